What follows belongs to an exercise in optimizing a design on an open flow for small area and a short achievable clock period; a production flow would make more cautious choices.
Where RTL was checked, it was by simulation tests only, not by an equivalence proof against the original.
The runs stand in the order in which they began. Some may have run side by side, so a run need not build on the results above it, and the first need not be the original design.
Some runs may be left out. An edit can pass the tests and still lose a function that they never use.
Function not checked in run 3: the RTL went through the layout flow alone.

<file path="design/flow/run.sh">
#!/bin/bash
# synth_recipe.tcl (not shown) runs the flow's synth.tcl, then flattens the netlist and writes it again
# the make line also repeats each setting of config.mk as NAME=value (left out here)
make -C /OpenROAD-flow-scripts/flow DESIGN_CONFIG=/design/flow/config.mk WORK_HOME=/design/flow/orfs CLKGATE_MAP_FILE= SYNTH_SCRIPT=/design/flow/synth_recipe.tcl finish
</file>
<file path="design/flow/config.mk">
export PLATFORM = sky130hd
export DESIGN_NAME = dmem_responder
export DESIGN_NICKNAME = dmem_responder
export VERILOG_FILES = /design/flow/design.v
export SDC_FILE = /design/flow/constraint.sdc
export NUM_CORES = 4
export LEC_CHECK = 0
export CAP_MARGIN = 20
export CORE_MARGIN = 2
export CORE_UTILIZATION = 40
export SLEW_MARGIN = 20
</file>
<file path="design/flow/constraint.sdc">
create_clock -name core_clock -period 5.0 [get_ports {clk}]
set_input_delay 1.0000 -clock core_clock [delete_from_list [all_inputs] [get_ports {clk}]]
set_output_delay 1.0000 -clock core_clock [all_outputs]
set_load 0.01 [all_outputs]
</file>
<file path="design/flow/design.v">
package mem_pkg;
  typedef enum logic [1:0] {
    IDLE = 2'd0,
    WAIT = 2'd1,
    DONE = 2'd2
  } mem_state_t;
  localparam int unsigned WAIT_W       = 4;
  localparam int unsigned DEF_ADDR_W   = 6;
  localparam int unsigned DEF_WAIT_CYC = 2;
  function automatic logic mem_fault_chk(input logic [31:0] addr, input logic is_byte,
                                         input int unsigned addr_w);
    logic [31:0] hi;
    hi = addr >> (addr_w + 2);
    mem_fault_chk = (!is_byte && (addr[1:0] != 2'b00)) || (hi != 32'd0);
  endfunction
endpackage
module dmem_ram #(
  parameter int unsigned ADDR_W = 6
) (
  input  logic              clk,
  input  logic              we,
  input  logic [3:0]        be,
  input  logic [ADDR_W-1:0] addr,
  input  logic [31:0]       wdata,
  output logic [31:0]       rdata
);
  logic [31:0] mem [0:(1<<ADDR_W)-1];
  always_ff @(posedge clk) begin
    if (we) begin
      for (int i = 0; i < 4; i++) begin
        if (be[i]) mem[addr][8*i +: 8] <= wdata[8*i +: 8];
      end
    end
  end
  assign rdata = mem[addr];
endmodule
module dmem_responder #(
  parameter int unsigned ADDR_W   = mem_pkg::DEF_ADDR_W,
  parameter int unsigned WAIT_CYC = mem_pkg::DEF_WAIT_CYC
) (
  input  logic        clk,
  input  logic        reset_n,
  input  logic        MemReq_M,
  input  logic        MemWrite_M,
  input  logic        ByteM,
  input  logic [31:0] ALUO_M,
  input  logic [31:0] WriteDataM,
  output logic [31:0] DataR_M,
  output logic        Mem_stall,
  output logic        Mem_fault
);
  localparam bit ZERO_WAIT = (WAIT_CYC == 0);
  mem_pkg::mem_state_t        state_q, state_d;
  logic [mem_pkg::WAIT_W-1:0] cnt_q, cnt_d;
  logic [31:0]       addr_q, wdata_q;
  logic              write_q, byte_q;
  logic [31:0]       data_q;
  logic              fault_q;
  logic [31:0] acc_addr, acc_wdata;
  logic        acc_byte, acc_fault;
  logic [1:0]  lane;
  logic [31:0] rword, load_data, ram_wdata;
  logic [3:0]  ram_be;
  logic        commit, ram_we;
  assign acc_addr  = ZERO_WAIT ? ALUO_M     : addr_q;
  assign acc_wdata = ZERO_WAIT ? WriteDataM : wdata_q;
  assign acc_byte  = ZERO_WAIT ? ByteM      : byte_q;
  assign acc_fault = mem_pkg::mem_fault_chk(acc_addr, acc_byte, ADDR_W);
  assign lane      = acc_addr[1:0];
  assign load_data = acc_fault ? 32'd0 :
                     acc_byte  ? {24'd0, rword[{lane, 3'b000} +: 8]} : rword;
  assign ram_be    = acc_byte ? (4'b0001 << lane) : 4'hF;
  assign ram_wdata = acc_byte ? {4{acc_wdata[7:0]}} : acc_wdata;
  assign commit = ZERO_WAIT ? (MemReq_M & MemWrite_M)
                            : ((state_q == mem_pkg::WAIT) && (cnt_q == '0) && write_q);
  assign ram_we = commit & ~acc_fault & reset_n;
  dmem_ram #(
    .ADDR_W (ADDR_W)
  ) u_ram (
    .clk   (clk),
    .we    (ram_we),
    .be    (ram_be),
    .addr  (acc_addr[ADDR_W+1:2]),
    .wdata (ram_wdata),
    .rdata (rword)
  );
  always_comb begin
    state_d = state_q;
    cnt_d   = cnt_q;
    unique case (state_q)
      mem_pkg::IDLE: begin
        if (MemReq_M && !ZERO_WAIT) begin
          state_d = mem_pkg::WAIT;
          cnt_d   = mem_pkg::WAIT_W'(WAIT_CYC - 1);
        end
      end
      mem_pkg::WAIT: begin
        if (cnt_q == '0) state_d = mem_pkg::DONE;
        else             cnt_d   = cnt_q - 1'b1;
      end
      mem_pkg::DONE:    state_d = mem_pkg::IDLE;
      default: state_d = mem_pkg::IDLE;
    endcase
  end
  always_ff @(posedge clk or negedge reset_n) begin
    if (!reset_n) begin
      state_q <= mem_pkg::IDLE;
      cnt_q   <= '0;
      addr_q  <= '0;
      wdata_q <= '0;
      write_q <= 1'b0;
      byte_q  <= 1'b0;
      data_q  <= '0;
      fault_q <= 1'b0;
    end else begin
      state_q <= state_d;
      cnt_q   <= cnt_d;
      if (state_q == mem_pkg::IDLE && MemReq_M) begin
        addr_q  <= ALUO_M;
        wdata_q <= WriteDataM;
        write_q <= MemWrite_M;
        byte_q  <= ByteM;
      end
      if (!ZERO_WAIT && state_q == mem_pkg::WAIT && cnt_q == '0) begin
        data_q  <= load_data;
        fault_q <= acc_fault;
      end
    end
  end
  assign Mem_stall = reset_n & (((state_q == mem_pkg::IDLE) & MemReq_M & !ZERO_WAIT) |
                                (state_q == mem_pkg::WAIT));
  assign Mem_fault = reset_n & (ZERO_WAIT ? (MemReq_M & acc_fault)
                                          : ((state_q == mem_pkg::DONE) & fault_q));
  assign DataR_M   = ZERO_WAIT ? (reset_n ? load_data : 32'd0) : data_q;
endmodule
</file>
==> metrics.yaml, run 1 <==
floorplanning:
  die_x_um: 462
  core_um2: 209000
  die_h_um: 462
  rows: 168
  design.die.area_um2: 214000
  io-pin-count: 103
  initial_core_util_pct: 40.1
setup_path:
  critPathArrivalTime_ps: 5260
  timing.setup.critical_path_class: "flop to flop"
  crit_fanout: 44
  cp_data_required_time_ps: 5750
  end_kind: "flop"
  cp-start-kind: "flop"
yosys:
  synth_edf_count: 2048
  synth_top_area_share_pct: 73.3
  synth_top_flop_cell: "edfxtp_1"
  synth_nets: 4951
  synth.cell_area_um2: 84000
  yosysTopAreaCell: "edfxtp_1"
  ys_types: 78
  synth_area_per_cell_um2: 17.2
  synth.area.top_cells: "edfxtp_1, dfrtp_1, mux4_2"
  syn_inst: 4881
  ys_seq_elements: 2153
  synth-seq-area-share_pct: 76.4
  ys_async_sr_fraction_pct: 4.88
  yosys_warnings: 2
sta:
  finalCritPeriodShare_pct: 90.2
  rsz0062_at_grt: "no"
  finalHoldWorstSlack_ps: 494
  fin_skew_ps: 53.2
  fin_crit_ps: 4510
  hold_violations: 0
  setup_tns_ps: 0
  max_freq_mhz: 222
  finalMaxSlewViolations: 0
  tightest_slew_ps: 1200
  relSlewSlack_pct: 19.7
  setup-violations-final: 0
grt:
  grt_pass1_vias: 48877
  antenna_found_initial: 9
  track_usage_pct: 26.0
  grt_pass1_wl_mm: 390
  grt_max_degree: 79
  overflow: 0
layout:
  area_growth_syn_to_layout_pct: 16.7
  drive_gt1_share_pct: 20.8
  final_cell_mix: "edfxtp_1, buf_4, nor2_1"
  n_fill_cell: 17584
  final_common_cell: "edfxtp_1"
  layout.nets: 5340
clocking:
  cts_buffer_depth: 3
  htree_levels: 4
  cts_made_buffers: 210
  cts_tree: "done"
  post-cts-setup-buffers: 0
  clk_latency_ps: 870
  hold_buffers: 1
  cts_resized: 0
  cts.sinks: 2153
  cts_root_buf: "clkbuf_16"
  clkTransAtPathRegs_ps: 60
placement:
  io_buffers: 102
  hpwl_mm: 178
  gp_congestion: 0.924
routing:
  post_drt_wl_per_cell_um: 34.3
  drt_wl_total_mm: 283
  initialDrtViolationCount: 8089
  ant_nets: 0
  vias: 50932
  drtPass1Iterations: 8
  drc_errors: 0
  via_per_inst: 6.17
worst_hold_path:
  worstHoldPathType: "flop to flop"
run:
  max_cap_viol_count: 0
status:
  status: "finished clean"
flip-flops by register name, summed over array words and instances (netlist names):
signal     cells
addr_q        32
byte_q         1
cnt_q          4
data_q        32
fault_q        1
state_q        2
u_ram.mem   2048
wdata_q       32
write_q        1
synthesized netlist by cell type (7+ instances only):
master and instances:
a211oi_1 10, a21oi_1 94, a221o_1 40, a221oi_1 263, a222oi_1 18, a22o_1 42, a22oi_1 174, a31oi_1 21
and2_1 10, and3b_1 11, buf_1 50, buf_2 105, buf_4 28, buf_6 12, clkbuf_1 157, dfrtp_1 105
edfxtp_1 2048, inv_1 30, mux2_1 9, mux2_2 198, mux2i_1 217, mux4_2 111, nand2_1 227, nand2b_1 14
nand3_1 20, nand3b_1 7, nand4_1 20, nor2_1 381, nor2b_1 12, nor3_1 14, nor4_1 16, o211ai_1 12
o21ai_0 154, o221ai_1 11, o22a_1 21, o22ai_1 103, o2bb2ai_1 23, or2_2 9
kinds of logic (layout without fill, tap and decap cells):
family / after synthesis / after routing / share of synthesized area [%]
xor gates and xnor gates: 2 / 2 / 0.0209
buffers and inverters: 384 / 950 / 2.11
DFF: 2153 / 2153 / 76.4
muxes: 537 / 537 / 8.38
other: 0 / 6 / 0
and+or+nand+nor: 777 / 777 / 4.06
AOI/OAI and AO/OA: 1027 / 1027 / 9.04
adders and majority gates: 1 / 1 / 0.0149
path summary, 6_finish.rpt:
path / cells past startpoint / slack, ps / end / start
worst max-delay path: 11 / 490 / data_q[7] / addr_q[4]
worst min-delay path: 2 / 490 / data_q[2] / data_q[2]
worst max register to register: 11 / 490 / data_q[7] / addr_q[4]
worst min register to register: 2 / 490 / data_q[2] / data_q[2]
max in group asynchronous: 3 / 3050 / byte_q / reset_n
min in group asynchronous: 2 / 570 / data_q[16] / reset_n
routing by layer:
layer | vias to the layer above | GRT usage, % | part of all wire (%)
met5 | - | 0 | 0.012
met1 | 26124 | 34.5 | 37
met3 | 658 | 7.39 | 13
met4 | 6 | 12.9 | 5.6
met2 | 3573 | 39.4 | 44
li1 | 20571 | - | -
worst max-delay path: stages, from the launching register on:
cell and delay (ps):
dfrtp_4 970, buf_12 330, buf_12 290, buf_4 280
mux4_2 310, mux2i_1 170, o22ai_1 150, nor3_1 480
o211ai_1 530, o32a_1 480, nor2_1 100, o31ai_1 90
metrics by stage:
step / instance area, um^2 / util (%) / setup WS (ps) / instances
6_report: 98000 / 46.8 / 492 / 8258
3_5_place_dp: 90800 / 43.4 / 728 / 7860
5_1_grt: 97900 / 46.8 / 508 / 8253
3_3_place_gp: 90800 / 43.4 / 735 / 7860
2_1_floorplan: 84000 / - / 780 / 4881
4_1_cts: 97900 / 46.8 / 714 / 8250
cell type report:
type / count / area (um^2) / area share [%]
antenna: 6 / 15.0 / 0.0153
sequential: 2153 / 64200 / 65.5
clock inverter: 145 / 1600 / 1.63
tap: 2805 / 3510 / 3.58
inverter: 32 / 133 / 0.135
clock buffer: 244 / 5480 / 5.60
multi-input combinational: 2344 / 18500 / 18.8
timing repair buffer: 529 / 4610 / 4.71
Power of run 1 is not shown: the default activity estimate is doubtful for this run.
==> run 2: changes to the inputs <==
==> design/flow/design.v (replaced) <==
package mem_pkg;
  localparam int unsigned DEF_ADDR_W   = 6;
  localparam int unsigned DEF_WAIT_CYC = 2;
  function automatic logic mem_fault_chk(input logic [31:0] addr, input logic is_byte,
                                         input int unsigned addr_w);
    logic [31:0] hi;
    hi = addr >> (addr_w + 2);
    mem_fault_chk = (!is_byte && (addr[1:0] != 2'b00)) || (hi != 32'd0);
  endfunction
endpackage
module dmem_ram #(
  parameter int unsigned ADDR_W = 6
) (
  input  logic                        clk,
  input  logic [(1<<ADDR_W)*4-1:0]    we,
  input  logic [31:0]                 wdata,
  input  logic [(1<<ADDR_W)-1:0]      rsel,
  output logic [31:0]                 rdata
);
  localparam int unsigned N = 1 << ADDR_W;
  logic [31:0] mem [0:N-1];
  always_ff @(posedge clk) begin
    for (int w = 0; w < N; w++) begin
      for (int i = 0; i < 4; i++) begin
        if (we[4*w+i]) mem[w][8*i +: 8] <= wdata[8*i +: 8];
      end
    end
  end
  always_comb begin
    rdata = '0;
    for (int w = 0; w < N; w++) rdata = rdata | (mem[w] & {32{rsel[w]}});
  end
endmodule
module dmem_responder #(
  parameter int unsigned ADDR_W   = mem_pkg::DEF_ADDR_W,
  parameter int unsigned WAIT_CYC = mem_pkg::DEF_WAIT_CYC
) (
  input  logic        clk,
  input  logic        reset_n,
  input  logic        MemReq_M,
  input  logic        MemWrite_M,
  input  logic        ByteM,
  input  logic [31:0] ALUO_M,
  input  logic [31:0] WriteDataM,
  output logic [31:0] DataR_M,
  output logic        Mem_stall,
  output logic        Mem_fault
);
  localparam int unsigned N = 1 << ADDR_W;
  logic              s0, s1;
  logic [ADDR_W+1:0] addr_q;
  logic              write_q, byte_q, fault_q;
  logic [31:0]       data_q;
  always_ff @(posedge clk or negedge reset_n) begin
    if (!reset_n) begin
      s0 <= 1'b0;
      s1 <= 1'b0;
    end else begin
      s0 <= ~s1 & (s0 | MemReq_M);
      s1 <= s0;
    end
  end
  always_ff @(posedge clk) begin
    addr_q  <= ALUO_M[ADDR_W+1:0];
    write_q <= MemWrite_M;
    byte_q  <= ByteM;
    fault_q <= mem_pkg::mem_fault_chk(ALUO_M, ByteM, ADDR_W);
  end
  logic [N-1:0] wsel;
  logic [3:0]   lsel;
  always_comb begin
    for (int w = 0; w < N; w++) wsel[w] = (addr_q[ADDR_W+1:2] == ADDR_W'(w)) & ~fault_q;
    for (int i = 0; i < 4; i++) lsel[i] = ~byte_q | (addr_q[1:0] == 2'(i));
  end
  logic         commit;
  logic [N*4-1:0] we;
  logic [31:0]  wdata, rword, load_data;
  assign commit = s1 & s0 & write_q;
  always_comb begin
    for (int w = 0; w < N; w++)
      for (int i = 0; i < 4; i++) we[4*w+i] = commit & wsel[w] & lsel[i];
  end
  assign wdata = byte_q ? {4{WriteDataM[7:0]}} : WriteDataM;
  dmem_ram #(
    .ADDR_W (ADDR_W)
  ) u_ram (
    .clk   (clk),
    .we    (we),
    .wdata (wdata),
    .rsel  (wsel),
    .rdata (rword)
  );
  always_comb begin
    if (byte_q) load_data = {24'd0, rword[{addr_q[1:0], 3'b000} +: 8]};
    else        load_data = rword;
  end
  always_ff @(posedge clk or negedge reset_n) begin
    if (!reset_n)     data_q <= '0;
    else if (s1 & s0) data_q <= load_data;
  end
  assign Mem_stall = s0 | (MemReq_M & reset_n & ~s1);
  assign Mem_fault = s1 & ~s0 & fault_q;
  assign DataR_M   = data_q;
endmodule
==> run 2 against run 1 <==
Net effect: critical path depth is the same; clock skew shrank 3.5 ps; sequential share of layout area grew 1.1 points; worst hold slack lost 300 ps; setup slack lost 350 ps; critical path type unchanged; highest routed layer unchanged.
==> metrics.yaml, run 2 <==
setup_path:
  cp-start-kind: "flop"
  cp_data_required_time_ps: 5830  # +80 ps
  cpMaxStageDelayCell: "a21oi_1"
  reg2reg_to: "data_q[1]"
  r2r_slack_ps: 150  # -350 ps
  cp-startpoint: "addr_q[2]"
  path_cells: "buf_4 > nor4b_4 > buf_4 > buf_4 > a22oi_1 > a21oi_1 > a2111oi_0 > and3_1 > nor2_1 > buf_4 > o32a_1"
  critical_path.most_common_cell: "buf_4"
  regToRegStartpoint: "addr_q[2]"
  ff2ff_path_depth: 11  # unchanged
  crit_end: "data_q[1]"
  critPathArrivalTime_ps: 5680  # +420 ps
  end_kind: "flop"
  timing.setup.critical_path_class: "flop to flop"
  slowest_delay_ps: 750  # -220 ps
  crit_fanout: 41  # -6.8%
layout:
  final_common_cell: "edfxtp_1"
  top_register: "u_ram.mem"
  largest_reg_flops: 2048  # unchanged
  n_fill_cell: 16710  # -5.0%
  register_area_um2: 62600  # -2.4%
  area_growth_syn_to_layout_pct: 18.8
  reg.largest.list: "u_ram.mem: 2048 flops, data_q: 32 flops, addr_q: 8 flops"
  layout.cells.non_filler: 8155  # -1.2%
  final_cell_mix: "edfxtp_1, a22oi_1, buf_4"
  multi_input_area_um2: 15700  # -15%
  drive_gt1_share_pct: 19.5  # -1.3 points
  layout.nets: 5381  # +0.77%
sta:
  max_freq_mhz: 206  # -7.1%
  rsz0062_at_grt: "no"
  setup_tns_ps: 0  # unchanged
  fin_skew_ps: 49.7  # -3.50 ps
  relSlewSlack_pct: 13.7  # -6.0 points
  fin_crit_ps: 4850  # +345 ps
  setup-violations-final: 0  # unchanged
  tightest_slew_ps: 1290  # +93.1 ps
  finalCritPeriodShare_pct: 97.1  # +6.9 points
  hold_violations: 0  # unchanged
  setup_slack_ps: 146  # -345 ps
  finalHoldWorstSlack_ps: 196  # -297 ps
  finalMaxSlewViolations: 0  # unchanged
grt:
  grt_pass1_vias: 51454  # +5.3%
  overflow: 0  # unchanged
  grt_max_degree: 67  # -15%
  grt_pass1_wl_mm: 505  # +30%
  track_usage_pct: 38.0  # +12 points
  antenna_found_initial: 38  # +29
routing:
  vias: 57250  # +12%
  ant_nets: 0  # unchanged
  initialDrtViolationCount: 12848  # +59%
  drc_errors: 0  # unchanged
  drt_wl_total_mm: 391  # +38%
  via_per_inst: 7.02  # +14%
  drtPass1Iterations: 10  # +2
  post_drt_wl_per_cell_um: 48.0  # +40%
floorplanning:
  initial_core_util_pct: 40.2  # +0.045 points
  die_x_um: 449  # -2.9%
  rows: 163  # -3.0%
  die_h_um: 449  # -2.9%
  io-pin-count: 103  # unchanged
  design.die.area_um2: 201000  # -5.7%
  core_um2: 197000  # -5.9%
yosys:
  synth_nets: 4846  # -2.1%
  synth_edf_count: 2048  # unchanged
  synth.cell_area_um2: 79100  # -5.8%
  synth_area_per_cell_um2: 16.6  # -3.7%
  synth.area.top_cells: "edfxtp_1, a22oi_1, nor2_1"
  ys_seq_elements: 2093  # -2.8%
  yosys_warnings: 3  # +1
  synth_top_flop_cell: "edfxtp_1"
  synth-seq-area-share_pct: 79.1  # +2.7 points
  synth_common_cells: "edfxtp_1, a22oi_1, nor2_1"
  yosysTopAreaCell: "edfxtp_1"
  syn_inst: 4777  # -2.1%
  ys_types: 83  # +6.4%
  synth_top_area_share_pct: 77.8  # +4.5 points
  synth.most_common_cell: "edfxtp_1"
  ys_async_sr_fraction_pct: 1.62  # -3.3 points
placement:
  gp_congestion: 1.12  # +22%
  io_buffers: 102  # unchanged
  hpwl_mm: 259  # +46%
  dp.cells: 7739  # -1.5%
  dp_slack_ps: 205  # -523 ps
clocking:
  clk_latency_ps: 900  # +30 ps
  htree_levels: 4  # unchanged
  cts_root_buf: "clkbuf_16"
  cts_resized: 0  # unchanged
  hold_buffers: 0  # -1
  cts_made_buffers: 208  # -0.95%
  cts_buffer_depth: 3  # unchanged
  post-cts-setup-buffers: 0  # unchanged
  cts.sinks: 2093  # -2.8%
  clkTransAtPathRegs_ps: 60  # about the same
  cts_tree: "done"
worst_hold_path:
  worstHoldPathType: "primary input to async pin"
run:
  max_cap_viol_count: 0  # unchanged
status:
  status: "finished clean"
[run 2: cell count changes in the layout (fill, tap and decap cells not counted), moves of 120 or more]
cell      before  now
nor2_2         1  121
mux2i_1      217   39
buf_4        397  520
nor2_1       377  236
a22oi_1      174  589
nand3_1       20  198
a221oi_1     263   55
mux2_2       198   25
[run 2: worst min path at each step]
stage          slack (ps)  cells past startpoint    endpoint        from
3_5_place_dp          460                      2  data_q[14]  data_q[14]
5_1_grt               230                      2          s1     reset_n
6_report              200                      2  data_q[15]     reset_n
2_1_floorplan         420                      0          s1          s0
3_3_place_gp          460                      2  data_q[29]  data_q[29]
4_1_cts               200                      2          s0     reset_n
[run 2: per-stage QoR]
step	cell area, um^2	utilization (%)
6_report	93900	47.7
3_5_place_dp	87200	44.3
5_1_grt	93900	47.7
2_1_floorplan	79100	-
4_1_cts	93800	47.7
3_3_place_gp	87000	44.2
[run 2: area by class of cell]
type,instances,area share [%]
Multi-Input combinational cell,2327,16.7
Clock inverter,112,1.13
Timing Repair Buffer,654,5.89
Sequential cell,2093,66.6
Inverter,28,0.112
Tap cell,2640,3.52
Antenna cell,26,0.0693
Clock buffer,275,5.94
[run 2: worst max-delay path, delay by kind of cell, from the launching register on]
family | cells | cell delay [ps]
compound gates | 4 | 1200
buf+inv | 4 | 1580
flops | 1 | 690
simple gates | 3 | 1240
[run 2: kinds of logic after synthesis]
| family | Yosys count | synth area share [%] |
|---|---|---|
| buf+inv | 357 | 2.04 |
| flops | 2093 | 79.1 |
| compound gates | 1182 | 11.2 |
| mux | 66 | 0.878 |
| simple gates | 1079 | 6.80 |
[run 2: layer usage]
layer	wire length, um	vias up	part of all wire [%]	track usage [%]
met5	582	-	0.15	1.68
met4	37100	30	9.5	27.9
met3	65200	1526	17	16.9
met2	159000	6235	41	52.6
met1	129000	28757	33	46.8
li1	-	20702	-	-
Power of run 2 is not shown: the default activity estimate is doubtful for this run.
==> run 3: changes to the inputs <==
--- a/design/flow/design.v
+++ b/design/flow/design.v
@@ -48,36 +48,38 @@
 );
   localparam int unsigned N = 1 << ADDR_W;
-  logic              s0, s1;
-  logic [ADDR_W+1:0] addr_q;
-  logic              write_q, byte_q, fault_q;
-  logic [31:0]       data_q;
+  logic           s0, s1, fault_o;
+  logic [N-1:0]   wsel_q;
+  logic [1:0]     lane_q;
+  logic           write_q, byte_q;
+  logic [31:0]    data_q;
+  logic           fault_c;
+  assign fault_c = mem_pkg::mem_fault_chk(ALUO_M, ByteM, ADDR_W);
   always_ff @(posedge clk or negedge reset_n) begin
     if (!reset_n) begin
-      s0 <= 1'b0;
-      s1 <= 1'b0;
+      s0      <= 1'b0;
+      s1      <= 1'b0;
+      fault_o <= 1'b0;
     end else begin
-      s0 <= ~s1 & (s0 | MemReq_M);
-      s1 <= s0;
+      s0      <= ~s1 & (s0 | MemReq_M);
+      s1      <= s0;
+      fault_o <= s1 & s0 & fault_c;
     end
   end
   always_ff @(posedge clk) begin
-    addr_q  <= ALUO_M[ADDR_W+1:0];
+    for (int w = 0; w < N; w++)
+      wsel_q[w] <= (ALUO_M[ADDR_W+1:2] == ADDR_W'(w)) & ~fault_c;
+    lane_q  <= ALUO_M[1:0];
     write_q <= MemWrite_M;
     byte_q  <= ByteM;
-    fault_q <= mem_pkg::mem_fault_chk(ALUO_M, ByteM, ADDR_W);
   end
-  logic [N-1:0] wsel;
-  logic [3:0]   lsel;
-  always_comb begin
-    for (int w = 0; w < N; w++) wsel[w] = (addr_q[ADDR_W+1:2] == ADDR_W'(w)) & ~fault_q;
-    for (int i = 0; i < 4; i++) lsel[i] = ~byte_q | (addr_q[1:0] == 2'(i));
-  end
-  logic         commit;
+  logic           commit;
+  logic [3:0]     lsel;
   logic [N*4-1:0] we;
-  logic [31:0]  wdata, rword, load_data;
+  logic [31:0]    wdata, rword;
   assign commit = s1 & s0 & write_q;
   always_comb begin
+    for (int i = 0; i < 4; i++) lsel[i] = ~byte_q | (lane_q == 2'(i));
     for (int w = 0; w < N; w++)
-      for (int i = 0; i < 4; i++) we[4*w+i] = commit & wsel[w] & lsel[i];
+      for (int i = 0; i < 4; i++) we[4*w+i] = commit & wsel_q[w] & lsel[i];
   end
   assign wdata = byte_q ? {4{WriteDataM[7:0]}} : WriteDataM;
@@ -88,17 +90,16 @@
     .we    (we),
     .wdata (wdata),
-    .rsel  (wsel),
+    .rsel  (wsel_q),
     .rdata (rword)
   );
-  always_comb begin
-    if (byte_q) load_data = {24'd0, rword[{addr_q[1:0], 3'b000} +: 8]};
-    else        load_data = rword;
-  end
   always_ff @(posedge clk or negedge reset_n) begin
-    if (!reset_n)     data_q <= '0;
-    else if (s1 & s0) data_q <= load_data;
+    if (!reset_n) data_q <= '0;
+    else if (s0) begin
+      if (!s1)         data_q <= rword;
+      else if (byte_q) data_q <= {24'd0, data_q[{lane_q, 3'b000} +: 8]};
+    end
   end
   assign Mem_stall = s0 | (MemReq_M & reset_n & ~s1);
-  assign Mem_fault = s1 & ~s0 & fault_q;
+  assign Mem_fault = fault_o;
   assign DataR_M   = data_q;
 endmodule
--- a/design/flow/config.mk
+++ b/design/flow/config.mk
@@ -9,3 +9,4 @@
 export CORE_MARGIN = 2
 export CORE_UTILIZATION = 40
+export SETUP_SLACK_MARGIN = 2.4
 export SLEW_MARGIN = 20
==> run 3 against run 2 <==
Net effect: still clean on timing, DRC and antenna; register-to-register slack improved by 2100 ps; clock skew decreased by 13 ps; cell count decreased by 9.7%; count of clock-buffer cells in the layout increased by 2; die area decreased by 0.70%; flip-flop and latch count increased by 58; area after synthesis decreased by 0.70%; worst hold slack improved by 330 ps; critical path type is now flop to primary output; critical endpoint is now Mem_stall.
==> metrics.yaml, run 3 <==
yosys:
  synth.area.top_cells: "edfxtp_1, a22o_1, a221oi_1"
  ys_async_sr_fraction_pct: 1.63  # +0.0027 points
  ys_types: 36  # -57%
  synth.most_common_cell: "edfxtp_1"
  synth-seq-area-share_pct: 81.2  # +2.0 points
  synth_area_per_cell_um2: 18.5  # +12%
  synth.cell_area_um2: 78500  # -0.70%
  synth_edf_count: 2048  # unchanged
  synth_top_flop_cell: "edfxtp_1"
  syn_inst: 4238  # -11%
  yosysTopAreaCell: "edfxtp_1"
  synth_top_area_share_pct: 78.3  # +0.55 points
  synth_nets: 4307  # -11%
  ys_seq_elements: 2151  # +2.8%
  synth_common_cells: "edfxtp_1, a22o_1, a221oi_1"
  yosys_warnings: 3  # unchanged
layout:
  drive_gt1_share_pct: 23.8  # +4.3 points
  area_growth_syn_to_layout_pct: 18.3
  reg.largest.list: "u_ram.mem: 2048 flops, wsel_q: 64 flops, data_q: 32 flops"
  layout.nets: 4619  # -14%
  largest_reg_flops: 2048  # unchanged
  final_cell_mix: "edfxtp_1, a22o_1, a221oi_1"
  top_register: "u_ram.mem"
  final_common_cell: "edfxtp_1"
  n_fill_cell: 16179  # -3.2%
clocking:
  cts_tree: "done"
  cts_root_buf: "clkbuf_16"
  hold_buffers: 0  # unchanged
  htree_levels: 4  # unchanged
  cts.sinks: 2151  # +2.8%
  cts_buffer_depth: 3  # unchanged
  clkTransAtPathRegs_ps: 60  # about the same
  clk_latency_ps: 870  # -30 ps
  cts_made_buffers: 211  # +1.4%
routing:
  post_drt_wl_per_cell_um: 45.7  # -4.7%
  vias: 51562  # -9.9%
  via_per_inst: 7.00  # -0.27%
  drt_wl_total_mm: 337  # -14%
  drtPass1Iterations: 8  # -2
  drc_errors: 0  # unchanged
  ant_nets: 0  # unchanged
  initialDrtViolationCount: 10892  # -15%
grt:
  overflow: 0  # unchanged
  track_usage_pct: 33.1  # -4.9 points
  grt_pass1_vias: 47206  # -8.3%
  grt_pass1_wl_mm: 439  # -13%
  antenna_found_initial: 19  # -50%
  grt_max_degree: 65  # -3.0%
status:
  status: "finished clean"
floorplanning:
  die_x_um: 447  # -0.35%
  io-pin-count: 103  # unchanged
  design.die.area_um2: 200000  # -0.70%
  die_h_um: 447  # -0.35%
  core_um2: 195000  # -0.92%
  initial_core_util_pct: 40.3  # +0.089 points
  rows: 162  # -0.61%
placement:
  gp_congestion: 1.01  # -10%
  io_buffers: 102  # unchanged
  hpwl_mm: 213  # -18%
sta:
  fin_skew_ps: 36.6  # -13.1 ps
  finalCritPeriodShare_pct: 56.1  # -41 points
  finalMaxSlewViolations: 0  # unchanged
  setup_tns_ps: 0  # unchanged
  hold_violations: 0  # unchanged
  fin_crit_ps: 2810  # -2050 ps
  relSlewSlack_pct: 33.2  # +19 points
  tightest_slew_ps: 999  # -295 ps
  setup-violations-final: 0  # unchanged
  max_freq_mhz: 356  # +73%
  rsz0062_at_grt: "yes"
setup_path:
  cp_data_required_time_ps: 4000  # -1830 ps
  critPathArrivalTime_ps: 1810  # -3870 ps
  cp-start-kind: "flop"
  regToRegStartpoint: "s1"
  r2r_slack_ps: 2200  # +2050 ps
  cp-startpoint: "s1"
  crit_end: "Mem_stall"
  crit_fanout: 2  # -95%
  reg2reg_to: "u_ram.mem[27][26]"
  timing.setup.critical_path_class: "flop to primary output"
  ff2ff_path_depth: 5  # -6
  end_kind: "primary output"
worst_hold_path:
  worstHoldPathType: "primary input to flop"
run:
  max_cap_viol_count: 0  # unchanged
## run 3: stage by stage
step           hold slack, ps  worst slack [ps]  utilization, %  instances  instance area, um^2
3_5_place_dp              555              1570            42.7       6870                83400
6_report                  526              2190            47.7       7365                92900
2_1_floorplan             454              2580               -       4238                78600
5_1_grt                   522              2160            47.6       7359                92900
4_1_cts                   490              2150            47.2       7331                92000
3_3_place_gp              558              1310            42.6       6855                83000
## run 3: metal layers
layer	wire length (um)	GRT usage (%)
met1	109000	41.4
met2	140000	46.9
met3	57900	13.1
met4	29800	22.9
met5	255	0.415
## run 3: layout make-up
class	count	area (um^2)	share of cell area (%)
sequential	2151	64000	68.9
antenna	8	20.0	0.0215
clock buffer	277	5680	6.11
timing repair buffer	420	3860	4.16
tap	2624	3280	3.53
inverter	26	124	0.133
clock inverter	119	1260	1.36
multi-input combinational	1740	14700	15.8
## run 3: timing repair
item	CTS	global route
setup endpoints to repair	2304	1299
setup buffers	65	25
resized for setup	438	136
pin swaps	18	23
## run 3: kinds of logic (layout without fill, tap and decap cells)
group / after synthesis / count (layout) / share of synthesized area (%)
muxes: 8 / 8 / 0.113
AOI/OAI and AO/OA: 1095 / 1095 / 12.1
DFF: 2151 / 2151 / 81.2
and+or+nand+nor: 637 / 637 / 3.98
other: 0 / 8 / 0
buffers and inverters: 347 / 842 / 2.61
## run 3: worst max-delay path, cell delays in order, from the launching register on
cell and delay [ps]:
dfrtp_1 400, buf_12 160, clkinv_16 60, a31o_2 200, buf_6 110
## run 3: worst min-delay path by stage
stage / cells past startpoint / endpoint / slack, ps / startpoint
2_1_floorplan: 0 / s1 / 450 / s0
3_3_place_gp: 2 / data_q[2] / 560 / data_q[2]
3_5_place_dp: 2 / data_q[2] / 560 / data_q[2]
4_1_cts: 1 / u_ram.mem[6][0] / 490 / WriteDataM[0]
5_1_grt: 1 / u_ram.mem[6][0] / 520 / WriteDataM[0]
6_report: 1 / u_ram.mem[59][0] / 530 / WriteDataM[0]
Power of run 3 is not shown: the default activity estimate is doubtful for this run.
==> run 4: changes to the inputs <==
--- a/design/flow/design.v
+++ b/design/flow/design.v
@@ -16,5 +16,6 @@
   input  logic [31:0]                 wdata,
   input  logic [(1<<ADDR_W)-1:0]      rsel,
-  output logic [31:0]                 rdata
+  output logic [31:0]                 rdata_lo,
+  output logic [31:0]                 rdata_hi
 );
   localparam int unsigned N = 1 << ADDR_W;
@@ -28,6 +29,10 @@
   end
   always_comb begin
-    rdata = '0;
-    for (int w = 0; w < N; w++) rdata = rdata | (mem[w] & {32{rsel[w]}});
+    rdata_lo = '0;
+    rdata_hi = '0;
+    for (int w = 0; w < N/2; w++) begin
+      rdata_lo = rdata_lo | (mem[w]       & {32{rsel[w]}});
+      rdata_hi = rdata_hi | (mem[w + N/2] & {32{rsel[w + N/2]}});
+    end
   end
 endmodule
@@ -49,7 +54,9 @@
   localparam int unsigned N = 1 << ADDR_W;
   logic           s0, s1, fault_o;
+  logic           busy_o, done_o;
   logic [N-1:0]   wsel_q;
   logic [1:0]     lane_q;
-  logic           write_q, byte_q;
+  logic [3:0]     lwe_q;
+  logic           byte_q;
   logic [31:0]    data_q;
   logic           fault_c;
@@ -60,8 +67,12 @@
       s1      <= 1'b0;
       fault_o <= 1'b0;
+      busy_o  <= 1'b0;
+      done_o  <= 1'b0;
     end else begin
       s0      <= ~s1 & (s0 | MemReq_M);
       s1      <= s0;
       fault_o <= s1 & s0 & fault_c;
+      busy_o  <= ~done_o & (busy_o | MemReq_M);
+      done_o  <= busy_o;
     end
   end
@@ -70,16 +81,17 @@
       wsel_q[w] <= (ALUO_M[ADDR_W+1:2] == ADDR_W'(w)) & ~fault_c;
     lane_q  <= ALUO_M[1:0];
-    write_q <= MemWrite_M;
     byte_q  <= ByteM;
   end
-  logic           commit;
-  logic [3:0]     lsel;
+  always_ff @(posedge clk or negedge reset_n) begin
+    if (!reset_n) lwe_q <= '0;
+    else
+      for (int i = 0; i < 4; i++)
+        lwe_q[i] <= s0 & ~s1 & MemWrite_M & (~ByteM | (ALUO_M[1:0] == 2'(i)));
+  end
   logic [N*4-1:0] we;
-  logic [31:0]    wdata, rword;
-  assign commit = s1 & s0 & write_q;
+  logic [31:0]    wdata, rword_lo, rword_hi, hi_q, word;
   always_comb begin
-    for (int i = 0; i < 4; i++) lsel[i] = ~byte_q | (lane_q == 2'(i));
     for (int w = 0; w < N; w++)
-      for (int i = 0; i < 4; i++) we[4*w+i] = commit & wsel_q[w] & lsel[i];
+      for (int i = 0; i < 4; i++) we[4*w+i] = wsel_q[w] & lwe_q[i];
   end
   assign wdata = byte_q ? {4{WriteDataM[7:0]}} : WriteDataM;
@@ -91,14 +103,18 @@
     .wdata (wdata),
     .rsel  (wsel_q),
-    .rdata (rword)
+    .rdata_lo (rword_lo),
+    .rdata_hi (rword_hi)
   );
+  always_ff @(posedge clk) hi_q <= rword_hi;
+  assign word = data_q | hi_q;
   always_ff @(posedge clk or negedge reset_n) begin
     if (!reset_n) data_q <= '0;
     else if (s0) begin
-      if (!s1)         data_q <= rword;
-      else if (byte_q) data_q <= {24'd0, data_q[{lane_q, 3'b000} +: 8]};
+      if (!s1)         data_q <= rword_lo;
+      else if (byte_q) data_q <= {24'd0, word[{lane_q, 3'b000} +: 8]};
+      else             data_q <= word;
     end
   end
-  assign Mem_stall = s0 | (MemReq_M & reset_n & ~s1);
+  assign Mem_stall = busy_o | (MemReq_M & reset_n & ~done_o);
   assign Mem_fault = fault_o;
   assign DataR_M   = data_q;
--- a/design/flow/config.mk
+++ b/design/flow/config.mk
@@ -8,5 +8,8 @@
 export CAP_MARGIN = 20
 export CORE_MARGIN = 2
-export CORE_UTILIZATION = 40
-export SETUP_SLACK_MARGIN = 2.4
+export CORE_UTILIZATION = 65
+export CTS_CLUSTER_DIAMETER = 80
+export CTS_CLUSTER_SIZE = 30
+export PLACE_DENSITY = 0.75
+export SETUP_SLACK_MARGIN = 2.55
 export SLEW_MARGIN = 20
==> run 4 against run 3 <==
Net effect: register-to-register slack better by 270 ps; critical endpoint is now u_ram.mem[32][25]; cell count down 17%; synthesized cell count up 3.8%; core utilization up 22 points; first-iteration DRC count down 14%; routed wire length down 28%; setup slack better by 280 ps.
==> metrics.yaml, run 4 <==
placement:
  io_buffers: 102  # unchanged
  gp_congestion: 0.918  # -8.9%
  hpwl_mm: 151  # -29%
setup_path:
  critPathArrivalTime_ps: 2880  # +1070 ps
  slowest_delay_ps: 790  # +390 ps
  ff2ff_path_depth: 2  # -3
  path_cells: "buf_4 > and2_1"
  cp_data_required_time_ps: 5360  # +1360 ps
  path_depth: 2  # -2
  end_kind: "flop"
  timing.setup.critical_path_class: "flop to flop"
  cpLargestDelayFamily: "simple AND/OR/NAND/NOR gates"
  cp_num_buf_inv: 1  # -2
  crit_fanout: 22  # +20
  cpMaxStageDelayCell: "and2_1"
  cp-start-kind: "flop"
sta:
  setup_tns_ps: 0  # unchanged
  hold_violations: 0  # unchanged
  max_freq_mhz: 396  # +11%
  finalMaxSlewViolations: 0  # unchanged
  fin_crit_ps: 2530  # -280 ps
  rsz0062_at_grt: "yes"
  setup-violations-final: 0  # unchanged
  tightest_slew_ps: 1020  # +22.5 ps
  fin_skew_ps: 45.2  # +8.55 ps
  finalCritPeriodShare_pct: 50.5  # -5.6 points
  relSlewSlack_pct: 31.7  # -1.5 points
layout:
  area_growth_syn_to_layout_pct: 6.86
  largest_reg_flops: 2048  # unchanged
  top_register: "u_ram.mem"
  final_cell_mix: "edfxtp_1, a22oi_1, and2_1"
  reg.largest.list: "u_ram.mem: 2048 flops, wsel_q: 64 flops"
  final_common_cell: "edfxtp_1"
  n_fill_cell: 7393  # -54%
  layout.nets: 4508  # -2.4%
  drive_gt1_share_pct: 11.0  # -13 points
yosys:
  synth.area.top_cells: "edfxtp_1, a22oi_1, dfxtp_1"
  synth.cell_area_um2: 79500  # +1.2%
  yosysTopAreaCell: "edfxtp_1"
  synth_top_area_share_pct: 77.4  # -0.93 points
  synth_common_cells: "edfxtp_1, a22oi_1, and2_1"
  synth-seq-area-share_pct: 81.2  # about the same
  ys_types: 39  # +8.3%
  synth_area_per_cell_um2: 18.1  # -2.5%
  syn_inst: 4398  # +3.8%
  ys_seq_elements: 2188  # +1.7%
  synth.most_common_cell: "edfxtp_1"
  synth_top_flop_cell: "edfxtp_1"
  ys_async_sr_fraction_pct: 1.87  # +0.25 points
  synth_edf_count: 2048  # unchanged
  synth_nets: 4467  # +3.7%
  yosys_warnings: 3  # unchanged
floorplanning:
  io-pin-count: 103  # unchanged
  core_um2: 122000  # -38%
  die_x_um: 354  # -21%
  design.die.area_um2: 125000  # -37%
  rows: 128  # -21%
  die_h_um: 354  # -21%
  initial_core_util_pct: 65.4  # +25 points
grt:
  track_usage_pct: 38.5  # +5.5 points
  antenna_found_initial: 6  # -13
  grt_max_degree: 65  # unchanged
  grt_pass1_wl_mm: 334  # -24%
  overflow: 0  # unchanged
  grt_pass1_vias: 43874  # -7.1%
clocking:
  cts_buffer_depth: 3  # unchanged
  cts_made_buffers: 86  # -59%
  htree_levels: 3  # -1
  clkTransAtPathRegs_ps: 110  # +50 ps
  cts_root_buf: "clkbuf_16"
  cts.sinks: 2188  # +1.7%
  hold_buffers: 0  # unchanged
  cts_tree: "done"
  clk_latency_ps: 740  # -130 ps
routing:
  drt_wl_total_mm: 243  # -28%
  initialDrtViolationCount: 9354  # -14%
  post_drt_wl_per_cell_um: 39.8  # -13%
  drc_errors: 0  # unchanged
  ant_nets: 0  # unchanged
  drtPass1Iterations: 6  # -2
  via_per_inst: 7.67  # +9.5%
  vias: 46888  # -9.1%
run:
  max_cap_viol_count: 0  # unchanged
worst_hold_path:
  worstHoldPathType: "primary input to async pin"
status:
  status: "finished clean"
## run 4: cell count changes after synthesis, sizes merged, moves of 125 or more
cell and change:
and2 +259, a22oi +928, nand4 +125, a22o -480, nor2 -197, a221oi -463
## run 4: metal layers
metal / track usage [%] / wire length [um]
met1: 54.4 / 80600
met3: 12.4 / 43500
met2: 55.9 / 105000
met5: 0 / 37
met4: 16.9 / 13800
## run 4: worst paths after layout
| check | from | slack (ps) | end |
|---|---|---|---|
| worst max-delay path | wsel_q[32] | 2470 | u_ram.mem[32][25] |
| worst min-delay path | reset_n | 430 | done_o |
| worst max register to register | wsel_q[32] | 2470 | u_ram.mem[32][25] |
| worst min register to register | done_o | 440 | busy_o |
| max in group asynchronous | reset_n | 4010 | lwe_q[3] |
| min in group core_clock | done_o | 440 | busy_o |
## run 4: metrics by stage
stage / worst slack [ps] / cell area (um^2) / hold WS, ps / utilization, % / std cells
after global placement: 1800 / 82000 / 399 / 67.5 / 5950
after global routing: 2480 / 84900 / 451 / 69.9 / 6114
final: 2470 / 84900 / 425 / 69.9 / 6117
after CTS: 2390 / 84800 / 430 / 69.8 / 6112
after floorplan: 2620 / 79600 / 376 / - / 4398
after detailed placement: 1780 / 82000 / 401 / 67.5 / 5950
## run 4: worst register-to-register path, delay by kind of cell (launching register included)
kind                   cells  cell delay (ps)
DFF                        1              740
buffers and inverters      1              590
and+or+nand+nor            1              820
## run 4: cell families (layout without fill, tap and decap cells)
family	after synthesis	after routing	synth area share, %
flops	2188	2188	81.2
compound gates	1134	1135	10.7
simple gates	733	733	5.62
buf+inv	343	433	2.51
other cells	0	3	0
## run 4: final cells by class
| cell class | count | area, um^2 | share of cell area, % |
|---|---|---|---|
| diodes | 3 | 7.51 | 0.00884 |
| clock buffers | 121 | 2400 | 2.83 |
| clock inverters | 17 | 199 | 0.234 |
| inverters | 33 | 124 | 0.146 |
| multi-input cells | 1868 | 13400 | 15.8 |
| flip-flops and latches | 2188 | 64600 | 76.1 |
| well taps | 1625 | 2030 | 2.39 |
| repair buffers | 262 | 2110 | 2.49 |
## run 4: repair_timing
| action | in CTS | in global routing |
|---|---|---|
| gates resized for setup | 176 | 20 |
| setup buffers | 24 | 0 |
| setup endpoints to repair | 944 | 318 |
| gates cloned | 0 | 1 |
| pin swaps | 0 | 1 |
Power of run 4 is not shown: the default activity estimate is doubtful for this run.
==> run 5: changes to the inputs <==
--- a/design/flow/design.v
+++ b/design/flow/design.v
@@ -54,5 +54,5 @@
   localparam int unsigned N = 1 << ADDR_W;
   logic           s0, s1, fault_o;
-  logic           busy_o, done_o;
+  logic           nbusy_o, done_o;
   logic [N-1:0]   wsel_q;
   logic [1:0]     lane_q;
@@ -67,5 +67,5 @@
       s1      <= 1'b0;
       fault_o <= 1'b0;
-      busy_o  <= 1'b0;
+      nbusy_o <= 1'b1;
       done_o  <= 1'b0;
     end else begin
@@ -73,6 +73,6 @@
       s1      <= s0;
       fault_o <= s1 & s0 & fault_c;
-      busy_o  <= ~done_o & (busy_o | MemReq_M);
-      done_o  <= busy_o;
+      nbusy_o <= done_o | (nbusy_o & ~MemReq_M);
+      done_o  <= ~nbusy_o;
     end
   end
@@ -116,5 +116,5 @@
     end
   end
-  assign Mem_stall = busy_o | (MemReq_M & reset_n & ~done_o);
+  assign Mem_stall = ~(nbusy_o & ~(MemReq_M & reset_n & ~done_o));
   assign Mem_fault = fault_o;
   assign DataR_M   = data_q;
--- a/design/flow/config.mk
+++ b/design/flow/config.mk
@@ -12,4 +12,4 @@
 export CTS_CLUSTER_SIZE = 30
 export PLACE_DENSITY = 0.75
-export SETUP_SLACK_MARGIN = 2.55
+export SETUP_SLACK_MARGIN = 2.65
 export SLEW_MARGIN = 20
==> run 5 against run 4 <==
Net effect: worst hold slack better by 24 ps; register-to-register slack better by 120 ps; largest cell class unchanged; cell area is 0.45% lower; sequential share of layout area is 0.35 points higher; via count is 1.8% lower; synthesized cell count stayed put.
==> metrics.yaml, run 5 <==
sta:
  finalMaxSlewViolations: 0  # unchanged
  finalHoldWorstSlack_ps: 450  # +24.5 ps
  fin_skew_ps: 37.1  # -8.04 ps
  tightest_slew_ps: 1150  # +131 ps
  max_freq_mhz: 404  # +2.0%
  rsz0062_at_grt: "yes"
  setup-violations-final: 0  # unchanged
  setup_tns_ps: 0  # unchanged
  setup_slack_ps: 2520  # +48.7 ps
  finalCritPeriodShare_pct: 49.5  # -0.97 points
  relSlewSlack_pct: 23.2  # -8.5 points
  hold_violations: 0  # unchanged
  fin_crit_ps: 2480  # -48.7 ps
layout:
  largest_reg_flops: 2048  # unchanged
  area_growth_syn_to_layout_pct: 6.65
  final_common_cell: "edfxtp_1"
  top_register: "u_ram.mem"
  drive_gt1_share_pct: 9.52  # -1.5 points
  layout.nets: 4485  # -0.51%
  final_cell_mix: "edfxtp_1, a22oi_1, and2_1"
  n_fill_cell: 7602  # +2.8%
  reg.largest.list: "u_ram.mem: 2048 flops, wsel_q: 64 flops"
  layout.cells.non_filler: 6112  # -0.082%
yosys:
  synth_top_area_share_pct: 77.6  # +0.20 points
  synth_area_per_cell_um2: 18.0  # -0.26%
  synth.cell_area_um2: 79300  # -0.26%
  syn_inst: 4398  # unchanged
  synth_nets: 4467  # unchanged
  synth_common_cells: "edfxtp_1, a22oi_1, and2_1"
  ys_seq_elements: 2188  # unchanged
  synth_top_flop_cell: "edfxtp_1"
  ys_types: 40  # +2.6%
  ys_async_sr_fraction_pct: 1.87  # unchanged
  synth.area.top_cells: "edfxtp_1, a22oi_1, dfxtp_1"
  synth.most_common_cell: "edfxtp_1"
  synth-seq-area-share_pct: 81.4  # +0.21 points
  yosys_warnings: 3  # unchanged
  synth_edf_count: 2048  # unchanged
  yosysTopAreaCell: "edfxtp_1"
setup_path:
  cp_num_buf_inv: 2  # +1
  critPathArrivalTime_ps: 1480  # -1400 ps
  cp_data_required_time_ps: 4000  # -1360 ps
  end_kind: "primary output"
  cpMaxStageDelayCell: "buf_6"
  cp-startpoint: "reset_n"
  crit_fanout: 2  # -91%
  cpLargestDelayFamily: "buffers and inverters"
  timing.setup.critical_path_class: "primary input to primary output"
  slowest_delay_ps: 140  # -650 ps
  path_cells: "buf_6 > nand2_1 > o21ai_2 > buf_2"
  regToRegStartpoint: "wsel_q[50]"
  cp-start-kind: "primary input"
status:
  status: "finished clean"
floorplanning:
  rows: 128  # unchanged
  die_x_um: 353  # -0.13%
  design.die.area_um2: 125000  # -0.25%
  initial_core_util_pct: 65.3  # -0.081 points
  die_h_um: 353  # -0.13%
  core_um2: 121000  # -0.13%
  io-pin-count: 103  # unchanged
routing:
  post_drt_wl_per_cell_um: 38.1  # -4.2%
  initialDrtViolationCount: 8578  # -8.3%
  drt_wl_total_mm: 233  # -4.2%
  drtPass1Iterations: 7  # +1
  drc_errors: 0  # unchanged
  ant_nets: 0  # unchanged
  vias: 46062  # -1.8%
  via_per_inst: 7.54  # -1.7%
grt:
  antenna_found_initial: 9  # +3
  grt_pass1_wl_mm: 322  # -3.8%
  grt_max_degree: 65  # unchanged
  grt_pass1_vias: 43147  # -1.7%
  track_usage_pct: 36.9  # -1.7 points
  overflow: 0  # unchanged
run:
  max_cap_viol_count: 0  # unchanged
placement:
  hpwl_mm: 142  # -5.6%
  gp_congestion: 0.919  # +0.15%
  dp_slack_ps: 1700  # -86.0 ps
  io_buffers: 102  # unchanged
  dp.cells: 5922  # -0.47%
clocking:
  cts.sinks: 2188  # unchanged
  hold_buffers: 0  # unchanged
  cts_made_buffers: 83  # -3.5%
  clkTransAtPathRegs_ps: 120  # about the same
  cts_tree: "done"
  cts_root_buf: "clkbuf_16"
  htree_levels: 3  # unchanged
  cts_buffer_depth: 3  # unchanged
  clk_latency_ps: 730  # about the same
worst_hold_path:
  worstHoldPathType: "primary input to flop"
  hp-start: "MemReq_M"
run 5: cell types whose count changed in the layout (fill, tap and decap cells not counted), moves of 3 or more:
| cell | delta |
|---|---|
| buf_4 | -17 |
| a22oi_1 | +30 |
| a22oi_2 | -30 |
| inv_6 | -4 |
| buf_2 | -17 |
| nor4_1 | +6 |
| clkdlybuf4s15_2 | -4 |
| clkbuf_1 | +31 |
| inv_8 | -3 |
| nor4_2 | -5 |
| buf_6 | +21 |
| clkbuf_16 | -4 |
run 5: area by class of cell:
type                       instances  area, um^2  area share (%)
antenna                            2        5.00         0.00592
tap                             1625        2030            2.40
sequential                      2188       64600            76.4
clock inverter                     7        82.6          0.0977
clock buffer                     147        2400            2.84
timing repair buffer             242        2040            2.42
multi-input combinational       1868       13200            15.6
inverter                          33         124           0.147
run 5: cell families (layout without fill, tap and decap cells):
group / after synthesis / after routing / synth area share (%)
compound gates: 1135 / 1136 / 10.5
buf+inv: 343 / 429 / 2.45
flops: 2188 / 2188 / 81.4
other cells: 0 / 2 / 0
simple gates: 732 / 732 / 5.62
run 5: layer usage:
metal	GRT usage (%)	routed length, um
met5	0	67
met4	16.3	12300
met3	9.27	36300
met2	55.4	105000
met1	52.0	79600
run 5: what timing repair did:
| action | 4_1_cts | 5_1_grt |
|---|---|---|
| setup endpoints to repair | 1606 | 255 |
| hold endpoints to repair | 0 | 0 |
| gates cloned | 0 | 1 |
| setup buffers | 29 | 4 |
| gates resized for setup | 207 | 23 |
| pin swaps | 0 | 1 |
run 5: worst paths after layout:
path	end	slack, ps	depth (start not counted)
worst max-delay path	Mem_stall	2520	4
worst min-delay path	nbusy_o	450	2
worst max register to register	u_ram.mem[50][26]	2590	2
worst min register to register	done_o	490	1
max in group asynchronous	lwe_q[3]	3940	2
min in group asynchronous	lwe_q[2]	490	2
run 5: metrics by stage:
| stage | cell area, um^2 | utilization, % |
|---|---|---|
| floorplan | 79500 | - |
| global placement | 81600 | 67.2 |
| detailed placement | 81600 | 67.2 |
| CTS | 84400 | 69.5 |
| global route | 84500 | 69.6 |
| finish | 84500 | 69.6 |
Power of run 5 is not shown: the default activity estimate is doubtful for this run.
==> run 6: changes to the inputs <==
--- a/design/flow/design.v
+++ b/design/flow/design.v
@@ -13,6 +13,6 @@
 ) (
   input  logic                        clk,
-  input  logic [(1<<ADDR_W)*4-1:0]    we,
-  input  logic [31:0]                 wdata,
+  input  logic [(1<<ADDR_W)*4-1:0]    rn,
+  input  logic [31:0]                 cn,
   input  logic [(1<<ADDR_W)-1:0]      rsel,
   output logic [31:0]                 rdata_lo,
@@ -22,9 +22,7 @@
   logic [31:0] mem [0:N-1];
   always_ff @(posedge clk) begin
-    for (int w = 0; w < N; w++) begin
-      for (int i = 0; i < 4; i++) begin
-        if (we[4*w+i]) mem[w][8*i +: 8] <= wdata[8*i +: 8];
-      end
-    end
+    for (int w = 0; w < N; w++)
+      for (int b = 0; b < 32; b++)
+        mem[w][b] <= ~((rn[4*w + b/8] | cn[b]) & mem[w][b]);
   end
   always_comb begin
@@ -57,6 +55,7 @@
   logic [N-1:0]   wsel_q;
   logic [1:0]     lane_q;
-  logic [3:0]     lwe_q;
-  logic           byte_q;
+  logic [3:0]     lwa_q, lwb_q;
+  logic           byte_q, ok_q, ph_q;
+  logic [31:0]    cn_q;
   logic [31:0]    data_q;
   logic           fault_c;
@@ -82,34 +81,42 @@
     lane_q  <= ALUO_M[1:0];
     byte_q  <= ByteM;
+    ok_q    <= ~fault_c;
+    ph_q    <= ~ph_q;
   end
   always_ff @(posedge clk or negedge reset_n) begin
-    if (!reset_n) lwe_q <= '0;
+    if (!reset_n) lwa_q <= '0;
     else
       for (int i = 0; i < 4; i++)
-        lwe_q[i] <= s0 & ~s1 & MemWrite_M & (~ByteM | (ALUO_M[1:0] == 2'(i)));
+        lwa_q[i] <= s0 & ~s1 & MemWrite_M & (~ByteM | (ALUO_M[1:0] == 2'(i)));
   end
-  logic [N*4-1:0] we;
-  logic [31:0]    wdata, rword_lo, rword_hi, hi_q, word;
+  logic [31:0] wdata;
+  assign wdata = ByteM ? {4{WriteDataM[7:0]}} : WriteDataM;
+  always_ff @(posedge clk) begin
+    lwb_q <= lwa_q;
+    cn_q  <= (|lwa_q) ? ~(wdata ^ {32{ph_q}}) : '0;
+  end
+  logic [N*4-1:0] rn;
+  logic [31:0]    rword_lo, rword_hi, hi_q, word;
   always_comb begin
     for (int w = 0; w < N; w++)
-      for (int i = 0; i < 4; i++) we[4*w+i] = wsel_q[w] & lwe_q[i];
+      for (int i = 0; i < 4; i++) rn[4*w+i] = ~(wsel_q[w] & (lwa_q[i] | lwb_q[i]));
   end
-  assign wdata = byte_q ? {4{WriteDataM[7:0]}} : WriteDataM;
   dmem_ram #(
     .ADDR_W (ADDR_W)
   ) u_ram (
-    .clk   (clk),
-    .we    (we),
-    .wdata (wdata),
-    .rsel  (wsel_q),
+    .clk      (clk),
+    .rn       (rn),
+    .cn       (cn_q),
+    .rsel     (wsel_q),
     .rdata_lo (rword_lo),
     .rdata_hi (rword_hi)
   );
   always_ff @(posedge clk) hi_q <= rword_hi;
-  assign word = data_q | hi_q;
+  assign word = (data_q | hi_q) ^ {32{~ph_q}};
   always_ff @(posedge clk or negedge reset_n) begin
     if (!reset_n) data_q <= '0;
     else if (s0) begin
       if (!s1)         data_q <= rword_lo;
+      else if (!ok_q)  data_q <= '0;
       else if (byte_q) data_q <= {24'd0, word[{lane_q, 3'b000} +: 8]};
       else             data_q <= word;
==> run 6 against run 5 <==
Net effect: critical path type is now flop to flop; count of clock-buffer cells in the layout shrank 47; die area shrank 11%; via count grew 27%.
==> metrics.yaml, run 6 <==
yosys:
  synth_edf_count: 0  # -100%
  ys_seq_elements: 2226  # +1.7%
  synth.most_common_cell: "dfxtp_1"
  yosysTopAreaCell: "dfxtp_1"
  synthSimpleGateAreaFrac_pct: 5.45  # -0.17 points
  synth-seq-area-share_pct: 63.4  # -18 points
  ys_types: 41  # +2.5%
  ys_async_sr_fraction_pct: 1.84  # -0.032 points
  synth-compound-area-share_pct: 26.7  # +16 points
  synth_area_per_cell_um2: 10.4  # -42%
  synth_top_area_share_pct: 61.9  # -16 points
  synth.area.top_cells: "dfxtp_1, o21ai_0, a22oi_1"
  synthAdderAreaFrac_pct: 0  # unchanged
  synthMuxAreaShare_pct: 0.595  # +0.60 points
  synth_nets: 6859  # +54%
  synth.cell_area_um2: 70600  # -11%
  synth-xor-area-share_pct: 0.794  # +0.79 points
  yosys_warnings: 3  # unchanged
  synth_comb_area_leader: "compound AO/OA/AOI/OAI gates"
  syn_inst: 6790  # +54%
  synth_common_cells: "dfxtp_1, o21ai_0, a22oi_1"
  synth_top_flop_cell: "dfxtp_1"
placement:
  gp_congestion: 0.946  # +2.9%
  hpwl_mm: 159  # +12%
  io_buffers: 102  # unchanged
  dp.cells: 7856  # +33%
setup_path:
  cpMaxStageDelayCell: "dfxtp_2"
  regToRegStartpoint: "wsel_q[21]"
  timing.setup.critical_path_class: "flop to flop"
  critPathArrivalTime_ps: 3070  # +1590 ps
  slowest_delay_ps: 560  # +420 ps
  cp-start-kind: "flop"
  reg2reg_to: "data_q[14]"
  path_cells: "buf_4 > a22o_1 > a221oi_2 > nand4_1 > nor3_2 > o221ai_1"
  ff2ff_path_depth: 6  # +4
  r2r_slack_ps: 2510  # -80 ps
  cp_data_required_time_ps: 5580  # +1580 ps
  crit_fanout: 21  # +19
  end_kind: "flop"
clocking:
  clkTransAtPathRegs_ps: 110  # about the same
  cts.sinks: 2226  # +1.7%
  cts_buffer_depth: 3  # unchanged
  cts_tree: "done"
  cts_made_buffers: 84  # +1.2%
  hold_buffers: 0  # unchanged
  htree_levels: 3  # unchanged
  clk_latency_ps: 720  # about the same
  cts_root_buf: "clkbuf_16"
layout:
  reg.largest.list: "u_ram.mem: 2048 flops, wsel_q: 64 flops"
  multi_input_area_um2: 24200  # +83%
  final_common_cell: "dfxtp_1"
  largest_reg_flops: 2048  # unchanged
  layout.nets: 6647  # +48%
  n_fill_cell: 7971  # +4.9%
  area_growth_syn_to_layout_pct: 6.87
  layout.cells.non_filler: 8003  # +31%
  drive_gt1_share_pct: 7.73  # -1.8 points
  final_cell_mix: "dfxtp_1, o21ai_0, a22oi_1"
  register_area_um2: 45000  # -30%
  fin_util_pct: 70.3  # +0.67 points
  top_register: "u_ram.mem"
routing:
  via_per_inst: 7.33  # -2.8%
  post_drt_wl_per_cell_um: 31.2  # -18%
  vias: 58644  # +27%
  ant_nets: 0  # unchanged
  initialDrtViolationCount: 9210  # +7.4%
  drtPass1Iterations: 9  # +2
  drc_errors: 0  # unchanged
  drt_wl_total_mm: 250  # +7.1%
sta:
  setup-violations-final: 0  # unchanged
  fin_crit_ps: 2490  # +9.47 ps
  tightest_slew_ps: 1190  # +34.4 ps
  hold_violations: 0  # unchanged
  rsz0062_at_grt: "yes"
  max_freq_mhz: 402  # -0.38%
  finalMaxSlewViolations: 0  # unchanged
  relSlewSlack_pct: 20.3  # -2.9 points
  setup_tns_ps: 0  # unchanged
  fin_skew_ps: 26.0  # -11.2 ps
  finalCritPeriodShare_pct: 49.7  # +0.19 points
worst_hold_path:
  hp-start: "u_ram.mem[13][30]"
  min_to: "u_ram.mem[13][30]"
  min_path_cells: 1  # -1
  worstHoldPathType: "flop to flop"
floorplanning:
  core_um2: 107000  # -12%
  io-pin-count: 103  # unchanged
  rows: 120  # -6.3%
  die_h_um: 334  # -5.5%
  design.die.area_um2: 111000  # -11%
  die_x_um: 334  # -5.5%
  initial_core_util_pct: 65.8  # +0.50 points
grt:
  grt_pass1_wl_mm: 363  # +13%
  track_usage_pct: 43.6  # +6.8 points
  grt_pass1_vias: 54411  # +26%
  overflow: 0  # unchanged
  antenna_found_initial: 12  # +3
  grt_max_degree: 65  # unchanged
status:
  status: "finished clean"
run:
  max_cap_viol_count: 0  # unchanged
run 6: cell families (layout without fill, tap and decap cells):
group                     count (synthesis)  after routing
AOI/OAI and AO/OA                      3135           3135
xor gates and xnor gates                 64             64
buffers and inverters                   562            364
DFF                                    2226           2226
muxes                                    40             40
other                                     0              5
and+or+nand+nor                         763            766
run 6: layout make-up:
class / instances / share of cell area [%]
Sequential cell: 2226 / 59.6
Multi-Input combinational cell: 4005 / 32.1
Timing Repair Buffer: 257 / 3.01
Clock buffer: 100 / 2.95
Tap cell: 1403 / 2.33
Clock inverter: 3 / 0.0481
Inverter: 4 / 0.0199
Antenna cell: 5 / 0.0166
run 6: how the worst max path moves through the flow:
stage	endpoint	startpoint	cells past startpoint	slack [ps]
after global routing	Mem_stall	nbusy_o	2	2530
after floorplan	wsel_q[0]	ALUO_M[30]	8	2510
after CTS	Mem_stall	MemReq_M	4	2430
after global placement	wsel_q[60]	ALUO_M[9]	6	1520
final	data_q[14]	wsel_q[21]	6	2510
after detailed placement	wsel_q[52]	ALUO_M[30]	6	1450
run 6: critical path, delay by kind of cell (launching register included):
family	cells	cell delay [ps]
AO/OA/AOI/OAI	3	790
buffers and inverters	1	350
flip-flops	1	560
AND/OR/NAND/NOR	2	640
run 6: metal layers:
metal | up-vias | global-route usage, % | part of all wire, %
met1 | 28500 | 57.3 | 37
met4 | 14 | 24.6 | 6.8
met3 | 966 | 12.7 | 14
met2 | 4496 | 64.5 | 42
met5 | - | 0 | 0.037
li1 | 24668 | - | -
run 6: per-stage QoR:
step / instance area, um^2 / worst slack (ps) / hold WS, ps
after global routing: 75500 / 2530 / 415
after global placement: 72300 / 1520 / 374
after floorplan: 70700 / 2510 / 360
after CTS: 75100 / 2430 / 407
final: 75500 / 2510 / 403
after detailed placement: 72300 / 1450 / 382
run 6: what timing repair did:
| action | in CTS | in global routing |
|---|---|---|
| gates resized for setup | 237 | 80 |
| endpoints found under the hold margin | 0 | 0 |
| setup buffers | 31 | 5 |
| pin swaps | 4 | 27 |
| endpoints found under the setup margin | 146 | 196 |
| cloned | 3 | 0 |
Power of run 6 is not shown: the default activity estimate is doubtful for this run.
==> run 7: changes to the inputs <==
--- a/design/flow/design.v
+++ b/design/flow/design.v
@@ -57,8 +57,9 @@
   logic [3:0]     lwa_q, lwb_q;
   logic           byte_q, ok_q, ph_q;
-  logic [31:0]    cn_q;
   logic [31:0]    data_q;
   logic           fault_c;
   assign fault_c = mem_pkg::mem_fault_chk(ALUO_M, ByteM, ADDR_W);
+  logic st1;
+  assign st1 = s0 & ~s1 & MemWrite_M;
   always_ff @(posedge clk or negedge reset_n) begin
     if (!reset_n) begin
@@ -88,12 +89,7 @@
     else
       for (int i = 0; i < 4; i++)
-        lwa_q[i] <= s0 & ~s1 & MemWrite_M & (~ByteM | (ALUO_M[1:0] == 2'(i)));
+        lwa_q[i] <= st1 & (~ByteM | (ALUO_M[1:0] == 2'(i)));
   end
-  logic [31:0] wdata;
-  assign wdata = ByteM ? {4{WriteDataM[7:0]}} : WriteDataM;
-  always_ff @(posedge clk) begin
-    lwb_q <= lwa_q;
-    cn_q  <= (|lwa_q) ? ~(wdata ^ {32{ph_q}}) : '0;
-  end
+  always_ff @(posedge clk) lwb_q <= lwa_q;
   logic [N*4-1:0] rn;
   logic [31:0]    rword_lo, rword_hi, hi_q, word;
@@ -107,10 +103,16 @@
     .clk      (clk),
     .rn       (rn),
-    .cn       (cn_q),
+    .cn       (hi_q),
     .rsel     (wsel_q),
     .rdata_lo (rword_lo),
     .rdata_hi (rword_hi)
   );
-  always_ff @(posedge clk) hi_q <= rword_hi;
+  logic [31:0] wdata;
+  assign wdata = ByteM ? {4{WriteDataM[7:0]}} : WriteDataM;
+  always_ff @(posedge clk) begin
+    if (st1)         hi_q <= '0;
+    else if (|lwa_q) hi_q <= ~(wdata ^ {32{ph_q}});
+    else             hi_q <= rword_hi;
+  end
   assign word = (data_q | hi_q) ^ {32{~ph_q}};
   always_ff @(posedge clk or negedge reset_n) begin
==> run 7 against run 6 <==
Net effect: area after synthesis decreased by 0.64%; global-route usage is 0.83 points higher; first-iteration DRC count increased by 7.7%; die area shrank 0.63%; core utilization is 0.053 points lower; synthesized cell count barely moved; critical path depth is 2 lower; flip-flop and latch count decreased by 32; clock skew fell by 4.7 ps; critical path type is now primary input to primary output.
==> metrics.yaml, run 7 <==
status:
  status: "finished clean"
clocking:
  cts_buffer_depth: 3  # unchanged
  cts_root_buf: "clkbuf_16"
  clk_latency_ps: 740  # +20 ps
  cts.sinks: 2194  # -1.4%
  hold_buffers: 0  # unchanged
  clkTransAtPathRegs_ps: 80  # -30 ps
  cts_made_buffers: 83  # -1.2%
  htree_levels: 3  # unchanged
  cts_tree: "done"
grt:
  overflow: 0  # unchanged
  grt_pass1_wl_mm: 369  # +1.7%
  grt_pass1_vias: 55161  # +1.4%
  grt_max_degree: 66  # +1.5%
  track_usage_pct: 44.4  # +0.83 points
  antenna_found_initial: 14  # +2
layout:
  largest_reg_flops: 2048  # unchanged
  top_register: "u_ram.mem"
  design_area_um2: 75200  # -0.35%
  drive_gt1_share_pct: 8.36  # +0.63 points
  area_growth_syn_to_layout_pct: 7.17
  final_cell_mix: "dfxtp_1, o21ai_0, a22oi_1"
  layout.nets: 6651  # +0.060%
  reg.largest.list: "u_ram.mem: 2048 flops, wsel_q: 64 flops"
  final_common_cell: "dfxtp_1"
routing:
  initialDrtViolationCount: 9916  # +7.7%
  post_drt_wl_per_cell_um: 31.8  # +2.0%
  vias: 59278  # +1.1%
  ant_nets: 0  # unchanged
  via_per_inst: 7.40  # +0.97%
  drc_errors: 0  # unchanged
  drt_wl_total_mm: 255  # +2.1%
  drtPass1Iterations: 8  # -1
yosys:
  synth_area_per_cell_um2: 10.3  # -0.62%
  ys_async_sr_fraction_pct: 1.87  # +0.027 points
  yosysTopAreaCell: "dfxtp_1"
  synth_top_flop_cell: "dfxtp_1"
  synth_common_cells: "dfxtp_1, o21ai_0, a22oi_1"
  yosys_warnings: 3  # unchanged
  synth_top_area_share_pct: 61.4  # -0.52 points
  synth-seq-area-share_pct: 62.9  # -0.51 points
  ys_seq_elements: 2194  # -1.4%
  synth.cell_area_um2: 70200  # -0.64%
  synth.most_common_cell: "dfxtp_1"
  syn_inst: 6789  # -0.015%
  synth.area.top_cells: "dfxtp_1, o21ai_0, a22oi_1"
  synth_edf_count: 0  # unchanged
  synth_nets: 6858  # -0.015%
  ys_types: 43  # +4.9%
setup_path:
  cp_data_required_time_ps: 4000  # -1580 ps
  cpLargestDelayFamily: "buffers and inverters"
  timing.setup.critical_path_class: "primary input to primary output"
  end_kind: "primary output"
  slowest_delay_ps: 170  # -390 ps
  cp_num_buf_inv: 2  # +1
  path_cells: "clkbuf_4 > nand2_2 > o21ai_2 > buf_2"
  cp-start-kind: "primary input"
  crit_fanout: 2  # -90%
  critPathArrivalTime_ps: 1470  # -1600 ps
  cpMaxStageDelayCell: "clkbuf_4"
worst_hold_path:
  worstHoldPathType: "flop to flop"
sta:
  setup_tns_ps: 0  # unchanged
  fin_crit_ps: 2470  # -17.0 ps
  max_freq_mhz: 405  # +0.69%
  fin_skew_ps: 21.3  # -4.67 ps
  tightest_slew_ps: 1250  # +65.2 ps
  rsz0062_at_grt: "yes"
  setup-violations-final: 0  # unchanged
  hold_violations: 0  # unchanged
  relSlewSlack_pct: 16.2  # -4.1 points
  finalMaxSlewViolations: 0  # unchanged
  finalCritPeriodShare_pct: 49.4  # -0.34 points
placement:
  dpl-instance-area_um2: 72000  # -0.50%
  hpwl_mm: 162  # +2.0%
  gp_congestion: 1.01  # +6.3%
  io_buffers: 102  # unchanged
floorplanning:
  initial_core_util_pct: 65.6  # -0.24 points
  die_x_um: 333  # -0.32%
  io-pin-count: 103  # unchanged
  rows: 120  # unchanged
  die_h_um: 333  # -0.32%
  core_um2: 107000  # -0.28%
  design.die.area_um2: 111000  # -0.63%
run:
  max_cap_viol_count: 0  # unchanged
[run 7: layout make-up]
class | count | area (um^2)
sequential | 2194 | 44300
fill | 8090 | 31800
multi-input combinational | 4007 | 24400
timing repair buffer | 269 | 2310
clock buffer | 102 | 2280
tap | 1403 | 1760
inverter | 27 | 101
clock inverter | 3 | 30.0
antenna | 7 | 17.5
[run 7: timing repair]
item / CTS / global route
endpoints found under the setup margin: 164 / 115
setup buffers: 24 / 5
pin swaps: 3 / 32
gates cloned: 4 / 1
gates resized for setup: 248 / 76
[run 7: routing by layer]
| layer | global-route usage, % | wire (um) | up-vias |
|---|---|---|---|
| met2 | 63.8 | 105000 | 4732 |
| li1 | - | - | 24758 |
| met5 | 0 | 299 | - |
| met4 | 27.0 | 17700 | 18 |
| met1 | 59.1 | 95600 | 28812 |
| met3 | 13.3 | 35900 | 958 |
[run 7: logic make-up after synthesis]
| kind of cell | after synthesis | share of synthesized area [%] |
|---|---|---|
| multiplexers | 40 | 0.599 |
| AND/OR/NAND/NOR | 708 | 5.00 |
| XOR/XNOR | 64 | 0.799 |
| buffers and inverters | 592 | 3.24 |
| AO/OA/AOI/OAI | 3191 | 27.5 |
| flip-flops | 2194 | 62.9 |
[run 7: per-stage QoR]
stage | hold slack (ps) | util (%) | worst slack (ps) | instances
floorplan | 365 | - | 2510 | 6789
global placement | 375 | 67.2 | 1540 | 7866
detailed placement | 381 | 67.2 | 1560 | 7866
CTS | 403 | 69.9 | 2420 | 7999
global route | 414 | 70.3 | 2500 | 8008
finish | 402 | 70.3 | 2530 | 8012
[run 7: worst paths after layout]
kind / start / end / slack [ps] / cells past startpoint
max in group asynchronous: reset_n / data_q[10] / 3860 / 2
setup reg to reg: wsel_q[34] / hi_q[7] / 2600 / 6
hold / removal: u_ram.mem[47][6] / u_ram.mem[47][6] / 400 / 1
setup / recovery: reset_n / Mem_stall / 2530 / 4
hold reg to reg: u_ram.mem[47][6] / u_ram.mem[47][6] / 400 / 1
min in group asynchronous: reset_n / data_q[18] / 540 / 2
Power of run 7 is not shown: the default activity estimate is doubtful for this run.
==> run 8: changes to the inputs <==
--- a/design/flow/config.mk
+++ b/design/flow/config.mk
@@ -10,6 +10,6 @@
 export CORE_UTILIZATION = 65
 export CTS_CLUSTER_DIAMETER = 80
-export CTS_CLUSTER_SIZE = 30
+export CTS_CLUSTER_SIZE = 26
 export PLACE_DENSITY = 0.75
-export SETUP_SLACK_MARGIN = 2.65
+export SETUP_SLACK_MARGIN = 2.75
 export SLEW_MARGIN = 20
==> run 8 against run 7 <==
Net effect: still clean on timing, DRC and antenna; setup slack worse by 9.4 ps; register-to-register slack got worse by 20 ps; first-iteration DRC count is 4.2% lower; die area unchanged; maximum frequency decreased by 0.38%; worst hold slack lost 0.93 ps; largest cell class unchanged.
==> metrics.yaml, run 8 <==
clocking:
  cts_buffer_depth: 3  # unchanged
  cts_tree: "done"
  cts_root_buf: "clkbuf_16"
  clk_latency_ps: 750  # about the same
  clkTransAtPathRegs_ps: 100  # +20 ps
  cts_made_buffers: 94  # +13%
  cts.sinks: 2194  # unchanged
  htree_levels: 3  # unchanged
grt:
  grtUsageMet3_pct: 13.2  # -0.087 points
  grt_busiest_layer: "met2"
  grt_pass1_wl_mm: 367  # -0.54%
  overflow: 0  # unchanged
  grt_pass1_vias: 55223  # +0.11%
  track_usage_pct: 44.2  # -0.23 points
  met1_usage_pct: 57.8  # -1.3 points
  grt_max_degree: 67  # +1.5%
  antenna_found_initial: 15  # +1
  grtUsageMet2_pct: 64.3  # +0.47 points
routing:
  drt_wl_total_mm: 255  # about the same
  initialDrtViolationCount: 9503  # -4.2%
  drtPass1Iterations: 9  # +1
  post_drt_wl_per_cell_um: 31.7  # -0.30%
  drc_errors: 0  # unchanged
  via_per_inst: 7.37  # -0.38%
  ant_nets: 0  # unchanged
  vias: 59180  # -0.17%
layout:
  final_cell_mix: "dfxtp_1, o21ai_0, a22oi_1"
  largest_reg_flops: 2048  # unchanged
  drive_gt1_share_pct: 8.28  # -0.081 points
  area_growth_syn_to_layout_pct: 8.03
  layout.nets: 6665  # +0.21%
  top_register: "u_ram.mem"
  final_common_cell: "dfxtp_1"
  reg.largest.list: "u_ram.mem: 2048 flops, wsel_q: 64 flops"
floorplanning:
  io-pin-count: 103  # unchanged
  design.die.area_um2: 111000  # unchanged
  rows: 120  # unchanged
  die_x_um: 333  # unchanged
  initial_core_util_pct: 65.6  # unchanged
  die_h_um: 333  # unchanged
  core_um2: 107000  # unchanged
worst_hold_path:
  min_path_cells: 1  # unchanged
  worstHoldPathType: "flop to flop"
sta:
  rsz0062_at_grt: "yes"
  finalCritPeriodShare_pct: 49.6  # +0.19 points
  tightest_slew_ps: 973  # -279 ps
  fin_crit_ps: 2480  # +9.41 ps
  relSlewSlack_pct: 35.1  # +19 points
  max_freq_mhz: 403  # -0.38%
  fin_skew_ps: 20.7  # -0.616 ps
  hold_violations: 0  # unchanged
  finalMaxSlewViolations: 0  # unchanged
  setup-violations-final: 0  # unchanged
  setup_tns_ps: 0  # unchanged
yosys:
  ys_types: 43  # unchanged
  ys_seq_elements: 2194  # unchanged
  synth.most_common_cell: "dfxtp_1"
  synth_edf_count: 0  # unchanged
  synth.cell_area_um2: 70200  # unchanged
  synth.area.top_cells: "dfxtp_1, o21ai_0, a22oi_1"
  yosysTopAreaCell: "dfxtp_1"
  synth-seq-area-share_pct: 62.9  # unchanged
  synth_common_cells: "dfxtp_1, o21ai_0, a22oi_1"
  synth_top_flop_cell: "dfxtp_1"
  synth_nets: 6858  # unchanged
  synth_top_area_share_pct: 61.4  # unchanged
  synth_area_per_cell_um2: 10.3  # unchanged
  syn_inst: 6789  # unchanged
  yosys_warnings: 3  # unchanged
  ys_async_sr_fraction_pct: 1.87  # unchanged
setup_path:
  timing.setup.critical_path_class: "flop to primary output"
  ff2ff_path_depth: 6  # unchanged
  critPathArrivalTime_ps: 1480  # about the same
  end_kind: "primary output"
  cp_data_required_time_ps: 4000  # about the same
  cp-start-kind: "flop"
  crit_fanout: 2  # unchanged
status:
  status: "finished clean"
placement:
  io_buffers: 102  # unchanged
  hpwl_mm: 162  # about the same
  gp_congestion: 0.982  # -2.3%
run:
  max_cap_viol_count: 0  # unchanged
-- run 8: final cells by class --
class	count	area, um^2
Fill cell	7965	31200
Tap cell	1403	1760
Sequential cell	2194	44400
Inverter	27	101
Multi-Input combinational cell	4007	24500
Clock buffer	113	2490
Antenna cell	8	20.0
Clock inverter	5	51.3
Timing Repair Buffer	272	2520
-- run 8: worst max-delay path: stages, from the launching register on --
cell and delay (ps):
dfstp_2 560, o21ai_2 50, buf_2 130
-- run 8: per-stage QoR --
| step | cell area, um^2 | cells | util, % | setup slack (ps) | hold WS (ps) |
|---|---|---|---|---|---|
| 6_report | 75800 | 8029 | 70.8 | 2520 | 401 |
| 5_1_grt | 75800 | 8021 | 70.8 | 2480 | 409 |
| 4_1_cts | 75200 | 8005 | 70.3 | 2520 | 404 |
| 3_5_place_dp | 71900 | 7854 | 67.2 | 1500 | 381 |
| 3_3_place_gp | 71900 | 7854 | 67.2 | 1480 | 374 |
| 2_1_floorplan | 70300 | 6789 | - | 2510 | 365 |
-- run 8: path summary, 6_finish.rpt --
check                                  startpoint                end  slack (ps)
worst max-delay path                      nbusy_o          Mem_stall        2520
worst min-delay path            u_ram.mem[51][25]  u_ram.mem[51][25]         400
worst max register to register         wsel_q[40]            hi_q[6]        2580
worst min register to register  u_ram.mem[51][25]  u_ram.mem[51][25]         400
max in group asynchronous                 reset_n         data_q[11]        3900
min in group asynchronous                 reset_n         data_q[19]         500
-- run 8: logic make-up after synthesis --
kind of cell           after synthesis  share of synthesized area, %
AO/OA/AOI/OAI                     3191                          27.5
flip-flops                        2194                          62.9
AND/OR/NAND/NOR                    708                          5.00
buffers and inverters              592                          3.24
XOR/XNOR                            64                         0.799
multiplexers                        40                         0.599
-- run 8: per-layer routing --
metal,part of all wire [%],vias up
li1,-,24825
met1,37,28796
met2,42,4516
met3,14,1027
met4,7.5,16
met5,0.034,-
-- run 8: timing repair --
item | CTS | global route
hold buffers | 0 | 0
setup endpoints to repair | 688 | 218
setup buffers | 29 | 16
gates cloned | 4 | 0
gates resized for setup | 297 | 73
pin swaps | 13 | 20
Power of run 8 is not shown: the default activity estimate is doubtful for this run.
==> run 9: changes to the inputs <==
--- a/design/flow/config.mk
+++ b/design/flow/config.mk
@@ -10,6 +10,6 @@
 export CORE_UTILIZATION = 65
 export CTS_CLUSTER_DIAMETER = 80
-export CTS_CLUSTER_SIZE = 26
+export CTS_CLUSTER_SIZE = 28
 export PLACE_DENSITY = 0.75
-export SETUP_SLACK_MARGIN = 2.75
+export SETUP_SLACK_MARGIN = 2.65
 export SLEW_MARGIN = 20
==> run 9 against run 8 <==
Net effect: synthesized cell count is the same; worst hold slack improved by 0.56 ps; critical path depth is the same; cell area fell by 0.66%; register-to-register slack worse by 30 ps; first-iteration DRC count increased by 1.6%; die area stayed put; core utilization fell by 0.46 points; non-clock buffer count down 4; cell count shrank 0.16%; global-route usage up 0.20 points; critical endpoint unchanged; highest routed layer unchanged.
==> metrics.yaml, run 9 <==
floorplanning:
  core_um2: 107000  # unchanged
  io-pin-count: 103  # unchanged
  die_x_um: 333  # unchanged
  rows: 120  # unchanged
  design.die.area_um2: 111000  # unchanged
  die_h_um: 333  # unchanged
  initial_core_util_pct: 65.6  # unchanged
grt:
  overflow: 0  # unchanged
  track_usage_pct: 44.4  # +0.20 points
  grt_pass1_wl_mm: 368  # +0.35%
  grt_max_degree: 66  # -1.5%
  grt_pass1_vias: 55146  # -0.14%
  antenna_found_initial: 15  # unchanged
layout:
  reg.largest.list: "u_ram.mem: 2048 flops, wsel_q: 64 flops"
  area_growth_syn_to_layout_pct: 7.32
  final_common_cell: "dfxtp_1"
  final_cell_mix: "dfxtp_1, o21ai_0, a22oi_1"
  layout.nets: 6655  # -0.15%
  largest_reg_flops: 2048  # unchanged
  layout.cells.non_filler: 8016  # -0.16%
  drive_gt1_share_pct: 8.29  # +0.013 points
  top_register: "u_ram.mem"
yosys:
  synth.cell_area_um2: 70200  # unchanged
  synth.most_common_cell: "dfxtp_1"
  ys_async_sr_fraction_pct: 1.87  # unchanged
  synth_top_area_share_pct: 61.4  # unchanged
  yosysTopAreaCell: "dfxtp_1"
  yosys_warnings: 3  # unchanged
  synth_nets: 6858  # unchanged
  synth.area.top_cells: "dfxtp_1, o21ai_0, a22oi_1"
  ys_types: 43  # unchanged
  synth-seq-area-share_pct: 62.9  # unchanged
  synth_common_cells: "dfxtp_1, o21ai_0, a22oi_1"
  synth_edf_count: 0  # unchanged
  synth_top_flop_cell: "dfxtp_1"
  synth_area_per_cell_um2: 10.3  # unchanged
  syn_inst: 6789  # unchanged
  ys_seq_elements: 2194  # unchanged
sta:
  setup_slack_ps: 2540  # +20.7 ps
  setup_tns_ps: 0  # unchanged
  setup-violations-final: 0  # unchanged
  hold_violations: 0  # unchanged
  fin_crit_ps: 2460  # -20.7 ps
  finalCritPeriodShare_pct: 49.2  # -0.41 points
  finalMaxSlewViolations: 0  # unchanged
  fin_skew_ps: 28.7  # +7.99 ps
  max_freq_mhz: 407  # +0.84%
  relSlewSlack_pct: 14.6  # -21 points
  rsz0062_at_grt: "yes"
  tightest_slew_ps: 1280  # +302 ps
worst_hold_path:
  worstHoldPathType: "flop to flop"
clocking:
  clk_latency_ps: 740  # about the same
  cts.sinks: 2194  # unchanged
  cts_root_buf: "clkbuf_16"
  clkTransAtPathRegs_ps: 110  # about the same
  cts_tree: "done"
  htree_levels: 3  # unchanged
  cts_buffer_depth: 3  # unchanged
  cts_made_buffers: 88  # -6.4%
  hold_buffers: 0  # unchanged
placement:
  gp_congestion: 1.01  # +2.4%
  io_buffers: 102  # unchanged
  dp.cells: 7866  # +0.15%
  hpwl_mm: 162  # about the same
  dp_slack_ps: 1560  # +67.7 ps
routing:
  initialDrtViolationCount: 9654  # +1.6%
  ant_nets: 0  # unchanged
  drt_wl_total_mm: 254  # -0.10%
  drtPass1Iterations: 6  # -3
  vias: 59353  # +0.29%
  drc_errors: 0  # unchanged
  post_drt_wl_per_cell_um: 31.7  # about the same
  via_per_inst: 7.40  # +0.45%
setup_path:
  cp_num_buf_inv: 1  # unchanged
  cp_data_required_time_ps: 4000  # about the same
  timing.setup.critical_path_class: "flop to primary output"
  crit_fanout: 2  # unchanged
  slowest_delay_ps: 550  # about the same
  cpMaxStageDelayCell: "dfstp_2"
  cpLargestDelayFamily: "flip-flops"
  path_cells: "o21ai_2 > buf_2"
  critPathArrivalTime_ps: 1460  # -20 ps
  end_kind: "primary output"
  cp-start-kind: "flop"
run:
  max_cap_viol_count: 0  # unchanged
status:
  status: "finished clean"
==> run 9: worst reg2reg max path: stages (launching register included) <==
cell and delay, ps:
dfxtp_2 500, buf_4 400, a221oi_1 540, nand3_1 190, o41ai_1 520, nand4_1 150
==> run 9: repair_timing <==
action                                  in CTS  in global routing
setup buffers                               23                  4
gates resized for setup                    247                 83
cloned                                       4                  2
endpoints found under the setup margin     178                112
hold endpoints to repair                     0                  0
pin swaps                                    3                 28
==> run 9: path summary, 6_finish.rpt <==
path,startpoint,endpoint,slack (ps),cells past startpoint
worst max-delay path,nbusy_o,Mem_stall,2540,2
worst min-delay path,u_ram.mem[61][6],u_ram.mem[61][6],400,1
worst max register to register,wsel_q[3],data_q[6],2550,5
worst min register to register,u_ram.mem[61][6],u_ram.mem[61][6],400,1
max in group asynchronous,reset_n,data_q[11],3900,2
min in group asynchronous,reset_n,data_q[18],510,2
==> run 9: routing by layer <==
metal | wire [um] | GRT usage [%] | up-vias
li1 | - | - | 24798
met1 | 95100 | 59.1 | 28811
met2 | 104000 | 63.7 | 4668
met3 | 36200 | 13.3 | 1052
met4 | 18200 | 27.1 | 24
met5 | 408 | 0 | -
==> run 9: layout make-up <==
class                           count  area, um^2
Inverter                           27         101
Multi-Input combinational cell   4007       24400
Clock inverter                      4        37.5
Fill cell                        8091       31700
Antenna cell                        5        12.5
Timing Repair Buffer              268        2340
Tap cell                         1403        1760
Clock buffer                      108        2380
Sequential cell                  2194       44300
==> run 9: kinds of logic (layout without fill, tap and decap cells) <==
group / Yosys count / count (layout) / share of synthesized area [%]
compound gates: 3191 / 3191 / 27.5
flops: 2194 / 2194 / 62.9
simple gates: 708 / 712 / 5.00
buf+inv: 592 / 407 / 3.24
xor+xnor: 64 / 64 / 0.799
mux: 40 / 40 / 0.599
other cells: 0 / 5 / 0
==> run 9: per-stage QoR <==
stage                     utilization (%)  area, um^2  hold WS [ps]
after CTS                            70.0       74900           405
final                                70.4       75300           402
after floorplan                         -       70200           365
after global placement               67.2       72000           375
after global routing                 70.4       75300           412
after detailed placement             67.2       72000           381
Power of run 9 is not shown: the default activity estimate is doubtful for this run.
==> run 10: changes to the inputs <==
==> design/flow/flow/run.sh (new file) <==
#!/bin/bash
# The standard layout (standard.sh: standard synthesis, floorplan,
# placement, CTS, routing), with one change: the buffers that placement puts
# on every input and output port are buf_2 cells instead of the resizer's
# default choice. The resizer may still resize them for timing.
set -euo pipefail
export BUFFER_PORTS_ARGS="-buffer_cell sky130_fd_sc_hd__buf_2"
bash standard.sh > standard_flow.log 2>&1
==> design/flow/standard.sh (new file) <==
#!/bin/bash
# synth_recipe.tcl (not shown) runs the flow's synth.tcl, then flattens the netlist and writes it again
# the make line also repeats each setting of config.mk as NAME=value (left out here)
make -C /OpenROAD-flow-scripts/flow DESIGN_CONFIG=/design/flow/config.mk WORK_HOME=/design/flow/orfs CLKGATE_MAP_FILE= SYNTH_SCRIPT=/design/flow/synth_recipe.tcl "${@:-finish}"
removed: design/flow/run.sh
==> run 10 against run 9 <==
Net effect: still clean on timing, DRC and antenna; setup slack worse by 3.4 ps; count of clock-buffer cells in the layout is 2 higher; maximum frequency shrank 0.14%; non-clock buffer count shrank 7; cell area shrank 0.88%; register-to-register slack better by 50 ps.
==> metrics.yaml, run 10 <==
clocking:
  htree_levels: 3  # unchanged
  hold_buffers: 0  # unchanged
  clk_latency_ps: 730  # about the same
  cts_tree: "done"
  clkTransAtPathRegs_ps: 110  # about the same
  cts_buffer_depth: 3  # unchanged
  cts.sinks: 2194  # unchanged
  cts_root_buf: "clkbuf_16"
  cts_made_buffers: 88  # unchanged
placement:
  gp_congestion: 0.983  # -2.2%
  hpwl_mm: 164  # +0.63%
  io_buffers: 102  # unchanged
grt:
  track_usage_pct: 44.4  # -0.055 points
  grt_pass1_vias: 54987  # -0.29%
  overflow: 0  # unchanged
  grt_max_degree: 66  # unchanged
  grt_pass1_wl_mm: 368  # -0.13%
  antenna_found_initial: 15  # unchanged
yosys:
  synth_area_per_cell_um2: 10.3  # unchanged
  ys_types: 43  # unchanged
  synth_common_cells: "dfxtp_1, o21ai_0, a22oi_1"
  synth.cell_area_um2: 70200  # unchanged
  ys_seq_elements: 2194  # unchanged
  yosys_warnings: 3  # unchanged
  synth_top_area_share_pct: 61.4  # unchanged
  synth_top_flop_cell: "dfxtp_1"
  syn_inst: 6789  # unchanged
  synth-seq-area-share_pct: 62.9  # unchanged
  synth.most_common_cell: "dfxtp_1"
  yosysTopAreaCell: "dfxtp_1"
  synth_nets: 6858  # unchanged
  synth_edf_count: 0  # unchanged
  ys_async_sr_fraction_pct: 1.87  # unchanged
  synth.area.top_cells: "dfxtp_1, o21ai_0, a22oi_1"
floorplanning:
  die_x_um: 333  # unchanged
  io-pin-count: 103  # unchanged
  initial_core_util_pct: 65.6  # unchanged
  die_h_um: 333  # unchanged
  design.die.area_um2: 111000  # unchanged
  core_um2: 107000  # unchanged
  rows: 120  # unchanged
worst_hold_path:
  min_to: "u_ram.mem[57][1]"
  min_path_cells: 1  # unchanged
  hp-start: "u_ram.mem[57][1]"
  worstHoldPathType: "flop to flop"
routing:
  drc_errors: 0  # unchanged
  via_per_inst: 7.35  # -0.78%
  post_drt_wl_per_cell_um: 31.6  # -0.34%
  initialDrtViolationCount: 9453  # -2.1%
  drtPass1Iterations: 12  # +6
  vias: 58863  # -0.83%
  drt_wl_total_mm: 253  # -0.39%
  ant_nets: 0  # unchanged
setup_path:
  timing.setup.critical_path_class: "flop to primary output"
  cp-startpoint: "nbusy_o"
  critPathArrivalTime_ps: 1460  # about the same
  r2r_slack_ps: 2600  # +50 ps
  cp-start-kind: "flop"
  crit_fanout: 2  # unchanged
  reg2reg_to: "data_q[28]"
  cp_data_required_time_ps: 4000  # about the same
  ff2ff_path_depth: 6  # +1
  end_kind: "primary output"
  regToRegStartpoint: "wsel_q[23]"
run:
  max_cap_viol_count: 0  # unchanged
layout:
  drive_gt1_share_pct: 8.54  # +0.25 points
  final_common_cell: "dfxtp_1"
  largest_reg_flops: 2048  # unchanged
  area_growth_syn_to_layout_pct: 6.38
  top_register: "u_ram.mem"
  final_cell_mix: "dfxtp_1, o21ai_0, a22oi_1"
  n_fill_cell: 8060  # -0.38%
  register_area_um2: 44300  # about the same
  multi_input_area_um2: 24200  # -0.69%
  reg.largest.list: "u_ram.mem: 2048 flops, wsel_q: 64 flops"
  layout.nets: 6646  # -0.14%
sta:
  max_freq_mhz: 406  # -0.14%
  hold_violations: 0  # unchanged
  tightest_slew_ps: 991  # -284 ps
  finalMaxSlewViolations: 0  # unchanged
  setup-violations-final: 0  # unchanged
  fin_crit_ps: 2460  # +3.39 ps
  setup_tns_ps: 0  # unchanged
  fin_skew_ps: 27.1  # -1.58 ps
  finalCritPeriodShare_pct: 49.2  # +0.068 points
  relSlewSlack_pct: 33.9  # +19 points
  rsz0062_at_grt: "yes"
status:
  status: "finished clean"
run 10: per-stage QoR:
stage	area [um^2]	util [%]	std cells	setup slack, ps	hold WS [ps]
6_report	74700	69.7	8012	2540	402
5_1_grt	74600	69.7	8004	2510	413
4_1_cts	74300	69.4	7994	2520	404
3_5_place_dp	71400	66.7	7854	1850	382
3_3_place_gp	71400	66.7	7854	1860	374
2_1_floorplan	70200	-	6789	2510	365
run 10: logic make-up after synthesis:
family / after synthesis / share of synthesized area [%]
AOI/OAI and AO/OA: 3191 / 27.5
buffers and inverters: 592 / 3.24
DFF: 2194 / 62.9
and+or+nand+nor: 708 / 5.00
muxes: 40 / 0.599
xor gates and xnor gates: 64 / 0.799
run 10: how the worst max path moves through the flow:
| stage | endpoint | cells past startpoint |
|---|---|---|
| global route | Mem_stall | 2 |
| floorplan | wsel_q[0] | 8 |
| finish | Mem_stall | 2 |
| global placement | wsel_q[36] | 7 |
| CTS | Mem_stall | 2 |
| detailed placement | wsel_q[42] | 7 |
run 10: worst max-delay path, stage by stage (launching register included):
cell and delay, ps:
dfstp_2 540, o21ai_1 50, buf_2 130
run 10: cell type report:
cell class / count / area share, %
timing repair buffer: 261 / 2.47
clock inverter: 4 / 0.0520
multi-input combinational: 4005 / 32.4
sequential: 2194 / 59.4
inverter: 27 / 0.136
tap: 1403 / 2.35
clock buffer: 110 / 3.20
antenna: 8 / 0.0268
run 10: per-layer routing:
layer	track usage [%]	vias up	routed length [um]
li1	-	24780	-
met1	58.7	28561	94200
met2	64.2	4476	105000
met3	13.1	1022	35100
met4	26.9	24	18600
met5	0	-	203
run 10: what timing repair did:
action / in CTS / in global routing
gates resized for setup: 78 / 43
gates cloned: 0 / 2
setup buffers: 26 / 8
pin swaps: 1 / 5
setup endpoints to repair: 85 / 193
Power of run 10 is not shown: the default activity estimate is doubtful for this run.
==> run 11: changes to the inputs <==
--- a/design/flow/design.v
+++ b/design/flow/design.v
@@ -13,5 +13,5 @@
 ) (
   input  logic                        clk,
-  input  logic [(1<<ADDR_W)*4-1:0]    rn,
+  input  logic [(1<<ADDR_W)-1:0]      rn,
   input  logic [31:0]                 cn,
   input  logic [(1<<ADDR_W)-1:0]      rsel,
@@ -24,5 +24,5 @@
     for (int w = 0; w < N; w++)
       for (int b = 0; b < 32; b++)
-        mem[w][b] <= ~((rn[4*w + b/8] | cn[b]) & mem[w][b]);
+        mem[w][b] <= ~((rn[w] | cn[b]) & mem[w][b]);
   end
   always_comb begin
@@ -55,11 +55,9 @@
   logic [N-1:0]   wsel_q;
   logic [1:0]     lane_q;
-  logic [3:0]     lwa_q, lwb_q;
+  logic           wa_q, wb_q;
   logic           byte_q, ok_q, ph_q;
   logic [31:0]    data_q;
   logic           fault_c;
   assign fault_c = mem_pkg::mem_fault_chk(ALUO_M, ByteM, ADDR_W);
-  logic st1;
-  assign st1 = s0 & ~s1 & MemWrite_M;
   always_ff @(posedge clk or negedge reset_n) begin
     if (!reset_n) begin
@@ -85,16 +83,22 @@
     ph_q    <= ~ph_q;
   end
+  logic st1;
+  assign st1 = s0 & ~s1 & MemWrite_M;
   always_ff @(posedge clk or negedge reset_n) begin
-    if (!reset_n) lwa_q <= '0;
-    else
-      for (int i = 0; i < 4; i++)
-        lwa_q[i] <= st1 & (~ByteM | (ALUO_M[1:0] == 2'(i)));
+    if (!reset_n) wa_q <= 1'b0;
+    else          wa_q <= st1;
   end
-  always_ff @(posedge clk) lwb_q <= lwa_q;
-  logic [N*4-1:0] rn;
+  always_ff @(posedge clk) wb_q <= wa_q;
+  logic [N-1:0]   rn;
   logic [31:0]    rword_lo, rword_hi, hi_q, word;
-  always_comb begin
-    for (int w = 0; w < N; w++)
-      for (int i = 0; i < 4; i++) rn[4*w+i] = ~(wsel_q[w] & (lwa_q[i] | lwb_q[i]));
+  assign rn = ~(wsel_q & {N{wa_q | wb_q}});
+  logic [31:0] wdata, wmask;
+  assign wdata = ByteM ? {4{WriteDataM[7:0]}} : WriteDataM;
+  always_comb
+    for (int i = 0; i < 4; i++) wmask[8*i +: 8] = {8{~ByteM | (ALUO_M[1:0] == 2'(i))}};
+  always_ff @(posedge clk) begin
+    if (st1)       hi_q <= ~wmask;
+    else if (wa_q) hi_q <= ~(wmask & (wdata ^ {32{ph_q}}));
+    else           hi_q <= rword_hi;
   end
   dmem_ram #(
@@ -108,11 +112,4 @@
     .rdata_hi (rword_hi)
   );
-  logic [31:0] wdata;
-  assign wdata = ByteM ? {4{WriteDataM[7:0]}} : WriteDataM;
-  always_ff @(posedge clk) begin
-    if (st1)         hi_q <= '0;
-    else if (|lwa_q) hi_q <= ~(wdata ^ {32{ph_q}});
-    else             hi_q <= rword_hi;
-  end
   assign word = (data_q | hi_q) ^ {32{~ph_q}};
   always_ff @(posedge clk or negedge reset_n) begin
==> run 11 against run 10 <==
Net effect: still clean; maximum frequency up 0.13%; non-clock buffer count up 39; setup slack better by 3.2 ps; core utilization up 0.53 points; first-iteration DRC count up 13%; critical path depth unchanged; clock skew up 3.7 ps; worst hold slack worse by 66 ps; area after synthesis down 0.27%; synthesized cell count down 0.34%; critical path type unchanged; critical endpoint unchanged.
==> metrics.yaml, run 11 <==
clocking:
  clkTransAtPathRegs_ps: 110  # about the same
  clk_latency_ps: 740  # about the same
  cts_root_buf: "clkbuf_16"
  cts_buffer_depth: 3  # unchanged
  cts_tree: "done"
  hold_buffers: 0  # unchanged
  cts_made_buffers: 88  # unchanged
  htree_levels: 3  # unchanged
  cts.sinks: 2188  # -0.27%
layout:
  layout.nets: 6522  # -1.9%
  n_fill_cell: 7917  # -1.8%
  multi_input_area_um2: 24100  # -0.33%
  drive_gt1_share_pct: 10.5  # +1.9 points
  register_area_um2: 44200  # -0.23%
  layout.cells.non_filler: 7887  # -1.6%
  reg.largest.list: "u_ram.mem: 2048 flops, wsel_q: 64 flops"
  top_register: "u_ram.mem"
  largest_reg_flops: 2048  # unchanged
  final_cell_mix: "dfxtp_1, o21ai_0, a22oi_1"
  area_growth_syn_to_layout_pct: 7.31
  final_common_cell: "dfxtp_1"
routing:
  ant_nets: 0  # unchanged
  drc_errors: 0  # unchanged
  via_per_inst: 7.56  # +2.9%
  drt_wl_total_mm: 270  # +6.5%
  initialDrtViolationCount: 10660  # +13%
  drtPass1Iterations: 8  # -4
  vias: 59602  # +1.3%
  post_drt_wl_per_cell_um: 34.2  # +8.2%
worst_hold_path:
  worstHoldPathType: "primary input to async pin"
yosys:
  synth_top_area_share_pct: 61.5  # +0.078 points
  synth_top_flop_cell: "dfxtp_1"
  syn_inst: 6766  # -0.34%
  synthMuxAreaShare_pct: 0.601  # +0.0016 points
  synth-xor-area-share_pct: 0.801  # +0.0021 points
  yosys_warnings: 3  # unchanged
  synth_edf_count: 0  # unchanged
  synthSimpleGateAreaFrac_pct: 3.88  # -1.1 points
  synth_area_per_cell_um2: 10.3  # about the same
  synth.cell_area_um2: 70000  # -0.27%
  synth_common_cells: "dfxtp_1, o21ai_0, clkbuf_1"
  synth.most_common_cell: "dfxtp_1"
  ys_async_sr_fraction_pct: 1.74  # -0.13 points
  ys_seq_elements: 2188  # -0.27%
  synth-compound-area-share_pct: 27.9  # +0.37 points
  synth-seq-area-share_pct: 62.9  # about the same
  synth_comb_area_leader: "compound AO/OA/AOI/OAI gates"
  yosysTopAreaCell: "dfxtp_1"
  ys_types: 43  # unchanged
  synth.area.top_cells: "dfxtp_1, o21ai_0, a22oi_1"
  synthAdderAreaFrac_pct: 0  # unchanged
  synth_nets: 6835  # -0.34%
sta:
  hold_violations: 0  # unchanged
  finalCritPeriodShare_pct: 49.2  # -0.065 points
  fin_crit_ps: 2460  # -3.24 ps
  tightest_slew_ps: 1200  # +210 ps
  max_freq_mhz: 407  # +0.13%
  setup_tns_ps: 0  # unchanged
  finalMaxSlewViolations: 0  # unchanged
  fin_skew_ps: 30.8  # +3.69 ps
  rsz0062_at_grt: "yes"
  setup-violations-final: 0  # unchanged
  relSlewSlack_pct: 19.6  # -14 points
  finalHoldWorstSlack_ps: 336  # -65.5 ps
grt:
  grt_pass1_vias: 55063  # +0.14%
  overflow: 0  # unchanged
  grt_max_degree: 67  # +1.5%
  antenna_found_initial: 13  # -2
  track_usage_pct: 46.9  # +2.6 points
  grt_pass1_wl_mm: 381  # +3.6%
floorplanning:
  rows: 120  # unchanged
  core_um2: 107000  # -0.14%
  initial_core_util_pct: 65.5  # -0.082 points
  die_h_um: 332  # -0.13%
  io-pin-count: 103  # unchanged
  design.die.area_um2: 110000  # -0.26%
  die_x_um: 332  # -0.13%
setup_path:
  slowest_delay_ps: 560  # +20 ps
  path_cells: "o21ai_2 > buf_2"
  cp_num_buf_inv: 1  # unchanged
  crit_fanout: 2  # unchanged
  cpMaxStageDelayCell: "dfstp_2"
  cpLargestDelayFamily: "flip-flops"
  cp_data_required_time_ps: 4000  # about the same
  critPathArrivalTime_ps: 1460  # about the same
  cp-start-kind: "flop"
  timing.setup.critical_path_class: "flop to primary output"
  end_kind: "primary output"
placement:
  io_buffers: 102  # unchanged
  dp.cells: 7719  # -1.7%
  hpwl_mm: 153  # -6.6%
  gp_congestion: 0.908  # -7.7%
run:
  max_cap_viol_count: 0  # unchanged
status:
  status: "finished clean"
[run 11: cell types whose count changed in the layout (fill, tap and decap cells not counted), moves of 24 or more]
cell,change
a221oi_1,+54
nand2_1,-251
nand2_2,+37
a21oi_1,+58
nand2_4,+29
nor2_1,+24
a22oi_1,-112
nand3_1,-27
a22o_1,+64
a211oi_1,-24
[run 11: worst paths after layout]
| check | end | slack [ps] | start | cells past startpoint |
|---|---|---|---|---|
| max reg2reg | u_ram.mem[49][26] | 2550 | wsel_q[49] | 3 |
| min reg2reg | u_ram.mem[10][29] | 400 | u_ram.mem[10][29] | 1 |
| max | Mem_stall | 2540 | nbusy_o | 2 |
| min in group core_clock | u_ram.mem[10][29] | 400 | u_ram.mem[10][29] | 1 |
| min | data_q[27] | 340 | reset_n | 3 |
| max in group asynchronous | data_q[22] | 4340 | reset_n | 3 |
[run 11: final cells by class]
class                      count  share of cell area [%]
tap                         1403                    2.34
clock inverter                 5                  0.0616
inverter                      29                   0.150
sequential                  2188                    58.9
antenna                        9                  0.0300
clock buffer                 107                    3.17
timing repair buffer         300                    3.28
timing repair inverter         1                 0.00999
multi-input combinational   3845                    32.1
[run 11: routing by layer]
| metal | up-vias | routed length [um] | GRT usage [%] |
|---|---|---|---|
| met2 | 5261 | 105000 | 63.4 |
| met3 | 1216 | 47700 | 17.2 |
| li1 | 24289 | - | - |
| met1 | 28822 | 98300 | 64.6 |
| met4 | 14 | 18600 | 26.4 |
| met5 | - | 102 | 0 |
[run 11: cells by family (layout without fill, tap and decap cells)]
group           Yosys count  after routing
compound gates         3225           3226
flops                  2188           2188
buf+inv                 735            442
simple gates            514            515
xor+xnor                 64             64
mux                      40             40
other cells               0              9
[run 11: repair_timing]
item                       in CTS  in global routing
pin swaps                       2                  6
gates resized for setup       134                 64
setup buffers                  20                 19
setup endpoints to repair     895                485
cloned                          4                  1
[run 11: through the flow]
stage	setup slack [ps]	instance area, um^2	utilization, %
final	2540	75100	70.3
after global placement	1710	71000	66.4
after detailed placement	1650	71200	66.6
after global routing	2510	75100	70.3
after floorplan	2480	70100	-
after CTS	2520	74500	69.7
[run 11: worst reg2reg max path: stages, from the launching register on]
cell	delay (ps)
dfxtp_2	960
buf_4	540
nand2_4	490
o21ai_0	380
Power of run 11 is not shown: the default activity estimate is doubtful for this run.

[port drivers added, routing unchanged]
Ports are ideal in the flow. The routed layouts listed here were re-timed in OpenROAD. Step 1, drivers: a clkbuf_16 drives clk and a buf_2 each remaining input, both assumed. Step 2 moves the port delays by t, midway between the first and last clock arrival at a register: inputs arrive t later, outputs are due t later. That takes back most of the time a late clock gives input paths. Slacks: ideal / step 1 / step 2; pairs: ideal / step 1.
run | t, ns | setup slack, ns | worst register clock-pin slew, ns | worst data-port slew with drivers (ns) | cell pins on the clock port's net
run 1 | 0.947 | 0.492 / 0.492 / 0.492 | 0.07 / 0.07 | 0.07 | 1
run 2 | 0.965 | 0.146 / 0.146 / 0.146 | 0.07 / 0.07 | 0.10 | 1
run 3 | 0.945 | 2.194 / 2.105 / 1.572 | 0.07 / 0.07 | 0.09 | 1
run 4 | 0.796 | 2.474 / 2.419 / 1.962 | 0.12 / 0.12 | 0.10 | 1
run 5 | 0.790 | 2.523 / 2.456 / 1.954 | 0.12 / 0.12 | 0.07 | 1
run 6 | 0.780 | 2.514 / 2.484 / 1.903 | 0.12 / 0.12 | 0.20 | 1
run 7 | 0.803 | 2.531 / 2.433 / 1.920 | 0.12 / 0.12 | 0.38 | 1
run 8 | 0.820 | 2.521 / 2.439 / 2.016 | 0.11 / 0.11 | 0.34 | 1
run 9 | 0.799 | 2.542 / 2.461 / 1.913 | 0.12 / 0.12 | 0.38 | 1
run 10 | 0.801 | 2.538 / 2.459 / 1.968 | 0.11 / 0.11 | 0.32 | 1
run 11 | 0.803 | 2.542 / 2.465 / 2.045 | 0.12 / 0.12 | 0.08 | 1
After both steps setup and hold are still met in every run listed. The setup slack of run 9, which loses most, moves by -0.081 ns with the drivers and by -0.629 ns with both steps.
